This is an optimization exercise on Yosys and OpenROAD, whose aim is small area, not a production implementation. RTL that was checked went through simulation tests only; none was proved equivalent to the original. The runs stand in the order in which they began. Some may have run side by side, so a run need not build on the results above it, and the first need not be the original design. Not every run is shown, and edits may drop behaviour that the tests do not exercise. Only the layout flow was run in runs 6 and 8; the RTL was not checked for function there.

===== config.mk =====
export PLATFORM = sky130hd
export DESIGN_NAME = store_datapath
export DESIGN_NICKNAME = store_datapath
export VERILOG_FILES = /design/flow/design.v
export SDC_FILE = /design/flow/constraint.sdc
export NUM_CORES = 4
export LEC_CHECK = 0
export CAP_MARGIN = 20
export CORE_AREA = 5 5 555 555
export DIE_AREA = 0 0 560 560
export PLACE_DENSITY = 0.45
export SLEW_MARGIN = 20

===== constraint.sdc =====
create_clock -name core_clock -period 6.0 [get_ports {clk}]
set_input_delay 1.2000 -clock core_clock [delete_from_list [all_inputs] [get_ports {clk}]]
set_output_delay 1.2000 -clock core_clock [all_outputs]
set_load 0.01 [all_outputs]

===== design.v =====
`default_nettype none
module store_datapath #(
    parameter int         W                 = 64,
    parameter int         RATE_MAX          = 1344,
    parameter int         SIZE_W            = 32,
    parameter logic [1:0] SHAKE128_MODE_VEC = 2'b00,
    parameter logic [1:0] SHAKE256_MODE_VEC = 2'b01
) (
    input  wire logic                clk,
    input  wire logic                rst,      
    input  wire logic                start,
    input  wire logic [1:0]          operation_mode,
    input  wire logic [SIZE_W-1:0]   output_size,
    input  wire logic                block_valid,
    output logic                     block_ready,
    input  wire logic [RATE_MAX-1:0] state_in,
    output logic                     squeeze_request,
    output logic [W-1:0]             data_out,
    output logic                     data_out_valid,
    input  wire logic                data_out_ready,
    output logic                     last_output_word,
    output logic                     busy,
    output logic [W/8-1:0]           data_out_keep,
    output logic                     done
);
    localparam int c_RATE_256  = 1088;
    localparam int c_DEPTH_128 = RATE_MAX / W;
    localparam int c_DEPTH_256 = c_RATE_256 / W;
    localparam int c_WL_W      = $clog2(c_DEPTH_128 + 1);
    localparam int c_KB_W      = $clog2(W + 8);
    localparam int c_KEEP_W    = W / 8;
    typedef enum logic [1:0] {
        S_IDLE       = 2'd0,
        S_WAIT_BLOCK = 2'd1,
        S_STREAM     = 2'd2
    } state_t;
    state_t              r_state;
    state_t              w_state_next;
    logic [RATE_MAX-1:0] r_piso;
    logic [c_WL_W-1:0]   r_words_left;
    logic [SIZE_W-1:0]   r_bits_left;
    logic                r_mode_256;
    logic                r_busy;
    logic                r_done;
    logic                w_mode_ok;
    logic                w_stream;
    logic                w_last;
    logic [c_KB_W-1:0]   w_bits_small;
    logic [W-1:0]        w_mask;
    logic                w_block_ready;
    logic                w_valid;
    logic                w_squeeze;
    assign w_mode_ok    = (operation_mode == SHAKE128_MODE_VEC) ||
                          (operation_mode == SHAKE256_MODE_VEC);
    assign w_stream     = (r_state == S_STREAM);
    assign w_last       = w_stream && (r_bits_left <= SIZE_W'(W));
    assign w_bits_small = r_bits_left[c_KB_W-1:0];
    assign w_mask       = w_last ? ({W{1'b1}} >> (c_KB_W'(W) - w_bits_small)) : {W{1'b1}};
    always_ff @(posedge clk or negedge rst) begin
        if (!rst) begin
            r_state <= S_IDLE;
        end else begin
            r_state <= w_state_next;
        end
    end
    always_comb begin
        w_state_next  = r_state;
        w_block_ready = 1'b0;
        w_valid       = 1'b0;
        w_squeeze     = 1'b0;
        case (r_state)
            S_IDLE: begin
                if (start && w_mode_ok && (output_size != '0)) begin
                    w_state_next = S_WAIT_BLOCK;
                end
            end
            S_WAIT_BLOCK: begin
                w_block_ready = 1'b1;
                if (block_valid) begin
                    w_state_next = S_STREAM;
                end
            end
            S_STREAM: begin
                w_valid = 1'b1;
                if (data_out_ready) begin
                    if (w_last) begin
                        w_state_next = S_IDLE;
                    end else if (r_words_left == c_WL_W'(1)) begin
                        w_state_next = S_WAIT_BLOCK;
                        w_squeeze    = 1'b1;
                    end
                end
            end
            default: begin
                w_state_next = S_IDLE;
            end
        endcase
    end
    always_ff @(posedge clk or negedge rst) begin
        if (!rst) begin
            r_piso       <= '0;
            r_words_left <= '0;
            r_bits_left  <= '0;
            r_mode_256   <= 1'b0;
            r_busy       <= 1'b0;
            r_done       <= 1'b0;
        end else begin
            r_done <= 1'b0;
            case (r_state)
                S_IDLE: begin
                    if (start && w_mode_ok) begin
                        if (output_size == '0) begin
                            r_done <= 1'b1;
                        end else begin
                            r_busy      <= 1'b1;
                            r_bits_left <= output_size;
                            r_mode_256  <= (operation_mode == SHAKE256_MODE_VEC);
                        end
                    end
                end
                S_WAIT_BLOCK: begin
                    if (block_valid) begin
                        r_piso       <= state_in;
                        r_words_left <= r_mode_256 ? c_WL_W'(c_DEPTH_256) : c_WL_W'(c_DEPTH_128);
                    end
                end
                S_STREAM: begin
                    if (data_out_ready) begin
                        r_piso       <= r_piso >> W;
                        r_words_left <= r_words_left - c_WL_W'(1);
                        r_bits_left  <= (r_bits_left > SIZE_W'(W)) ? (r_bits_left - SIZE_W'(W)) : '0;
                        if (w_last) begin
                            r_busy <= 1'b0;
                            r_done <= 1'b1;
                        end
                    end
                end
                default: begin
                end
            endcase
        end
    end
    assign block_ready      = w_block_ready;
    assign data_out_valid   = w_valid;
    assign squeeze_request  = w_squeeze;
    assign data_out         = w_stream ? (r_piso[W-1:0] & w_mask) : '0;
    assign last_output_word = w_last;
    assign busy             = r_busy;
    assign done             = r_done;
    logic [c_KB_W-1:0] w_nbytes;
    assign w_nbytes = (w_bits_small + c_KB_W'(7)) >> 3;
    assign data_out_keep = !w_stream ? '0 :
                               w_last    ? ({c_KEEP_W{1'b1}} >> (c_KB_W'(c_KEEP_W) - w_nbytes)) :
                                           {c_KEEP_W{1'b1}};
endmodule
`default_nettype wire

===== run.sh =====
#!/bin/bash
# synth_recipe.tcl (not shown) runs the flow's synth.tcl, then flattens the netlist and writes it again
# the make line also repeats each setting of config.mk as NAME=value (left out here)
make -C /OpenROAD-flow-scripts/flow DESIGN_CONFIG=/design/flow/config.mk WORK_HOME=/design/flow/orfs CLKGATE_MAP_FILE= SYNTH_SCRIPT=/design/flow/synth_recipe.tcl finish

==> qor.csv, run 1 <==
metric,value,unit
multiplexer share of the synthesized area,0,
relative slew slack,0.288,
CTS sink cnt,1386,
post-synth cell types,54,
Least-Margin Pin Slew,1.07,ns
data required time of the worst path,4.80,ns
DR vias/cell,4.78,
element type at the critical path end,output pin,
number of port buffers,1460,
Critical-path top delay cell,or4_2,
Critical R2R Launch,r_state[0],
total global routing overflow,0,
crit path time final,5.70,ns
startpoint types,flop,
main combinational cell family by area after synthesis,simple AND/OR/NAND/NOR gates,
Clock transition at path regs,0.05,ns
leading cell types by count after synthesis,"nand2_1 (2659), dfrtp_1 (1386), nor2_1 (1317), a31oi_1 (1285), clkbuf_1 (620)",
most numerous cell in the Yosys netlist,nand2_1,
final setup vio count,0,
Die ar.,314000,um^2
Area Growth Syn to Fin,38.7,%
simple-gate share of the synthesized area,0.248,
Adder-Cell Fraction of Synth Area,0.00179,
RePlAce Congestion,0.891,
row count,202,
YS warnings,1,
Yosys top cell area share,0.550,
r2r setup slk,1.56,ns
Routed Antenna Nets,0,
core area,302000,um^2
Critical Path Fanout Max,24,
async set-reset flop share out of synthesis,1.00,
Post-synth EDFFs,0,
antenna violations before repair,158,
share of cells above drive strength 1,0.0429,
fin crit share,0.951,
fill count,32700,
Post-Syn Instances,7716,
number of global-route vias before repair,61600,
Die W,560,um
DRT Wirelength,358000,um
detailed-route via count,62000,
DR iter-0 viols,5952,
hold_ws,0.255,ns
Initial Util,0.209,
top post-synthesis cells by area,"dfrtp_1 (55%), nand2_1 (16%), a31oi_1 (13%)",
Peak Freq,0.175,GHz
# nets final,10200,
H-tree Lvls,4,
clk latency of the worst-skew pair,0.84,ns
CTS Buf Count,174,
root buffer cell,clkbuf_16,
Crit Path Class,reg -> out,
leading area contributor after synthesis,dfrtp_1,
post-synthesis net count,9108,
die height,560,um
worst path arrival time,4.50,ns
DR DRC count,0,
number of synthesized register bits,1386,
final setup TNS,0,ns
Hold WC Path Type,in -> async,
Clock Skew,0.0593,ns
maxcap violations,0,
worst r2r path cells,9,
Clock Path Buffers,4,
WL per Instance,27.6,um
XOR/XNOR share of the synthesized area,0.00125,
postcts setup bufs,0,
I/O pins,1461,
status,"complete, no violations",
"Seq/Total Area, Yosys",0.550,
CP cell instances,or4_4 > or3_4 > or4_2 > buf_4 > or3_1 > o211a_1 > clkdlybuf4s50_1,
Reg-to-Reg End,r_piso[587],
slowest cell delay on critical path,0.74,ns
DRT Pass-1 Iters,6,
Final Hold Fails,0,
Mapped Area,63000,um^2
post-synthesis compound-gate area fraction,0.159,
post-DP HPWL,279000,um
CTS tree,built,
Synth Flop Type,dfrtp_1,
GRT Util Overall,0.219,
RSZ-0062 raised after global routing,no,
Avg Inst Size Synth,8.17,um^2
pin count of the biggest net entering global routing,181,
max-slew violation count,0,
global-route wire length before repair,492000,um
cell type report:
cell class                 instances  area, um^2  share of cell area
multi-input combinational       5673       25900               0.297
sequential                      1386       34700               0.397
antenna                           50         125             0.00143
timing repair buffer            1575       16000               0.183
inverter                          14        60.1            0.000687
tap                             3978        4980              0.0569
clock inverter                    38         558             0.00638
clock buffer                     258        5060              0.0579
registers in the layout, summed over array words and instances (netlist names):
signal        count
r_piso         1344
r_bits_left      32
r_words_left      5
r_state           2
r_busy            1
r_done            1
r_mode_256        1
worst max path at each step:
| stage | startpoint | endpoint | slack [ns] | cells past startpoint |
|---|---|---|---|---|
| after floorplan | r_bits_left[22] | data_out[20] | 2.24 | 6 |
| after global placement | r_bits_left[22] | data_out[9] | 1.01 | 8 |
| after detailed placement | r_bits_left[22] | data_out[9] | 1.02 | 8 |
| after CTS | r_bits_left[22] | data_out[20] | 0.08 | 7 |
| after global routing | r_bits_left[1] | data_out[9] | 0.09 | 10 |
| final | r_bits_left[22] | data_out[20] | 0.30 | 7 |
through the flow:
stage	worst slack (ns)	cells	cell area (um^2)	util
after global placement	1.01	12600	81700	0.270
final	0.295	13000	87400	0.289
after global routing	0.0889	12900	87400	0.289
after detailed placement	1.02	12600	81700	0.270
after CTS	0.0844	12900	87300	0.289
after floorplan	2.24	7716	63000	-
worst max-delay path, delay by kind of cell, from the launching register on:
kind	cells	cell delay, ns
AO/OA/AOI/OAI	1	0.27
AND/OR/NAND/NOR	4	2.21
buffers and inverters	2	0.78
flip-flops	1	0.40
repair_timing:
action	in CTS	in global routing
hold buffers	0	0
resized for setup	0	2
setup endpoints to repair	0	11
per-layer routing:
layer	vias to the layer above	routed length [um]	track usage
li1	28300	-	-
met1	30900	147000	0.274
met2	2232	176000	0.377
met3	540	22600	0.0446
met4	82	12200	0.0676
met5	-	517	0
placed cells by master (no fill, tap or decap), types with 32 or more instances in the layout:
master           instances
a21oi_1                 69
a22o_1                  82
a31oi_1               1285
buf_12                  42
buf_4                   73
clkbuf_1                46
clkbuf_16              175
clkbuf_8                37
clkdlybuf4s50_1       1459
dfrtp_1               1386
diode_2                 50
nand2_1               2659
nor2_1                1314
o21ai_0                 32
cell families after synthesis:
logic type / count (synthesis)
AO/OA/AOI/OAI: 1564
adder cells (fa/ha/maj): 9
buffers and inverters: 657
AND/OR/NAND/NOR: 4091
flip-flops: 1386
XOR/XNOR: 9
Power of run 1 is not shown: the default activity estimate is doubtful for this run.
==> run 2, diff against run 1 <==
==> design.v (replaced) <==
`default_nettype none
module store_datapath #(
    parameter int         W                 = 64,
    parameter int         RATE_MAX          = 1344,
    parameter int         SIZE_W            = 32,
    parameter logic [1:0] SHAKE128_MODE_VEC = 2'b00,
    parameter logic [1:0] SHAKE256_MODE_VEC = 2'b01
) (
    input  wire logic                clk,
    input  wire logic                rst,      
    input  wire logic                start,
    input  wire logic [1:0]          operation_mode,
    input  wire logic [SIZE_W-1:0]   output_size,
    input  wire logic                block_valid,
    output logic                     block_ready,
    input  wire logic [RATE_MAX-1:0] state_in,
    output logic                     squeeze_request,
    output logic [W-1:0]             data_out,
    output logic                     data_out_valid,
    input  wire logic                data_out_ready,
    output logic                     last_output_word,
    output logic                     busy,
    output logic [W/8-1:0]           data_out_keep,
    output logic                     done
);
    localparam int c_DEPTH_128 = RATE_MAX / W;      
    localparam int c_DEPTH_256 = 1088 / W;          
    localparam int c_PTR_W     = $clog2(c_DEPTH_128);
    localparam int c_LB        = $clog2(W);         
    localparam int c_KEEP_W    = W / 8;
    typedef enum logic [1:0] {
        S_IDLE       = 2'd0,
        S_WAIT_BLOCK = 2'd1,
        S_STREAM     = 2'd2
    } state_t;
    state_t              r_state;
    state_t              w_state_next;
    logic [RATE_MAX-1:0] r_blk;         
    logic [c_PTR_W-1:0]  r_ptr;         
    logic [SIZE_W-1:0]   r_bits_left;   
    logic                r_mode_256;
    logic                r_done;
    logic                w_mode_ok;
    logic                w_stream;
    logic                w_last;
    logic                w_final;
    logic                w_take;
    logic                w_load;
    logic                w_start;
    logic [c_DEPTH_128-1:0] w_sel;
    logic [W-1:0]        w_word;
    logic [W-1:0]        w_mask;
    assign w_mode_ok = (operation_mode == SHAKE128_MODE_VEC) ||
                       (operation_mode == SHAKE256_MODE_VEC);
    assign w_stream  = (r_state == S_STREAM);
    assign w_last    = w_stream && (r_bits_left[SIZE_W-1:c_LB+1] == '0) &&
                       (!r_bits_left[c_LB] || (r_bits_left[c_LB-1:0] == '0));
    assign w_final   = r_mode_256 ? (r_ptr == c_PTR_W'(c_DEPTH_256 - 1))
                                  : (r_ptr == c_PTR_W'(c_DEPTH_128 - 1));
    assign w_take    = w_stream && data_out_ready;
    assign w_load    = (r_state == S_WAIT_BLOCK) && block_valid;
    assign w_start   = (r_state == S_IDLE) && start && w_mode_ok;
    always_ff @(posedge clk or negedge rst) begin
        if (!rst) begin
            r_state <= S_IDLE;
            r_done  <= 1'b0;
        end else begin
            r_state <= w_state_next;
            r_done  <= (w_start && (output_size == '0)) || (w_take && w_last);
        end
    end
    always_comb begin
        w_state_next = r_state;
        case (r_state)
            S_IDLE:       if (w_start && (output_size != '0)) w_state_next = S_WAIT_BLOCK;
            S_WAIT_BLOCK: if (block_valid) w_state_next = S_STREAM;
            S_STREAM:     if (data_out_ready) begin
                              if (w_last)       w_state_next = S_IDLE;
                              else if (w_final) w_state_next = S_WAIT_BLOCK;
                          end
            default:      w_state_next = S_IDLE;
        endcase
    end
    always_ff @(posedge clk) begin
        if (w_start) begin
            r_bits_left <= output_size;
            r_mode_256  <= (operation_mode == SHAKE256_MODE_VEC);
        end else if (w_take) begin
            r_bits_left[SIZE_W-1:c_LB] <= r_bits_left[SIZE_W-1:c_LB] - 1'b1;
        end
    end
    always_ff @(posedge clk) begin
        if (w_load) begin
            r_ptr <= '0;
        end else if (w_take) begin
            r_ptr <= r_ptr + 1'b1;
        end
    end
    always_ff @(posedge clk) begin
        if (w_load) begin
            r_blk <= state_in;
        end
    end
    always_comb begin
        for (int k = 0; k < c_DEPTH_128; k++) begin
            w_sel[k] = w_stream && (r_ptr == c_PTR_W'(k));
        end
    end
    always_comb begin
        w_word = '0;
        for (int k = 0; k < c_DEPTH_128; k++) begin
            w_word = w_word | ({W{w_sel[k]}} & r_blk[k*W +: W]);
        end
    end
    always_comb begin
        for (int i = 0; i < W; i++) begin
            w_mask[i] = !w_last || (r_bits_left[c_LB:0] > (c_LB+1)'(i));
        end
    end
    assign block_ready      = (r_state == S_WAIT_BLOCK);
    assign data_out_valid   = w_stream;
    assign squeeze_request  = w_take && !w_last && w_final;
    assign data_out         = w_word & w_mask;
    assign last_output_word = w_last;
    assign busy             = (r_state != S_IDLE);
    assign done             = r_done;
    always_comb begin
        for (int j = 0; j < c_KEEP_W; j++) begin
            data_out_keep[j] = w_stream &&
                               (!w_last || (r_bits_left[c_LB:0] > (c_LB+1)'(8*j)));
        end
    end
endmodule
`default_nettype wire
==> qor.csv, run 2 <==
metric,value,unit
worst path arrival time,4.82,ns
RePlAce Congestion,0.931,
highest routed layer,met5,
layout check faults,setup timing,
"commonest non-fill, non-tap cell in the layout",clkdlybuf4s50_1,
# nets final,6084,
CTS sink cnt,1385,
DRT Pass-1 Iters,6,
Clock transition at path regs,0.06,ns
Met2 Routed Length,181000,um
leading area contributor after synthesis,edfxtp_1,
Place WS,0.415,ns
total global routing overflow,0,
Post-synth EDFFs,1377,
Peak Freq,0.166,GHz
top post-synthesis cells by area,"edfxtp_1 (79%), a22oi_1 (4.9%), mux2i_1 (1.7%)",
multiplexer share of the synthesized area,0.0244,
Adder-Cell Fraction of Synth Area,0.00144,
DRT Wirelength,390000,um
Critical-path top delay cell,and3_4,
DR vias/cell,4.58,
maxcap violations,0,
root buffer cell,clkbuf_16,
GRT Util Overall,0.238,
detailed route wirelength on metal3,38200,um
pin count of the biggest net entering global routing,111,
max FFs per register,1344,
number of port buffers,1460,
DR DRC count,0,
final setup vio count,1,
Avg Inst Size Synth,17.3,um^2
Crit Path Class,reg -> out,
"leading cell types in the layout, fill and taps excluded","clkdlybuf4s50_1 (1425), edfxtp_1 (1377), a22oi_1 (338)",
crit path time final,6.02,ns
CTS tree,built,
CP cell instances,inv_1 > ha_2 > and4bb_2 > and3_4 > buf_6 > a211o_1 > nor3_1 > a21oi_1 > clkdlybuf4s50_1,
Die W,560,um
Initial Util,0.173,
detailed-route via count,40600,
WL per Instance,44.0,um
Yosys top cell area share,0.792,
Largest Register,r_blk,
die height,560,um
YS warnings,1,
RSZ-0062 raised after global routing,no,
element type at the critical path end,output pin,
data required time of the worst path,4.80,ns
Area Growth Syn to Fin,52.2,%
number of global-route vias before repair,40000,
startpoint types,flop,
Die ar.,314000,um^2
fin crit share,1.00,
Final Hold Fails,0,
I/O pins,1461,
clk latency of the worst-skew pair,0.85,ns
XOR/XNOR share of the synthesized area,0.00453,
most numerous cell in the Yosys netlist,edfxtp_1,
post-synthesis net count,4415,
Mapped Area,52200,um^2
Least-Margin Pin Slew,1.28,ns
WL met1,159000,um
Hold WC Path Type,in -> async,
simple-gate share of the synthesized area,0.0549,
global-route wire length before repair,478000,um
relative slew slack,0.146,
async set-reset flop share out of synthesis,0.00217,
Routed Antenna Nets,0,
core area,302000,um^2
post-synthesis compound-gate area fraction,0.105,
Final WS setup,-0.0216,ns
H-tree Lvls,4,
number of synthesized register bits,1385,
"Seq/Total Area, Yosys",0.795,
row count,202,
main combinational cell family by area after synthesis,compound AO/OA/AOI/OAI gates,
largest registers,"r_blk x1344, r_bits_left x32, r_ptr x5",
DR iter-0 viols,4989,
"delay-heaviest family, CP",simple AND/OR/NAND/NOR gates,
slowest cell delay on critical path,0.93,ns
Post-Syn Instances,3026,
post-synth cell types,70,
share of cells above drive strength 1,0.128,
max-slew violation count,0,
CP bufs+invs,3,
CTS Buf Count,174,
Clock Skew,0.0435,ns
antenna violations before repair,273,
status,failed layout checks,
Critical Path Fanout Max,34,
post-DP HPWL,319000,um
leading cell types by count after synthesis,"edfxtp_1 (1377), a22oi_1 (340), nand2_1 (190), clkbuf_1 (130), mux2i_1 (87)",
Synth Flop Type,edfxtp_1,
Clock Path Buffers,4,
run 2: logic make-up (layout without fill, tap and decap cells):
| logic type | count (synthesis) | count (layout) |
|---|---|---|
| AOI/OAI and AO/OA | 739 | 739 |
| xor gates and xnor gates | 27 | 27 |
| adders and majority gates | 6 | 6 |
| buffers and inverters | 190 | 1995 |
| DFF | 1385 | 1385 |
| muxes | 120 | 120 |
| other | 0 | 74 |
| and+or+nand+nor | 559 | 559 |
run 2: final cells by class:
type / count / area [um^2]
clock buffer: 200 / 4450
timing repair buffer: 1670 / 16700
clock inverter: 112 / 1210
sequential: 1385 / 41500
antenna: 74 / 185
multi-input combinational: 1451 / 10300
fill: 31000 / 223000
inverter: 13 / 48.8
tap: 3978 / 4980
run 2: worst paths after layout:
| check | from | endpoint | slack [ns] | cells after the start |
|---|---|---|---|---|
| worst max-delay path | r_ptr[0] | data_out[12] | -0.02 | 9 |
| worst min-delay path | rst | r_state[0] | 0.65 | 1 |
| worst max register to register | r_bits_left[6] | r_bits_left[30] | 2.68 | 9 |
| min in group core_clock | r_ptr[0] | r_ptr[0] | 0.65 | 2 |
| worst min register to register | r_ptr[0] | r_ptr[0] | 0.65 | 2 |
| max in group asynchronous | rst | r_state[1] | 5.03 | 1 |
run 2: routing by layer:
layer / up-vias / track usage
met5: - / 0
met4: 186 / 0.0627
met3: 686 / 0.0793
met2: 2845 / 0.386
met1: 21000 / 0.304
li1: 15900 / -
run 2: repair_timing:
| item | 4_1_cts | 5_1_grt |
|---|---|---|
| setup endpoints to repair | 27 | 2 |
| pin swaps | 4 | 2 |
| gates resized for setup | 13 | 5 |
| hold buffers | 0 | 0 |
| setup buffers | 9 | 0 |
run 2: metrics by stage:
step / util / hold slack (ns) / cells / TNS, ns / instance area, um^2
floorplan: - / 0.554 / 3026 / 0 / 52200
finish: 0.263 / 0.649 / 8883 / -0.0216 / 79400
CTS: 0.262 / 0.578 / 8809 / 0 / 79200
global placement: 0.243 / 0.591 / 8487 / 0 / 73400
global route: 0.263 / 0.618 / 8841 / 0 / 79300
detailed placement: 0.243 / 0.623 / 8488 / 0 / 73400
Power of run 2 is not shown: the default activity estimate is doubtful for this run.
==> run 3, diff against run 2 <==
==> flow/run.sh (new file) <==
#!/bin/bash
# Layout flow: the standard ORFS flow (standard.sh), with
#  - port buffers of the smallest buffer cell instead of clkdlybuf4s50_1,
#  - a clock tree of small clock buffers and no dummy balancing loads.
# Each tool's full output goes to a log file in this folder.
set -euo pipefail
export BUFFER_PORTS_ARGS="-buffer_cell sky130_fd_sc_hd__buf_1"
export CTS_ARGS="-sink_clustering_enable -repair_clock_nets -dont_use_dummy_load -buf_list {sky130_fd_sc_hd__clkbuf_4 sky130_fd_sc_hd__clkbuf_8}"
bash standard.sh finish > standard_flow.log 2>&1
cp -r orfs/logs ./orfs_logs 2>/dev/null || true
==> standard.sh (new file) <==
#!/bin/bash
# synth_recipe.tcl (not shown) runs the flow's synth.tcl, then flattens the netlist and writes it again
# the make line also repeats each setting of config.mk as NAME=value (left out here)
make -C /OpenROAD-flow-scripts/flow DESIGN_CONFIG=/design/flow/config.mk WORK_HOME=/design/flow/orfs CLKGATE_MAP_FILE= SYNTH_SCRIPT=/design/flow/synth_recipe.tcl "${@:-finish}"
--- a/config.mk
+++ b/config.mk
@@ -6,7 +6,7 @@
 export NUM_CORES = 4
 export LEC_CHECK = 0
 export CAP_MARGIN = 20
-export CORE_AREA = 5 5 555 555
-export DIE_AREA = 0 0 560 560
-export PLACE_DENSITY = 0.45
+export CORE_MARGIN = 2
+export CORE_UTILIZATION = 55
+export PLACE_DENSITY = 0.7
 export SLEW_MARGIN = 20
removed: run.sh
==> qor.csv, run 3 <==
metric,value,unit
status,stopped before the end,
Failed at,I/O pin placement,
error msg,[ERROR PPL-0024] Number of IO pins (1461) exceeds maximum number of available positions (1126). Increase the die perimeter from 1248.36um to 1986.96um.,
most numerous cell in the Yosys netlist,edfxtp_1,
post-synth cell types,70,
main combinational cell family by area after synthesis,compound AO/OA/AOI/OAI gates,
async set-reset flop share out of synthesis,0.00217,
Synth Flop Type,edfxtp_1,
post-synthesis compound-gate area fraction,0.105,
Post-Syn Instances,3026,
die height,312,um
Adder-Cell Fraction of Synth Area,0.00144,
Die W,312,um
multiplexer share of the synthesized area,0.0244,
leading cell types by count after synthesis,"edfxtp_1 (1377), a22oi_1 (340), nand2_1 (190), clkbuf_1 (130), mux2i_1 (87)",
XOR/XNOR share of the synthesized area,0.00453,
Post-synth EDFFs,1377,
Initial Util,0.552,
post-synthesis net count,4415,
leading area contributor after synthesis,edfxtp_1,
"Seq/Total Area, Yosys",0.795,
number of synthesized register bits,1385,
simple-gate share of the synthesized area,0.0549,
YS warnings,1,
Avg Inst Size Synth,17.3,um^2
Mapped Area,52200,um^2
top post-synthesis cells by area,"edfxtp_1 (79%), a22oi_1 (4.9%), mux2i_1 (1.7%)",
Yosys top cell area share,0.792,
row count,113,
## run 3: cell counts after synthesis
No cell type changed its count.
## run 3: cells by family after synthesis
logic type	after synthesis
adders and majority gates	6
muxes	120
buffers and inverters	190
DFF	1385
AOI/OAI and AO/OA	739
xor gates and xnor gates	27
and+or+nand+nor	559
==> run 4, diff against run 3 <==
--- a/flow/run.sh
+++ b/flow/run.sh
@@ -5,6 +5,6 @@
 # Each tool's full output goes to a log file in this folder.
 set -euo pipefail
 export BUFFER_PORTS_ARGS="-buffer_cell sky130_fd_sc_hd__buf_1"
+export PLACE_PINS_ARGS="-min_distance 1 -min_distance_in_tracks"
 export CTS_ARGS="-sink_clustering_enable -repair_clock_nets -dont_use_dummy_load -buf_list {sky130_fd_sc_hd__clkbuf_4 sky130_fd_sc_hd__clkbuf_8}"
 bash standard.sh finish > standard_flow.log 2>&1
-cp -r orfs/logs ./orfs_logs 2>/dev/null || true
==> qor.csv, run 4 <==
metric,value,unit
status,stopped before the end,
Failed at,global routing,
error msg,[ERROR GRT-0116] Global routing finished with congestion. Check the congestion regions in the DRC Viewer.,
top post-synthesis cells by area,"edfxtp_1 (79%), a22oi_1 (4.9%), mux2i_1 (1.7%)",
pin count of the biggest net entering global routing,147,
RePlAce Congestion,1.04,
Post-Syn Instances,3026,
root buffer cell,clkbuf_8,
Inst Count DP,5682,
CTS Buf Count,213,
row count,113,
I/O pins,1461,
Initial Util,0.552,
Post-CTS Hold Buffers,0,
leading cell types by count after synthesis,"edfxtp_1 (1377), a22oi_1 (340), nand2_1 (190), clkbuf_1 (130), mux2i_1 (87)",
total global routing overflow,7,
H-tree Lvls,4,
CTS sink cnt,1385,
GRT Util Overall,0.518,
Synth Flop Type,edfxtp_1,
number of synthesized register bits,1385,
Yosys top cell area share,0.792,
most numerous cell in the Yosys netlist,edfxtp_1,
number of port buffers,1460,
Mapped Area,52200,um^2
YS warnings,1,
global-route wire length before repair,333000,um
Avg Inst Size Synth,17.3,um^2
Clock Path Buffers,3,
post-synth cell types,70,
Die W,312,um
post-synthesis net count,4415,
"Seq/Total Area, Yosys",0.795,
die height,312,um
leading area contributor after synthesis,edfxtp_1,
postcts setup bufs,0,
number of global-route vias before repair,40500,
Post-synth EDFFs,1377,
"Cell Area, Placed",59900,um^2
async set-reset flop share out of synthesis,0.00217,
post-DP HPWL,175000,um
run 4: routing by layer:
| layer | GRT overflow | global-route usage |
|---|---|---|
| met1 | 0 | 0.595 |
| met2 | 6 | 0.709 |
| met3 | 0 | 0.296 |
| met4 | 1 | 0.402 |
| met5 | 0 | 0.0358 |
run 4: how the worst min path moves through the flow:
stage,startpoint,to,slack [ns],depth (start not counted)
after floorplan,r_ptr[0],r_ptr[0],0.55,2
after global placement,r_ptr[0],r_ptr[0],0.58,2
after detailed placement,r_ptr[0],r_ptr[0],0.59,2
after CTS,rst,r_state[0],0.09,1
run 4: logic make-up after synthesis:
| kind of cell | synth area share |
|---|---|
| buf+inv | 0.0146 |
| simple gates | 0.0549 |
| mux | 0.0244 |
| xor+xnor | 0.00453 |
| fa+ha+maj | 0.00144 |
| compound gates | 0.105 |
| flops | 0.795 |
run 4: what timing repair did:
item | CTS
cloned | 0
setup endpoints to repair | 5
resized for setup | 3
run 4: metrics by stage:
step / hold WS, ns / utilization / setup slack [ns]
2_1_floorplan: 0.554 / - / 0.899
3_3_place_gp: 0.580 / 0.634 / 0.581
3_5_place_dp: 0.585 / 0.634 / 0.820
4_1_cts: 0.0931 / 0.665 / 0.0568
==> run 5, diff against run 4 <==
--- a/design.v
+++ b/design.v
@@ -28,6 +28,7 @@
     localparam int c_PTR_W     = $clog2(c_DEPTH_128);
     localparam int c_LB        = $clog2(W);         
     localparam int c_KEEP_W    = W / 8;
+    localparam int c_GROUPS    = c_DEPTH_128 / 3;   
     typedef enum logic [1:0] {
         S_IDLE       = 2'd0,
         S_WAIT_BLOCK = 2'd1,
@@ -36,6 +37,8 @@
     state_t              r_state;
     state_t              w_state_next;
     logic [RATE_MAX-1:0] r_blk;         
+    logic [RATE_MAX-1:0] w_blk_next;
+    logic                r_par;         
     logic [c_PTR_W-1:0]  r_ptr;         
     logic [SIZE_W-1:0]   r_bits_left;   
     logic                r_mode_256;
@@ -46,9 +49,9 @@
     logic                w_final;
     logic                w_take;
     logic                w_load;
+    logic                w_keep;
     logic                w_start;
     logic [c_DEPTH_128-1:0] w_sel;
-    logic [W-1:0]        w_word;
     logic [W-1:0]        w_mask;
     assign w_mode_ok = (operation_mode == SHAKE128_MODE_VEC) ||
                        (operation_mode == SHAKE256_MODE_VEC);
@@ -59,6 +62,7 @@
                                   : (r_ptr == c_PTR_W'(c_DEPTH_128 - 1));
     assign w_take    = w_stream && data_out_ready;
     assign w_load    = (r_state == S_WAIT_BLOCK) && block_valid;
+    assign w_keep    = !w_load;
     assign w_start   = (r_state == S_IDLE) && start && w_mode_ok;
     always_ff @(posedge clk or negedge rst) begin
         if (!rst) begin
@@ -97,9 +101,22 @@
         end
     end
     always_ff @(posedge clk) begin
-        if (w_load) begin
-            r_blk <= state_in;
+        r_par <= w_load | ~r_par;
+    end
+    genvar gb;
+    generate
+        for (gb = 0; gb < RATE_MAX; gb++) begin : g_blk
+            store_datapath_keep u_keep (
+                .d (state_in[gb]),
+                .q (r_blk[gb]),
+                .l (w_load),
+                .h (w_keep),
+                .y (w_blk_next[gb])
+            );
         end
+    endgenerate
+    always_ff @(posedge clk) begin
+        r_blk <= w_blk_next;
     end
     always_comb begin
         for (int k = 0; k < c_DEPTH_128; k++) begin
@@ -107,20 +124,33 @@
         end
     end
     always_comb begin
-        w_word = '0;
-        for (int k = 0; k < c_DEPTH_128; k++) begin
-            w_word = w_word | ({W{w_sel[k]}} & r_blk[k*W +: W]);
+        for (int i = 0; i < W; i++) begin
+            w_mask[i] = w_stream &&
+                        (!w_last || (r_bits_left[c_LB:0] > (c_LB+1)'(i)));
         end
     end
-    always_comb begin
-        for (int i = 0; i < W; i++) begin
-            w_mask[i] = !w_last || (r_bits_left[c_LB:0] > (c_LB+1)'(i));
+    genvar gi, gj;
+    generate
+        for (gi = 0; gi < W; gi++) begin : g_bit
+            logic [c_GROUPS-1:0] w_grp_n;
+            for (gj = 0; gj < c_GROUPS; gj++) begin : g_grp
+                store_datapath_aoi3 u_aoi (
+                    .s (w_sel[3*gj +: 3]),
+                    .d ({r_blk[(3*gj+2)*W + gi], r_blk[(3*gj+1)*W + gi], r_blk[(3*gj)*W + gi]}),
+                    .y (w_grp_n[gj])
+                );
+            end
+            store_datapath_or_mask u_or (
+                .n (w_grp_n),
+                .p (r_par),
+                .m (w_mask[gi]),
+                .y (data_out[gi])
+            );
         end
-    end
+    endgenerate
     assign block_ready      = (r_state == S_WAIT_BLOCK);
     assign data_out_valid   = w_stream;
     assign squeeze_request  = w_take && !w_last && w_final;
-    assign data_out         = w_word & w_mask;
     assign last_output_word = w_last;
     assign busy             = (r_state != S_IDLE);
     assign done             = r_done;
@@ -131,4 +161,28 @@
         end
     end
 endmodule
+module store_datapath_keep (
+    input  wire logic d,
+    input  wire logic q,
+    input  wire logic l,
+    input  wire logic h,
+    output logic      y
+);
+    assign y = ~((d | h) & (q | l));
+endmodule
+module store_datapath_aoi3 (
+    input  wire logic [2:0] s,
+    input  wire logic [2:0] d,
+    output logic            y
+);
+    assign y = ~((s[0] & d[0]) | (s[1] & d[1]) | (s[2] & d[2]));
+endmodule
+module store_datapath_or_mask (
+    input  wire logic [6:0] n,
+    input  wire logic       p,
+    input  wire logic       m,
+    output logic            y
+);
+    assign y = m & (p ^ ~(&n));
+endmodule
 `default_nettype wire
--- a/config.mk
+++ b/config.mk
@@ -7,6 +7,8 @@
 export LEC_CHECK = 0
 export CAP_MARGIN = 20
 export CORE_MARGIN = 2
-export CORE_UTILIZATION = 55
-export PLACE_DENSITY = 0.7
+export CORE_UTILIZATION = 40
+export PLACE_DENSITY = 0.5
 export SLEW_MARGIN = 20
+export SYNTH_HIERARCHICAL = 1
+export SYNTH_MINIMUM_KEEP_SIZE = 0
==> qor.csv, run 5 <==
metric,value,unit
detailed-route via count,46800,
DR iter-0 viols,6465,
share of cells above drive strength 1,0.0603,
DR vias/cell,6.39,
Peak Freq,0.175,GHz
GRT Util Overall,0.388,
post-synth cell types,68,
DR DRC count,0,
Synth Flop Type,dfxtp_1,
Die ar.,116000,um^2
final setup TNS,0,ns
Clock Path Buffers,3,
Least-Margin Pin Slew,1.16,ns
Yosys top cell area share,0.597,
die height,340,um
CTS tree,built,
total global routing overflow,0,
Crit Path Class,reg -> out,
Mapped Area,45300,um^2
largest registers,"r_blk x1344, r_bits_left x32, r_ptr x5",
most numerous cell in the Yosys netlist,dfxtp_1,
post-synthesis net count,5313,
top post-synthesis cells by area,"dfxtp_1 (60%), o22ai_1 (19%), a222oi_1 (9.9%)",
postcts setup bufs,0,
RSZ-0062 raised after global routing,no,
max FFs per register,1344,
Largest Register,r_blk,
I/O pins,1461,
post-DP HPWL,161000,um
CTS sink cnt,1386,
Post-CTS Hold Buffers,0,
hold_ws,0.194,ns
DRT Pass-1 Iters,10,
Post-Syn Instances,3924,
"Cell Area, Placed",53300,um^2
Initial Util,0.403,
Routed Antenna Nets,0,
"commonest non-fill, non-tap cell in the layout",buf_1,
WL per Instance,32.3,um
global-route wire length before repair,324000,um
startpoint types,flop,
number of synthesized register bits,1386,
row count,123,
crit path time final,5.71,ns
max-slew violation count,0,
final core occ,0.507,
CTS resizes,0,
number of global-route vias before repair,44200,
data required time of the worst path,4.80,ns
leading area contributor after synthesis,dfxtp_1,
core area,112000,um^2
YS warnings,7,
clk latency of the worst-skew pair,0.91,ns
"Seq/Total Area, Yosys",0.620,
Hold WC Path Type,in -> async,
Final Hold Fails,0,
element type at the critical path end,output pin,
number of port buffers,1460,
# nets final,7028,
Clock Skew,0.112,ns
H-tree Lvls,4,
Avg Inst Size Synth,11.5,um^2
DRT Wirelength,236000,um
root buffer cell,clkbuf_8,
antenna violations before repair,246,
Die W,340,um
maxcap violations,0,
relative slew slack,0.227,
finished layout cell area,56900,um^2
status,"complete, no violations",
CTS Buf Count,225,
async set-reset flop share out of synthesis,0.00216,
Area Growth Syn to Fin,25.8,%
Post-synth EDFFs,33,
worst path arrival time,4.51,ns
fin crit share,0.951,
pin count of the biggest net entering global routing,253,
Clock transition at path regs,0.06,ns
final setup vio count,0,
Critical Path Fanout Max,46,
RePlAce Congestion,0.953,
leading cell types by count after synthesis,"dfxtp_1 (1350), o22ai_1 (1345), a222oi_1 (448), o21ai_0 (110), nand3_1 (77)",
"leading cell types in the layout, fill and taps excluded","buf_1 (1460), dfxtp_1 (1349), o22ai_1 (1345)",
-- run 5: logic make-up after synthesis --
family	after synthesis	synth area share
xor gates and xnor gates	26	0.00503
DFF	1386	0.620
AOI/OAI and AO/OA	1961	0.305
adders and majority gates	6	0.00166
buffers and inverters	52	0.00517
muxes	1	0.000221
and+or+nand+nor	492	0.0622
-- run 5: path summary, 6_finish.rpt --
check / startpoint / end / slack [ns] / cells after the start
hold / removal: rst / r_state[0] / 0.19 / 1
hold reg to reg: r_blk[975] / r_blk[975] / 0.43 / 1
setup / recovery: r_state[0] / data_out[46] / 0.29 / 11
max in group asynchronous: rst / r_state[1] / 5.60 / 1
min in group core_clock: r_blk[975] / r_blk[975] / 0.43 / 1
setup reg to reg: r_state[0] / r_blk[90] / 2.67 / 5
-- run 5: worst max-delay path, stage by stage, from the launching register on --
cell      delay (ns)
dfrtp_1         0.43
nand2b_2        0.30
inv_1           0.13
nand3_1         0.14
nor2_1          0.25
and2_4          0.75
buf_4           0.47
a222oi_1        0.17
nand4_1         0.20
or3_1           0.14
and3_1          0.14
buf_1           0.51
-- run 5: cell type report --
class | count | area, um^2
Multi-Input combinational cell | 2486 | 17000
Clock buffer | 225 | 3100
Antenna cell | 182 | 455
Timing Repair Buffer | 1530 | 6330
Sequential cell | 1386 | 28100
Tap cell | 1500 | 1880
Inverter | 10 | 45.0
Fill cell | 10900 | 55400
-- run 5: Yosys stat by module, one instance, submodules excluded --
| module | area [um^2] | cells | flip-flops and latches | copies in the design |
|---|---|---|---|---|
| store_datapath | 30500 | 1812 | 1386 | 1 |
| store_datapath_or_mask | 28.8 | 5 | 0 | 64 |
| store_datapath_aoi3 | 10.0 | 1 | 0 | 448 |
| store_datapath_keep | 6.26 | 1 | 0 | 1344 |
-- run 5: per-stage QoR --
| step | instances | setup slack (ns) |
|---|---|---|
| after detailed placement | 6910 | 1.34 |
| after global placement | 6909 | 1.38 |
| after floorplan | 3924 | -26.02 |
| final | 7319 | 0.295 |
| after global routing | 7262 | 0.172 |
| after CTS | 7135 | 0.434 |
-- run 5: metal layers --
metal | share of wire | GRT usage | up-vias
li1 | - | - | 20800
met1 | 0.36 | 0.441 | 22200
met2 | 0.42 | 0.542 | 2772
met3 | 0.13 | 0.186 | 910
met4 | 0.094 | 0.332 | 146
met5 | 0.0042 | 0.0208 | -
Power of run 5 is not shown: the default activity estimate is doubtful for this run.
==> run 6, diff against run 5 <==
--- a/design.v
+++ b/design.v
@@ -25,7 +25,6 @@
 );
     localparam int c_DEPTH_128 = RATE_MAX / W;      
     localparam int c_DEPTH_256 = 1088 / W;          
-    localparam int c_PTR_W     = $clog2(c_DEPTH_128);
     localparam int c_LB        = $clog2(W);         
     localparam int c_KEEP_W    = W / 8;
     localparam int c_GROUPS    = c_DEPTH_128 / 3;   
@@ -39,7 +38,7 @@
     logic [RATE_MAX-1:0] r_blk;         
     logic [RATE_MAX-1:0] w_blk_next;
     logic                r_par;         
-    logic [c_PTR_W-1:0]  r_ptr;         
+    logic [c_DEPTH_128-1:0] r_sel;      
     logic [SIZE_W-1:0]   r_bits_left;   
     logic                r_mode_256;
     logic                r_done;
@@ -58,8 +57,7 @@
     assign w_stream  = (r_state == S_STREAM);
     assign w_last    = w_stream && (r_bits_left[SIZE_W-1:c_LB+1] == '0) &&
                        (!r_bits_left[c_LB] || (r_bits_left[c_LB-1:0] == '0));
-    assign w_final   = r_mode_256 ? (r_ptr == c_PTR_W'(c_DEPTH_256 - 1))
-                                  : (r_ptr == c_PTR_W'(c_DEPTH_128 - 1));
+    assign w_final   = r_mode_256 ? r_sel[c_DEPTH_256 - 1] : r_sel[c_DEPTH_128 - 1];
     assign w_take    = w_stream && data_out_ready;
     assign w_load    = (r_state == S_WAIT_BLOCK) && block_valid;
     assign w_keep    = !w_load;
@@ -95,9 +93,9 @@
     end
     always_ff @(posedge clk) begin
         if (w_load) begin
-            r_ptr <= '0;
+            r_sel <= c_DEPTH_128'(1);
         end else if (w_take) begin
-            r_ptr <= r_ptr + 1'b1;
+            r_sel <= {r_sel[c_DEPTH_128-2:0], 1'b0};
         end
     end
     always_ff @(posedge clk) begin
@@ -118,11 +116,7 @@
     always_ff @(posedge clk) begin
         r_blk <= w_blk_next;
     end
-    always_comb begin
-        for (int k = 0; k < c_DEPTH_128; k++) begin
-            w_sel[k] = w_stream && (r_ptr == c_PTR_W'(k));
-        end
-    end
+    assign w_sel = r_sel;
     always_comb begin
         for (int i = 0; i < W; i++) begin
             w_mask[i] = w_stream &&
--- a/flow/run.sh
+++ b/flow/run.sh
@@ -6,5 +6,5 @@
 set -euo pipefail
 export BUFFER_PORTS_ARGS="-buffer_cell sky130_fd_sc_hd__buf_1"
 export PLACE_PINS_ARGS="-min_distance 1 -min_distance_in_tracks"
-export CTS_ARGS="-sink_clustering_enable -repair_clock_nets -dont_use_dummy_load -buf_list {sky130_fd_sc_hd__clkbuf_4 sky130_fd_sc_hd__clkbuf_8}"
+export CTS_ARGS="-sink_clustering_enable -repair_clock_nets -dont_use_dummy_load -sink_clustering_size 30 -sink_clustering_max_diameter 60 -buf_list {sky130_fd_sc_hd__clkbuf_4 sky130_fd_sc_hd__clkbuf_8 sky130_fd_sc_hd__clkbuf_16}"
 bash standard.sh finish > standard_flow.log 2>&1
--- a/config.mk
+++ b/config.mk
@@ -7,8 +7,8 @@
 export LEC_CHECK = 0
 export CAP_MARGIN = 20
 export CORE_MARGIN = 2
-export CORE_UTILIZATION = 40
-export PLACE_DENSITY = 0.5
+export CORE_UTILIZATION = 45
+export PLACE_DENSITY = 0.55
 export SLEW_MARGIN = 20
 export SYNTH_HIERARCHICAL = 1
 export SYNTH_MINIMUM_KEEP_SIZE = 0
==> qor.csv, run 6 <==
metric,value,unit
status,stopped before the end,
Failed at,global routing,
error msg,[ERROR GRT-0116] Global routing finished with congestion. Check the congestion regions in the DRC Viewer.,
GRT Util Overall,0.437,
async set-reset flop share out of synthesis,0.00214,
Mapped Area,45500,um^2
CTS sink cnt,1402,
"Seq/Total Area, Yosys",0.625,
global-route wire length before repair,324000,um
YS warnings,7,
post-synth cell types,55,
post-synthesis net count,5326,
"Cell Area, Placed",53000,um^2
post-DP HPWL,154000,um
CTS Buf Count,113,
I/O pins,1461,
H-tree Lvls,3,
total global routing overflow,12,
Post-Syn Instances,3942,
Initial Util,0.454,
leading area contributor after synthesis,dfxtp_1,
Synth Flop Type,dfxtp_1,
die height,322,um
number of global-route vias before repair,45800,
row count,116,
Die W,322,um
Yosys top cell area share,0.601,
Post-synth EDFFs,33,
CTS resizes,0,
postcts setup bufs,0,
Inst Count DP,6708,
number of synthesized register bits,1402,
number of port buffers,1460,
top post-synthesis cells by area,"dfxtp_1 (60%), o22ai_1 (18%), a222oi_1 (9.9%)",
leading cell types by count after synthesis,"dfxtp_1 (1366), o22ai_1 (1344), a222oi_1 (448), o21ai_0 (104), nand2_1 (98)",
root buffer cell,clkbuf_16,
Clock Path Buffers,3,
Avg Inst Size Synth,11.5,um^2
Post-CTS Hold Buffers,0,
pin count of the biggest net entering global routing,218,
most numerous cell in the Yosys netlist,dfxtp_1,
RePlAce Congestion,0.943,
run 6: cell types whose count changed after synthesis, moves of 4 or more:
cell	change
clkbuf_1	+9
and2_1	-15
nor3b_1	-4
a21oi_1	+46
ha_1	-5
nand4_1	-6
dfxtp_1	+16
nor2_1	-22
buf_2	-6
o21ai_0	-6
nand2_1	+32
or3_1	+5
nor3_1	-4
o21a_1	+4
run 6: per-stage QoR:
| stage | setup slack (ns) | hold WS, ns | utilization | TNS (ns) |
|---|---|---|---|---|
| floorplan | -1.91 | 0.410 | - | -2505.47 |
| global placement | 1.34 | 0.417 | 0.530 | 0 |
| detailed placement | 1.25 | 0.426 | 0.530 | 0 |
| CTS | 0.509 | 0.289 | 0.558 | 0 |
run 6: how the worst min path moves through the flow:
stage          slack [ns]        start  cells after the start          end
2_1_floorplan        0.41     r_blk[0]                      1     r_blk[0]
3_3_place_gp         0.42     r_blk[4]                      1     r_blk[4]
3_5_place_dp         0.43  r_blk[1019]                      1  r_blk[1019]
4_1_cts              0.29          rst                      1       r_done
run 6: logic make-up after synthesis:
family | count (synthesis) | synth area share
AO/OA/AOI/OAI | 1994 | 0.307
XOR/XNOR | 23 | 0.00443
adder cells (fa/ha/maj) | 1 | 0.000275
buffers and inverters | 54 | 0.00564
flip-flops | 1402 | 0.625
multiplexers | 2 | 0.000468
AND/OR/NAND/NOR | 466 | 0.0575
run 6: modules after synthesis, one instance, submodules excluded:
module / cells / flops+latches / area (um^2)
store_datapath_keep: 1 / 0 / 6.26
store_datapath: 1830 / 1402 / 30700
store_datapath_or_mask: 5 / 0 / 28.8
store_datapath_aoi3: 1 / 0 / 10.0
run 6: per-layer routing:
metal | overflow | track usage
met1 | 0 | 0.501
met2 | 6 | 0.631
met3 | 0 | 0.208
met4 | 6 | 0.318
met5 | 0 | 0.0241
==> run 7, diff against run 6 <==
--- a/design.v
+++ b/design.v
@@ -25,6 +25,7 @@
 );
     localparam int c_DEPTH_128 = RATE_MAX / W;      
     localparam int c_DEPTH_256 = 1088 / W;          
+    localparam int c_PTR_W     = $clog2(c_DEPTH_128);
     localparam int c_LB        = $clog2(W);         
     localparam int c_KEEP_W    = W / 8;
     localparam int c_GROUPS    = c_DEPTH_128 / 3;   
@@ -38,7 +39,7 @@
     logic [RATE_MAX-1:0] r_blk;         
     logic [RATE_MAX-1:0] w_blk_next;
     logic                r_par;         
-    logic [c_DEPTH_128-1:0] r_sel;      
+    logic [c_PTR_W-1:0]  r_ptr;         
     logic [SIZE_W-1:0]   r_bits_left;   
     logic                r_mode_256;
     logic                r_done;
@@ -57,7 +58,8 @@
     assign w_stream  = (r_state == S_STREAM);
     assign w_last    = w_stream && (r_bits_left[SIZE_W-1:c_LB+1] == '0) &&
                        (!r_bits_left[c_LB] || (r_bits_left[c_LB-1:0] == '0));
-    assign w_final   = r_mode_256 ? r_sel[c_DEPTH_256 - 1] : r_sel[c_DEPTH_128 - 1];
+    assign w_final   = r_mode_256 ? (r_ptr == c_PTR_W'(c_DEPTH_256 - 1))
+                                  : (r_ptr == c_PTR_W'(c_DEPTH_128 - 1));
     assign w_take    = w_stream && data_out_ready;
     assign w_load    = (r_state == S_WAIT_BLOCK) && block_valid;
     assign w_keep    = !w_load;
@@ -93,9 +95,9 @@
     end
     always_ff @(posedge clk) begin
         if (w_load) begin
-            r_sel <= c_DEPTH_128'(1);
+            r_ptr <= '0;
         end else if (w_take) begin
-            r_sel <= {r_sel[c_DEPTH_128-2:0], 1'b0};
+            r_ptr <= r_ptr + 1'b1;
         end
     end
     always_ff @(posedge clk) begin
@@ -116,7 +118,11 @@
     always_ff @(posedge clk) begin
         r_blk <= w_blk_next;
     end
-    assign w_sel = r_sel;
+    always_comb begin
+        for (int k = 0; k < c_DEPTH_128; k++) begin
+            w_sel[k] = w_stream && (r_ptr == c_PTR_W'(k));
+        end
+    end
     always_comb begin
         for (int i = 0; i < W; i++) begin
             w_mask[i] = w_stream &&
--- a/config.mk
+++ b/config.mk
@@ -7,8 +7,8 @@
 export LEC_CHECK = 0
 export CAP_MARGIN = 20
 export CORE_MARGIN = 2
-export CORE_UTILIZATION = 45
-export PLACE_DENSITY = 0.55
+export CORE_UTILIZATION = 40
+export PLACE_DENSITY = 0.5
 export SLEW_MARGIN = 20
 export SYNTH_HIERARCHICAL = 1
 export SYNTH_MINIMUM_KEEP_SIZE = 0
==> qor.csv, run 7 <==
metric,value,unit
worst path arrival time,4.34,ns
die height,340,um
Avg Inst Size Synth,11.5,um^2
Hold WC Path Type,in -> async,
top post-synthesis cells by area,"dfxtp_1 (60%), o22ai_1 (19%), a222oi_1 (9.9%)",
GRT Util Overall,0.384,
core area,112000,um^2
Post-CTS Hold Buffers,0,
DR vias/cell,6.42,
Post-Syn Instances,3924,
max-slew violation count,0,
# nets final,6918,
"commonest non-fill, non-tap cell in the layout",buf_1,
most numerous cell in the Yosys netlist,dfxtp_1,
share of cells above drive strength 1,0.0416,
status,"complete, no violations",
WL per Instance,32.3,um
Area Growth Syn to Fin,25.3,%
worst r2r path cells,5,
Clock Skew,0.0785,ns
CTS sink cnt,1386,
Post-synth EDFFs,33,
I/O pins,1461,
Least-Margin Pin Slew,1.14,ns
max FFs per register,1344,
clk latency of the worst-skew pair,0.75,ns
crit path time final,5.54,ns
CP cell instances,nand2b_2 > inv_1 > and3_1 > and3_2 > buf_12 > a222oi_1 > nand4_1 > or3_1 > and3_1 > buf_1,
"leading cell types in the layout, fill and taps excluded","buf_1 (1460), dfxtp_1 (1349), o22ai_1 (1345)",
Mapped Area,45300,um^2
Crit path top cell by count,and3_1,
RSZ-0062 raised after global routing,no,
RePlAce Congestion,0.953,
Critical R2R Launch,r_state[0],
Final Hold Fails,0,
leading cell types by count after synthesis,"dfxtp_1 (1350), o22ai_1 (1345), a222oi_1 (448), o21ai_0 (110), nand3_1 (77)",
r2r setup slk,2.65,ns
number of synthesized register bits,1386,
DR DRC count,0,
DR iter-0 viols,6492,
DRT Pass-1 Iters,10,
Peak Freq,0.180,GHz
row count,123,
global-route wire length before repair,321000,um
detailed-route via count,46300,
postcts setup bufs,0,
data required time of the worst path,4.80,ns
Critical-path top delay cell,a222oi_1,
"Seq/Total Area, Yosys",0.620,
final setup vio count,0,
CTS Buf Count,116,
antenna violations before repair,242,
Die ar.,116000,um^2
number of global-route vias before repair,43200,
Clock transition at path regs,0.04,ns
Critical Path Fanout Max,64,
number of port buffers,1460,
fin crit share,0.924,
YS warnings,7,
Yosys top cell area share,0.597,
async set-reset flop share out of synthesis,0.00216,
post-DP HPWL,161000,um
post-synth cell types,68,
relative slew slack,0.237,
root buffer cell,clkbuf_16,
total global routing overflow,0,
Clock Path Buffers,3,
Routed Antenna Nets,0,
slowest cell delay on critical path,0.95,ns
post-synthesis net count,5313,
Reg-to-Reg End,r_blk[831],
final setup TNS,0,ns
element type at the critical path end,output pin,
DRT Wirelength,233000,um
pin count of the biggest net entering global routing,253,
Initial Util,0.403,
CTS tree,built,
Synth Flop Type,dfxtp_1,
maxcap violations,0,
Crit Path Class,reg -> out,
CTS resizes,0,
leading area contributor after synthesis,dfxtp_1,
Die W,340,um
Largest Register,r_blk,
startpoint types,flop,
H-tree Lvls,3,
largest registers,"r_blk x1344, r_bits_left x32, r_ptr x5",
-- run 7: cell types whose count changed after synthesis, moves of 5 or more --
cell | before | now
clkbuf_1 | 33 | 24
and2_1 | 4 | 19
nand4_1 | 66 | 72
ha_1 | 1 | 6
buf_2 | 1 | 7
o21ai_0 | 104 | 110
nor2_1 | 26 | 48
a21oi_1 | 74 | 28
or3_1 | 72 | 67
nand2_1 | 98 | 66
dfxtp_1 | 1366 | 1350
-- run 7: worst max-delay path, delay by kind of cell, from the launching register on --
family                 cells  cell delay [ns]
AND/OR/NAND/NOR            6             1.71
buffers and inverters      3             0.52
flip-flops                 1             0.41
AO/OA/AOI/OAI              1             0.95
-- run 7: routing by layer --
metal | global-route usage | part of all wire | routed length (um) | vias up
met4 | 0.317 | 0.094 | 22000 | 138
li1 | - | - | - | 20600
met5 | 0.0200 | 0.0043 | 1010 | -
met3 | 0.175 | 0.12 | 28700 | 860
met1 | 0.441 | 0.36 | 83800 | 22100
met2 | 0.542 | 0.42 | 97800 | 2680
-- run 7: worst max path at each step --
stage,startpoint,endpoint,slack [ns],cells after the start
after detailed placement,r_state[0],data_out[39],1.34,9
after floorplan,block_valid,r_state[1],-26.02,3
after global placement,r_state[0],data_out[39],1.38,9
after CTS,r_bits_left[1],data_out[32],0.56,6
after global routing,r_state[0],data_out[46],0.27,11
final,r_state[0],data_out[12],0.46,10
-- run 7: per-stage QoR --
step | hold slack (ns) | setup WS (ns) | utilization | area, um^2 | instances
global route | 0.316 | 0.270 | 0.504 | 56600 | 7159
global placement | 0.417 | 1.38 | 0.475 | 53300 | 6909
floorplan | 0.410 | -26.02 | - | 45300 | 3924
finish | 0.348 | 0.458 | 0.505 | 56700 | 7214
detailed placement | 0.426 | 1.34 | 0.475 | 53300 | 6910
CTS | 0.302 | 0.557 | 0.501 | 56200 | 7026
-- run 7: Yosys stat by module, one instance, submodules excluded --
module / flops+latches / cell area (um^2)
store_datapath: 1386 / 30500
store_datapath_aoi3: 0 / 10.0
store_datapath_keep: 0 / 6.26
store_datapath_or_mask: 0 / 28.8
-- run 7: cell type report --
| type | count | area, um^2 |
|---|---|---|
| timing repair buffer | 1529 | 6310 |
| antenna | 187 | 468 |
| fill | 10800 | 55600 |
| tap | 1500 | 1880 |
| clock buffer | 116 | 2900 |
| sequential | 1386 | 28100 |
| inverter | 10 | 45.0 |
| multi-input combinational | 2486 | 17000 |
-- run 7: logic make-up after synthesis --
family	count (synthesis)	synth area share
multiplexers	1	0.000221
flip-flops	1386	0.620
AND/OR/NAND/NOR	492	0.0622
buffers and inverters	52	0.00517
adder cells (fa/ha/maj)	6	0.00166
XOR/XNOR	26	0.00503
AO/OA/AOI/OAI	1961	0.305
Power of run 7 is not shown: the default activity estimate is doubtful for this run.
==> run 8, diff against run 7 <==
--- a/design.v
+++ b/design.v
@@ -25,7 +25,6 @@
 );
     localparam int c_DEPTH_128 = RATE_MAX / W;      
     localparam int c_DEPTH_256 = 1088 / W;          
-    localparam int c_PTR_W     = $clog2(c_DEPTH_128);
     localparam int c_LB        = $clog2(W);         
     localparam int c_KEEP_W    = W / 8;
     localparam int c_GROUPS    = c_DEPTH_128 / 3;   
@@ -39,7 +38,7 @@
     logic [RATE_MAX-1:0] r_blk;         
     logic [RATE_MAX-1:0] w_blk_next;
     logic                r_par;         
-    logic [c_PTR_W-1:0]  r_ptr;         
+    logic [c_DEPTH_128-1:0] r_sel;      
     logic [SIZE_W-1:0]   r_bits_left;   
     logic                r_mode_256;
     logic                r_done;
@@ -58,8 +57,7 @@
     assign w_stream  = (r_state == S_STREAM);
     assign w_last    = w_stream && (r_bits_left[SIZE_W-1:c_LB+1] == '0) &&
                        (!r_bits_left[c_LB] || (r_bits_left[c_LB-1:0] == '0));
-    assign w_final   = r_mode_256 ? (r_ptr == c_PTR_W'(c_DEPTH_256 - 1))
-                                  : (r_ptr == c_PTR_W'(c_DEPTH_128 - 1));
+    assign w_final   = r_mode_256 ? r_sel[c_DEPTH_256 - 1] : r_sel[c_DEPTH_128 - 1];
     assign w_take    = w_stream && data_out_ready;
     assign w_load    = (r_state == S_WAIT_BLOCK) && block_valid;
     assign w_keep    = !w_load;
@@ -95,9 +93,9 @@
     end
     always_ff @(posedge clk) begin
         if (w_load) begin
-            r_ptr <= '0;
+            r_sel <= c_DEPTH_128'(1);
         end else if (w_take) begin
-            r_ptr <= r_ptr + 1'b1;
+            r_sel <= {r_sel[c_DEPTH_128-2:0], 1'b0};
         end
     end
     always_ff @(posedge clk) begin
@@ -118,11 +116,7 @@
     always_ff @(posedge clk) begin
         r_blk <= w_blk_next;
     end
-    always_comb begin
-        for (int k = 0; k < c_DEPTH_128; k++) begin
-            w_sel[k] = w_stream && (r_ptr == c_PTR_W'(k));
-        end
-    end
+    assign w_sel = r_sel;
     always_comb begin
         for (int i = 0; i < W; i++) begin
             w_mask[i] = w_stream &&
==> flow/run.sh (replaced) <==
#!/bin/bash
# Layout flow: the standard ORFS flow (standard.sh), with
#  - port buffers of the smallest buffer cell instead of clkdlybuf4s50_1,
#  - a clock tree of small clock buffers and no dummy balancing loads.
# Each tool's full output goes to a log file in this folder.
set -euo pipefail
export BUFFER_PORTS_ARGS="-buffer_cell sky130_fd_sc_hd__buf_1"
export PLACE_PINS_ARGS="-min_distance 1 -min_distance_in_tracks"
export CTS_ARGS="-sink_clustering_enable -repair_clock_nets -dont_use_dummy_load -buf_list {sky130_fd_sc_hd__clkbuf_4 sky130_fd_sc_hd__clkbuf_8} -sink_clustering_buffer sky130_fd_sc_hd__clkbuf_4 -sink_clustering_size 8 -sink_clustering_max_diameter 50"
bash standard.sh finish > standard_flow.log 2>&1
==> qor.csv, run 8 <==
metric,value,unit
Synth Flop Type,dfxtp_1,
# nets final,7000,
clk latency of the worst-skew pair,0.90,ns
WL per Instance,32.4,um
CTS sink cnt,1402,
CTS Buf Count,197,
total global routing overflow,0,
post-synth cell types,55,
"Seq/Total Area, Yosys",0.625,
Hold WC Path Type,in -> async,
Post-Layout Cell Count,7312,
most numerous cell in the Yosys netlist,dfxtp_1,
root buffer cell,clkbuf_8,
Yosys top cell area share,0.601,
DRT Wirelength,237000,um
Initial Util,0.404,
Die ar.,116000,um^2
Largest Register,r_blk,
CTS resizes,0,
largest registers,"r_blk x1344, r_bits_left x32, r_sel x21",
max FFs per register,1344,
YS warnings,7,
Routed Antenna Nets,0,
max-slew violation count,0,
Post-CTS Hold Buffers,0,
Clock Path Buffers,3,
Post-Syn Instances,3942,
core area,113000,um^2
Die W,341,um
DR vias/cell,6.52,
DR iter-0 viols,6095,
Mapped Area,45500,um^2
number of synthesized register bits,1402,
Area Growth Syn to Fin,22.0,%
GRT Util Overall,0.390,
final core occ,0.493,
Final Hold Fails,0,
Clock transition at path regs,0.10,ns
status,"complete, no violations",
global-route wire length before repair,328000,um
Clock Skew,0.107,ns
fin crit share,0.905,
maxcap violations,0,
Post-synth EDFFs,33,
data required time of the worst path,4.80,ns
RSZ-0062 raised after global routing,no,
row count,123,
Avg Inst Size Synth,11.5,um^2
postcts setup bufs,0,
DRT Pass-1 Iters,10,
number of port buffers,1460,
number of global-route vias before repair,44600,
Inst Count DP,6917,
leading area contributor after synthesis,dfxtp_1,
die height,341,um
final setup vio count,0,
antenna violations before repair,267,
fill count,11200,
Peak Freq,0.184,GHz
I/O pins,1461,
pin count of the biggest net entering global routing,245,
RePlAce Congestion,0.929,
relative slew slack,0.111,
detailed-route via count,47700,
top post-synthesis cells by area,"dfxtp_1 (60%), o22ai_1 (18%), a222oi_1 (9.9%)",
share of cells above drive strength 1,0.0550,
post-synthesis net count,5326,
H-tree Lvls,4,
Critical Path Fanout Max,8,
crit path time final,5.43,ns
startpoint types,flop,
leading cell types by count after synthesis,"dfxtp_1 (1366), o22ai_1 (1344), a222oi_1 (448), o21ai_0 (104), nand2_1 (98)",
async set-reset flop share out of synthesis,0.00214,
"leading cell types in the layout, fill and taps excluded","buf_1 (1460), o22ai_1 (1344), dfxtp_1 (1344)",
post-DP HPWL,160000,um
worst path arrival time,4.23,ns
CTS tree,built,
Least-Margin Pin Slew,1.33,ns
element type at the critical path end,output pin,
"commonest non-fill, non-tap cell in the layout",buf_1,
DR DRC count,0,
Crit Path Class,reg -> out,
[run 8: cell types whose count changed after synthesis, moves of 5 or more]
cell      change
a21oi_1      +46
nand2_1      +32
nor2_1       -22
dfxtp_1      +16
and2_1       -15
clkbuf_1      +9
buf_2         -6
nand4_1       -6
o21ai_0       -6
ha_1          -5
or3_1         +5
[run 8: kinds of logic after synthesis]
group | synth area share
compound gates | 0.307
xor+xnor | 0.00443
fa+ha+maj | 0.000275
buf+inv | 0.00564
flops | 0.625
simple gates | 0.0575
mux | 0.000468
[run 8: Yosys stat by module (local to each module, per instance)]
module,cells inside,copies in the design
store_datapath_aoi3,1,448
store_datapath_keep,1,1344
store_datapath_or_mask,5,64
store_datapath,1830,1
[run 8: final timing paths]
path	start	to	slack, ns	depth (start not counted)
max in group asynchronous	rst	r_state[0]	5.61	1
setup reg to reg	r_state[1]	r_blk[1282]	2.87	5
setup / recovery	r_bits_left[14]	data_out[0]	0.57	7
min in group core_clock	r_blk[636]	r_blk[636]	0.44	1
hold reg to reg	r_blk[636]	r_blk[636]	0.44	1
hold / removal	rst	r_done	0.13	1
[run 8: through the flow]
stage	TNS, ns	area [um^2]	hold WS (ns)	setup WS, ns
global placement	0	53400	0.417	1.61
detailed placement	0	53400	0.426	1.57
CTS	0	55000	0.0875	0.633
floorplan	-2505.47	45500	0.410	-1.91
global route	0	55300	0.0979	0.391
finish	0	55500	0.129	0.568
[run 8: area by class of cell]
cell class / count / area [um^2] / area share
Antenna cell: 198 / 495 / 0.00893
Clock buffer: 197 / 1590 / 0.0286
Inverter: 8 / 37.5 / 0.000677
Multi-Input combinational cell: 2486 / 16800 / 0.304
Sequential cell: 1402 / 28500 / 0.514
Tap cell: 1500 / 1880 / 0.0338
Timing Repair Buffer: 1521 / 6150 / 0.111
[run 8: metal layers]
layer	wire length, um	up-vias	global-route usage	part of all wire
met2	100000	2864	0.556	0.42
met5	1040	-	0.0114	0.0044
li1	-	20800	-	-
met4	19400	164	0.282	0.082
met1	87000	22900	0.458	0.37
met3	29000	963	0.181	0.12
[run 8: worst max-delay path, stage by stage (launching register included)]
cell,delay (ns)
edfxtp_1,0.46
nor4_2,0.46
nand3_2,0.26
or4_4,0.66
nor4_4,0.68
a31oi_1,0.45
and3_1,0.28
buf_1,0.13
Power of run 8 is not shown: the default activity estimate is doubtful for this run.
==> run 9, diff against run 8 <==
--- a/design.v
+++ b/design.v
@@ -85,11 +85,13 @@
     end
     always_ff @(posedge clk) begin
         if (w_start) begin
-            r_bits_left <= output_size;
-            r_mode_256  <= (operation_mode == SHAKE256_MODE_VEC);
-        end else if (w_take) begin
-            r_bits_left[SIZE_W-1:c_LB] <= r_bits_left[SIZE_W-1:c_LB] - 1'b1;
+            r_bits_left[c_LB-1:0] <= output_size[c_LB-1:0];
+            r_mode_256            <= (operation_mode == SHAKE256_MODE_VEC);
         end
+    end
+    always_ff @(posedge clk) begin
+        r_bits_left[SIZE_W-1:c_LB] <= w_start ? output_size[SIZE_W-1:c_LB]
+                                              : r_bits_left[SIZE_W-1:c_LB] - (SIZE_W-c_LB)'(w_take);
     end
     always_ff @(posedge clk) begin
         if (w_load) begin
==> qor.csv, run 9 <==
metric,value,unit
post-synthesis net count,5325,
number of port buffers,1460,
post-DP HPWL,157000,um
row count,123,
H-tree Lvls,4,
Yosys top cell area share,0.616,
CTS Buf Count,196,
CTS sink cnt,1402,
Inst Count DP,6901,
Post-Syn Instances,3940,
error msg,[ERROR GRT-0116] Global routing finished with congestion. Check the congestion regions in the DRC Viewer.,
async set-reset flop share out of synthesis,0.00214,
pin count of the biggest net entering global routing,244,
postcts setup bufs,0,
Failed at,global routing,
number of global-route vias before repair,46400,
I/O pins,1461,
root buffer cell,clkbuf_8,
Initial Util,0.403,
Post-synth EDFFs,7,
Clock Path Buffers,3,
total global routing overflow,4,
top post-synthesis cells by area,"dfxtp_1 (62%), o22ai_1 (19%), a222oi_1 (9.9%)",
global-route wire length before repair,331000,um
status,stopped before the end,
GRT Util Overall,0.397,
Die W,340,um
"Cell Area, Placed",53000,um^2
leading area contributor after synthesis,dfxtp_1,
Post-CTS Hold Buffers,0,
YS warnings,7,
RePlAce Congestion,0.944,
Place WS,1.30,ns
"Seq/Total Area, Yosys",0.622,
die height,340,um
CTS resizes,0,
Mapped Area,45200,um^2
Synth Flop Type,dfxtp_1,
leading cell types by count after synthesis,"dfxtp_1 (1392), o22ai_1 (1344), a222oi_1 (448), nand2_1 (95), o21ai_0 (95)",
number of synthesized register bits,1402,
most numerous cell in the Yosys netlist,dfxtp_1,
Avg Inst Size Synth,11.5,um^2
post-synth cell types,57,
## run 9: cell count changes after synthesis, moves of 7 or more
| cell | before | now |
|---|---|---|
| nor2_1 | 26 | 42 |
| a21oi_1 | 74 | 67 |
| dfxtp_1 | 1366 | 1392 |
| a21oi_2 | 2 | 9 |
| edfxtp_1 | 33 | 7 |
| o21ai_1 | 1 | 10 |
| o21ai_0 | 104 | 95 |
## run 9: cell families after synthesis
logic type	count (synthesis)	share of synthesized area
AOI/OAI and AO/OA	1988	0.308
xor gates and xnor gates	23	0.00445
adders and majority gates	2	0.000553
buffers and inverters	52	0.00562
DFF	1402	0.622
muxes	3	0.000719
and+or+nand+nor	470	0.0578
## run 9: per-stage QoR
step	hold slack (ns)	utilization
floorplan	0.410	-
global placement	0.417	0.472
detailed placement	0.426	0.472
CTS	0.125	0.486
## run 9: how the worst min path moves through the flow
stage	start	end	slack, ns	cells after the start
after floorplan	r_blk[0]	r_blk[0]	0.41	1
after global placement	r_blk[72]	r_blk[72]	0.42	1
after detailed placement	r_blk[635]	r_blk[635]	0.43	1
after CTS	rst	r_state[1]	0.12	1
## run 9: layer usage
layer	GRT usage	overflow
met1	0.451	0
met2	0.584	2
met3	0.178	0
met4	0.299	2
met5	0.0131	0
## run 9: Yosys stat by module, one instance, submodules excluded
module,cells,cell area [um^2],flops+latches
store_datapath,1828,30500,1402
store_datapath_or_mask,5,28.8,0
store_datapath_aoi3,1,10.0,0
store_datapath_keep,1,6.26,0
==> run 10, diff against run 9 <==
==> flow/run.sh (replaced) <==
#!/bin/bash
# Layout flow: the standard ORFS flow (standard.sh), with
#  - port buffers of the smallest buffer cell instead of clkdlybuf4s50_1,
#  - a clock tree of small clock buffers and no dummy balancing loads.
# Each tool's full output goes to a log file in this folder.
set -euo pipefail
export BUFFER_PORTS_ARGS="-buffer_cell sky130_fd_sc_hd__buf_1"
export PLACE_PINS_ARGS="-min_distance 1 -min_distance_in_tracks"
export CTS_ARGS="-sink_clustering_enable -repair_clock_nets -dont_use_dummy_load -buf_list {sky130_fd_sc_hd__clkbuf_4 sky130_fd_sc_hd__clkbuf_8} -sink_clustering_buffer sky130_fd_sc_hd__clkbuf_4 -sink_clustering_size 10 -sink_clustering_max_diameter 60"
bash standard.sh finish > standard_flow.log 2>&1
--- a/config.mk
+++ b/config.mk
@@ -5,10 +5,10 @@
 export SDC_FILE = /design/flow/constraint.sdc
 export NUM_CORES = 4
 export LEC_CHECK = 0
-export CAP_MARGIN = 20
+export CAP_MARGIN = 5
 export CORE_MARGIN = 2
 export CORE_UTILIZATION = 40
 export PLACE_DENSITY = 0.5
-export SLEW_MARGIN = 20
+export SLEW_MARGIN = 5
 export SYNTH_HIERARCHICAL = 1
 export SYNTH_MINIMUM_KEEP_SIZE = 0
==> qor.csv, run 10 <==
metric,value,unit
status,stopped before the end,
Failed at,global routing,
error msg,[ERROR GRT-0116] Global routing finished with congestion. Check the congestion regions in the DRC Viewer.,
I/O pins,1461,
total global routing overflow,3,
Die W,340,um
leading cell types by count after synthesis,"dfxtp_1 (1392), o22ai_1 (1344), a222oi_1 (448), nand2_1 (95), o21ai_0 (95)",
post-synth cell types,57,
Clock Path Buffers,3,
root buffer cell,clkbuf_8,
H-tree Lvls,4,
postcts setup bufs,0,
top post-synthesis cells by area,"dfxtp_1 (62%), o22ai_1 (19%), a222oi_1 (9.9%)",
number of port buffers,1460,
YS warnings,7,
Synth Flop Type,dfxtp_1,
Post-CTS Hold Buffers,0,
"Seq/Total Area, Yosys",0.622,
async set-reset flop share out of synthesis,0.00214,
Post-Syn Instances,3940,
die height,340,um
most numerous cell in the Yosys netlist,dfxtp_1,
post-DP HPWL,157000,um
CTS sink cnt,1402,
pin count of the biggest net entering global routing,244,
number of synthesized register bits,1402,
RePlAce Congestion,0.944,
leading area contributor after synthesis,dfxtp_1,
row count,123,
Avg Inst Size Synth,11.5,um^2
number of global-route vias before repair,46000,
Post-synth EDFFs,7,
global-route wire length before repair,329000,um
Initial Util,0.403,
GRT Util Overall,0.395,
Yosys top cell area share,0.616,
post-synthesis net count,5325,
CTS resizes,0,
Mapped Area,45200,um^2
CTS Buf Count,159,
==> run 10: cell counts after synthesis <==
No cell type changed its count.
==> run 10: logic make-up after synthesis <==
group / after synthesis / share of synthesized area
AND/OR/NAND/NOR: 470 / 0.0578
flip-flops: 1402 / 0.622
adder cells (fa/ha/maj): 2 / 0.000553
buffers and inverters: 52 / 0.00562
AO/OA/AOI/OAI: 1988 / 0.308
multiplexers: 3 / 0.000719
XOR/XNOR: 23 / 0.00445
==> run 10: routing by layer <==
| layer | track usage | overflow |
|---|---|---|
| met2 | 0.588 | 2 |
| met4 | 0.285 | 1 |
| met5 | 0.0106 | 0 |
| met3 | 0.167 | 0 |
| met1 | 0.454 | 0 |
==> run 10: worst max-delay path by stage <==
stage | start | endpoint | slack (ns) | cells after the start
3_5_place_dp | data_out_ready | r_bits_left[30] | 1.30 | 10
3_3_place_gp | data_out_ready | r_bits_left[30] | 1.34 | 10
2_1_floorplan | block_valid | r_blk[0] | -1.84 | 4
4_1_cts | r_bits_left[12] | data_out[8] | 0.77 | 7
==> run 10: modules after synthesis (local to each module, per instance) <==
module | cells inside | copies in the design | area, um^2
store_datapath_aoi3 | 1 | 448 | 10.0
store_datapath_keep | 1 | 1344 | 6.26
store_datapath_or_mask | 5 | 64 | 28.8
store_datapath | 1828 | 1 | 30500
==> run 10: through the flow <==
step	instances	util	area (um^2)	setup WS, ns	setup TNS, ns
4_1_cts	7060	0.484	54300	0.775	0
3_5_place_dp	6901	0.472	53000	1.30	0
3_3_place_gp	6901	0.472	53000	1.34	0
2_1_floorplan	3940	-	45300	-1.84	-2404.67
==> run 11, diff against run 10 <==
==> flow/run.sh (replaced) <==
#!/bin/bash
# Layout flow: the standard ORFS flow (standard.sh), with
#  - port buffers of the smallest buffer cell instead of clkdlybuf4s50_1,
#  - I/O pins at least 0.6 um apart,
#  - a clock tree of small clock buffers and no dummy balancing loads.
# Each tool's full output goes to a log file in this folder.
set -euo pipefail
export BUFFER_PORTS_ARGS="-buffer_cell sky130_fd_sc_hd__buf_1"
export PLACE_PINS_ARGS="-min_distance 0.6"
export CTS_ARGS="-sink_clustering_enable -repair_clock_nets -dont_use_dummy_load -buf_list {sky130_fd_sc_hd__clkbuf_4 sky130_fd_sc_hd__clkbuf_8} -sink_clustering_buffer sky130_fd_sc_hd__clkbuf_4 -sink_clustering_size 8 -sink_clustering_max_diameter 50"
bash standard.sh finish > standard_flow.log 2>&1
--- a/config.mk
+++ b/config.mk
@@ -5,10 +5,10 @@
 export SDC_FILE = /design/flow/constraint.sdc
 export NUM_CORES = 4
 export LEC_CHECK = 0
-export CAP_MARGIN = 5
+export CAP_MARGIN = 20
 export CORE_MARGIN = 2
 export CORE_UTILIZATION = 40
 export PLACE_DENSITY = 0.5
-export SLEW_MARGIN = 5
+export SLEW_MARGIN = 20
 export SYNTH_HIERARCHICAL = 1
 export SYNTH_MINIMUM_KEEP_SIZE = 0
==> qor.csv, run 11 <==
metric,value,unit
pin count of the biggest net entering global routing,223,
most numerous cell in the Yosys netlist,dfxtp_1,
detailed-route via count,47600,
data required time of the worst path,4.80,ns
Yosys top cell area share,0.616,
Post-synth EDFFs,7,
post-synthesis net count,5325,
maxcap violations,0,
fin crit share,0.860,
status,"complete, no violations",
CTS tree,built,
Die W,340,um
root buffer cell,clkbuf_8,
H-tree Lvls,4,
number of synthesized register bits,1402,
Avg Inst Size Synth,11.5,um^2
async set-reset flop share out of synthesis,0.00214,
final setup vio count,0,
Die ar.,116000,um^2
core area,112000,um^2
largest registers,"r_blk x1344, r_bits_left x32, r_sel x21",
Routed Antenna Nets,0,
Clock Skew,0.100,ns
DR iter-0 viols,7520,
die height,340,um
RSZ-0062 raised after global routing,no,
CTS Buf Count,196,
post-synth cell types,57,
Post-Syn Instances,3940,
post-DP HPWL,179000,um
Final WS setup,0.840,ns
GRT Util Overall,0.403,
"Seq/Total Area, Yosys",0.622,
Crit Path Class,reg -> out,
top post-synthesis cells by area,"dfxtp_1 (62%), o22ai_1 (19%), a222oi_1 (9.9%)",
Synth Flop Type,dfxtp_1,
RePlAce Congestion,0.985,
Place WS,1.76,ns
row count,123,
global-route wire length before repair,336000,um
Critical Path Fanout Max,19,
I/O pins,1461,
element type at the critical path end,output pin,
"Cell Area, Placed",53200,um^2
Clock Path Buffers,3,
startpoint types,flop,
"leading cell types in the layout, fill and taps excluded","buf_1 (1460), dfxtp_1 (1370), o22ai_1 (1344)",
CTS resizes,0,
Largest Register,r_blk,
share of cells above drive strength 1,0.0559,
Critical Path Start,r_bits_left[12],
number of port buffers,1460,
Hold WC Path Type,in -> async,
max FFs per register,1344,
finished layout cell area,55100,um^2
WL per Instance,34.0,um
YS warnings,7,
Peak Freq,0.194,GHz
antenna violations before repair,230,
leading area contributor after synthesis,dfxtp_1,
Mapped Area,45200,um^2
clk latency of the worst-skew pair,0.88,ns
Critical R2R Launch,r_state[0],
number of global-route vias before repair,43100,
DRT Pass-1 Iters,8,
max-slew violation count,0,
Initial Util,0.403,
crit path time final,5.16,ns
DRT Wirelength,247000,um
relative slew slack,0.192,
Post-CTS Hold Buffers,0,
Final Hold Fails,0,
leading cell types by count after synthesis,"dfxtp_1 (1392), o22ai_1 (1344), a222oi_1 (448), nand2_1 (95), o21ai_0 (95)",
DR DRC count,0,
total global routing overflow,0,
Area Growth Syn to Fin,21.9,%
Clock transition at path regs,0.10,ns
Least-Margin Pin Slew,1.21,ns
"commonest non-fill, non-tap cell in the layout",buf_1,
# nets final,7002,
postcts setup bufs,0,
CTS sink cnt,1402,
DR vias/cell,6.55,
worst path arrival time,3.96,ns
==> run 11: cell counts after synthesis <==
No cell type changed its count.
==> run 11: kinds of logic after synthesis <==
| group | share of synthesized area |
|---|---|
| flops | 0.622 |
| buf+inv | 0.00562 |
| compound gates | 0.308 |
| xor+xnor | 0.00445 |
| fa+ha+maj | 0.000553 |
| mux | 0.000719 |
| simple gates | 0.0578 |
==> run 11: stage by stage <==
stage               instances  setup TNS (ns)  utilization  hold WS [ns]
finish                   7272               0        0.491         0.107
global route             7190               0        0.489        0.0663
CTS                      7115               0        0.487        0.0504
detailed placement       6919               0        0.473         0.426
global placement         6919               0        0.473         0.417
floorplan                3940        -2404.67            -         0.410
==> run 11: routing by layer <==
layer | share of wire | global-route usage
met5 | 0.0055 | 0.0204
met4 | 0.034 | 0.146
met3 | 0.14 | 0.189
met2 | 0.42 | 0.567
met1 | 0.40 | 0.535
==> run 11: per-module statistics from Yosys, one instance, submodules excluded <==
module	area, um^2	copies in the design	flops+latches	cells
store_datapath	30500	1	1402	1828
store_datapath_or_mask	28.8	64	0	5
store_datapath_aoi3	10.0	448	0	1
store_datapath_keep	6.26	1344	0	1
==> run 11: cell type report <==
cell class | count | area [um^2]
repair buffers | 1525 | 6180
multi-input cells | 2486 | 16900
inverters | 6 | 30.0
diodes | 157 | 393
clock buffers | 196 | 1580
well taps | 1500 | 1880
fillers | 11000 | 57200
flip-flops and latches | 1402 | 28200
==> run 11: worst max-delay path, stage by stage, from the launching register on <==
cell and delay, ns:
dfxtp_1 0.35, or4_1 0.73, nor4_4 0.29, nand4_4 0.40
nor2_8 0.64, a21oi_1 0.26, and3_1 0.29, buf_1 0.15
==> run 11: worst paths after layout <==
check                               end  slack [ns]  depth (start not counted)
setup / recovery           data_out[24]        0.84                          7
hold / removal               r_state[0]        0.11                          1
setup reg to reg             r_blk[485]        2.54                          5
hold reg to reg             r_blk[1028]        0.44                          1
max in group asynchronous    r_state[1]        5.73                          1
min in group core_clock     r_blk[1028]        0.44                          1
Power of run 11 is not shown: the default activity estimate is doubtful for this run.
==> run 12, diff against run 11 <==
==> flow/run.sh (replaced) <==
#!/bin/bash
# Layout flow: the standard ORFS flow (standard.sh), with
#  - port buffers of the smallest buffer cell instead of clkdlybuf4s50_1,
#  - I/O pins at least 0.6 um apart,
#  - global routing layer adjustment 0.1 instead of 0.2,
#  - a clock tree of small clock buffers and no dummy balancing loads.
# Each tool's full output goes to a log file in this folder.
set -euo pipefail
export BUFFER_PORTS_ARGS="-buffer_cell sky130_fd_sc_hd__buf_1"
export PLACE_PINS_ARGS="-min_distance 0.6"
export FASTROUTE_TCL="$(pwd)/flow/fastroute.tcl"
export CTS_ARGS="-sink_clustering_enable -repair_clock_nets -dont_use_dummy_load -buf_list {sky130_fd_sc_hd__clkbuf_4 sky130_fd_sc_hd__clkbuf_8} -sink_clustering_buffer sky130_fd_sc_hd__clkbuf_4 -sink_clustering_size 8 -sink_clustering_max_diameter 50"
bash standard.sh finish > standard_flow.log 2>&1
==> flow/fastroute.tcl (new file) <==
# The platform's global-routing setup with a smaller layer adjustment.
set_global_routing_layer_adjustment $::env(MIN_ROUTING_LAYER)-$::env(MAX_ROUTING_LAYER) 0.1

set_routing_layers -clock $::env(MIN_CLK_ROUTING_LAYER)-$::env(MAX_ROUTING_LAYER)
set_routing_layers -signal $::env(MIN_ROUTING_LAYER)-$::env(MAX_ROUTING_LAYER)
==> qor.csv, run 12 <==
metric,value,unit
total global routing overflow,0,
relative slew slack,0.230,
# nets final,7002,
Mapped Area,45200,um^2
status,"complete, no violations",
post-synth cell types,57,
Area Growth Syn to Fin,21.8,%
Least-Margin Pin Slew,1.16,ns
Avg Inst Size Synth,11.5,um^2
worst r2r path cells,11,
DR vias/cell,6.60,
"Seq/Total Area, Yosys",0.622,
YS warnings,7,
largest registers,"r_blk x1344, r_bits_left x32, r_sel x21",
post-synthesis net count,5325,
Clock Path Buffers,3,
Post-CTS Hold Buffers,0,
CTS sink cnt,1402,
number of synthesized register bits,1402,
Clock Skew,0.0703,ns
async set-reset flop share out of synthesis,0.00214,
die height,340,um
Critical Path Fanout Max,15,
RePlAce Congestion,0.914,
max-slew violation count,0,
row count,123,
max FFs per register,1344,
H-tree Lvls,4,
Synth Flop Type,dfxtp_1,
Final WS setup,0.734,ns
Place WS,1.71,ns
WL per Instance,34.1,um
Post-Syn Instances,3940,
Die W,340,um
Post-synth EDFFs,7,
DR DRC count,0,
finished layout cell area,55100,um^2
"Cell Area, Placed",53100,um^2
pin count of the biggest net entering global routing,189,
Clock transition at path regs,0.09,ns
DR iter-0 viols,7979,
global-route wire length before repair,335000,um
CTS tree,built,
leading cell types by count after synthesis,"dfxtp_1 (1392), o22ai_1 (1344), a222oi_1 (448), nand2_1 (95), o21ai_0 (95)",
GRT Util Overall,0.360,
post-DP HPWL,178000,um
number of global-route vias before repair,43200,
element type at the critical path end,output pin,
Die ar.,116000,um^2
Initial Util,0.403,
DRT Wirelength,247000,um
Routed Antenna Nets,0,
Yosys top cell area share,0.616,
top post-synthesis cells by area,"dfxtp_1 (62%), o22ai_1 (19%), a222oi_1 (9.9%)",
maxcap violations,0,
CTS Buf Count,197,
Largest Register,r_blk,
clk latency of the worst-skew pair,0.88,ns
Final Hold Fails,0,
Crit Path Class,reg -> out,
final setup TNS,0,ns
"commonest non-fill, non-tap cell in the layout",buf_1,
data required time of the worst path,4.80,ns
number of port buffers,1460,
crit path time final,5.27,ns
fin crit share,0.878,
Hold WC Path Type,in -> async,
most numerous cell in the Yosys netlist,dfxtp_1,
RSZ-0062 raised after global routing,no,
postcts setup bufs,0,
CTS resizes,0,
root buffer cell,clkbuf_8,
I/O pins,1461,
startpoint types,flop,
share of cells above drive strength 1,0.0559,
core area,112000,um^2
leading area contributor after synthesis,dfxtp_1,
DRT Pass-1 Iters,12,
detailed-route via count,47900,
Peak Freq,0.190,GHz
antenna violations before repair,214,
final setup vio count,0,
worst path arrival time,4.07,ns
"leading cell types in the layout, fill and taps excluded","buf_1 (1460), dfxtp_1 (1370), o22ai_1 (1344)",
## run 12: final timing paths
| path | startpoint | to | slack, ns |
|---|---|---|---|
| hold / removal | rst | r_state[0] | 0.13 |
| setup reg to reg | r_state[0] | r_bits_left[30] | 2.47 |
| setup / recovery | r_bits_left[22] | data_out[0] | 0.73 |
| min in group core_clock | r_blk[792] | r_blk[792] | 0.44 |
| hold reg to reg | r_blk[792] | r_blk[792] | 0.44 |
| max in group asynchronous | rst | r_state[1] | 5.67 |
## run 12: routing by layer
metal | vias up | GRT usage | part of all wire
li1 | 20800 | - | -
met1 | 23200 | 0.478 | 0.40
met2 | 3178 | 0.529 | 0.42
met3 | 572 | 0.167 | 0.15
met4 | 152 | 0.0971 | 0.030
met5 | - | 0.0163 | 0.0051
## run 12: cell families after synthesis
kind of cell             after synthesis  synth area share
flip-flops                          1402             0.622
XOR/XNOR                              23           0.00445
AND/OR/NAND/NOR                      470            0.0578
adder cells (fa/ha/maj)                2          0.000553
AO/OA/AOI/OAI                       1988             0.308
multiplexers                           3          0.000719
buffers and inverters                 52           0.00562
## run 12: area by class of cell
type / count / area [um^2]
Tap cell: 1500 / 1880
Sequential cell: 1402 / 28200
Timing Repair Buffer: 1524 / 6150
Multi-Input combinational cell: 2486 / 16900
Clock buffer: 197 / 1590
Inverter: 6 / 30.0
Fill cell: 11000 / 57300
Antenna cell: 142 / 355
## run 12: stage by stage
stage | util | std cells | hold slack [ns]
2_1_floorplan | - | 3940 | 0.410
3_5_place_dp | 0.473 | 6918 | 0.426
5_1_grt | 0.488 | 7169 | 0.120
3_3_place_gp | 0.473 | 6918 | 0.417
6_report | 0.490 | 7257 | 0.135
4_1_cts | 0.487 | 7115 | 0.0777
## run 12: per-module statistics from Yosys, one instance, submodules excluded
| module | flops+latches | cells inside |
|---|---|---|
| store_datapath | 1402 | 1828 |
| store_datapath_or_mask | 0 | 5 |
| store_datapath_aoi3 | 0 | 1 |
| store_datapath_keep | 0 | 1 |
## run 12: worst max-delay path: stages (launching register included)
cell and delay, ns:
dfxtp_1 0.33, or4_4 0.57, nor2_1 0.34, nand4_1 0.26, nor2_2 0.67, a31oi_1 0.57, and3_1 0.33, buf_1 0.13
Power of run 12 is not shown: the default activity estimate is doubtful for this run.
==> run 13, diff against run 12 <==
==> flow/run.sh (replaced) <==
#!/bin/bash
# Layout flow: the standard ORFS flow (standard.sh), with
#  - port buffers of the smallest buffer cell instead of clkdlybuf4s50_1,
#  - I/O pins at least 0.6 um apart,
#  - a clock tree of small clock buffers and no dummy balancing loads.
# Each tool's full output goes to a log file in this folder.
set -euo pipefail
export BUFFER_PORTS_ARGS="-buffer_cell sky130_fd_sc_hd__buf_1"
export PLACE_PINS_ARGS="-min_distance 0.6"
export CTS_ARGS="-sink_clustering_enable -repair_clock_nets -dont_use_dummy_load -buf_list {sky130_fd_sc_hd__clkbuf_4 sky130_fd_sc_hd__clkbuf_8} -sink_clustering_buffer sky130_fd_sc_hd__clkbuf_4 -sink_clustering_size 8 -sink_clustering_max_diameter 50"
bash standard.sh finish > standard_flow.log 2>&1
--- a/config.mk
+++ b/config.mk
@@ -5,10 +5,10 @@
 export SDC_FILE = /design/flow/constraint.sdc
 export NUM_CORES = 4
 export LEC_CHECK = 0
-export CAP_MARGIN = 20
+export CAP_MARGIN = 5
 export CORE_MARGIN = 2
 export CORE_UTILIZATION = 40
 export PLACE_DENSITY = 0.5
-export SLEW_MARGIN = 20
+export SLEW_MARGIN = 5
 export SYNTH_HIERARCHICAL = 1
 export SYNTH_MINIMUM_KEEP_SIZE = 0
removed: flow/fastroute.tcl
==> qor.csv, run 13 <==
metric,value,unit
post-DP HPWL,179000,um
Reg-to-Reg End,r_blk[485],
root buffer cell,clkbuf_8,
Avg Inst Size Synth,11.5,um^2
YS warnings,7,
Final Hold Fails,0,
Post-Layout Cell Count,7272,
largest registers,"r_blk x1344, r_bits_left x32, r_sel x21",
DR DRC count,0,
element type at the critical path end,output pin,
"Seq/Total Area, Yosys",0.622,
maxcap violations,0,
RSZ-0062 raised after global routing,no,
Critical R2R Launch,r_state[0],
top post-synthesis cells by area,"dfxtp_1 (62%), o22ai_1 (19%), a222oi_1 (9.9%)",
Synth Flop Type,dfxtp_1,
post-synthesis net count,5325,
WL per Instance,34.0,um
Post-CTS Hold Buffers,0,
slowest cell delay on critical path,0.73,ns
"commonest non-fill, non-tap cell in the layout",buf_1,
Hold WC Path Type,in -> async,
async set-reset flop share out of synthesis,0.00214,
antenna violations before repair,230,
final setup vio count,0,
Clock Skew,0.100,ns
DR iter-0 viols,7520,
Inst Count DP,6919,
Clock transition at path regs,0.10,ns
final setup TNS,0,ns
post-synth cell types,57,
Crit Path Class,reg -> out,
DRT Wirelength,247000,um
CTS resizes,0,
Post-synth EDFFs,7,
r2r setup slk,2.54,ns
Die W,340,um
Clock Path Buffers,3,
Yosys top cell area share,0.616,
number of synthesized register bits,1402,
area occupied by multi-input gates,16900,um^2
core area,112000,um^2
Largest Register,r_blk,
crit path time final,5.16,ns
total global routing overflow,0,
"leading cell types in the layout, fill and taps excluded","buf_1 (1460), dfxtp_1 (1370), o22ai_1 (1344)",
worst path arrival time,3.96,ns
detailed-route via count,47600,
clk latency of the worst-skew pair,0.88,ns
postcts setup bufs,0,
# nets final,7002,
relative slew slack,0.192,
DRT Pass-1 Iters,8,
number of global-route vias before repair,43100,
status,"complete, no violations",
I/O pins,1461,
fill count,11000,
number of port buffers,1460,
CP cell instances,or4_1 > nor4_4 > nand4_4 > nor2_8 > a21oi_1 > and3_1 > buf_1,
Initial Util,0.403,
leading cell types by count after synthesis,"dfxtp_1 (1392), o22ai_1 (1344), a222oi_1 (448), nand2_1 (95), o21ai_0 (95)",
Area Growth Syn to Fin,21.9,%
GRT Util Overall,0.403,
CTS tree,built,
Routed Antenna Nets,0,
row count,123,
flip-flop and latch area,28200,um^2
RePlAce Congestion,0.985,
data required time of the worst path,4.80,ns
Critical-path top delay cell,or4_1,
global-route wire length before repair,336000,um
startpoint types,flop,
Peak Freq,0.194,GHz
H-tree Lvls,4,
Post-Syn Instances,3940,
leading area contributor after synthesis,dfxtp_1,
Die ar.,116000,um^2
pin count of the biggest net entering global routing,223,
final core occ,0.491,
Critical Path Fanout Max,19,
die height,340,um
fin crit share,0.860,
CTS sink cnt,1402,
Mapped Area,45200,um^2
max FFs per register,1344,
share of cells above drive strength 1,0.0559,
worst r2r path cells,5,
max-slew violation count,0,
Least-Margin Pin Slew,1.21,ns
most numerous cell in the Yosys netlist,dfxtp_1,
CTS Buf Count,196,
DR vias/cell,6.55,
run 13: cell counts after synthesis:
Identical to the previous run, type by type.
run 13: worst max path at each step:
stage                     from           end  slack [ns]
6_report       r_bits_left[12]  data_out[24]        0.84
3_3_place_gp   r_bits_left[12]  data_out[24]        1.79
2_1_floorplan      block_valid      r_blk[0]       -1.84
4_1_cts        r_bits_left[12]  data_out[24]        0.83
3_5_place_dp   r_bits_left[12]  data_out[24]        1.76
5_1_grt        r_bits_left[20]   data_out[0]        0.72
run 13: modules after synthesis (local to each module, per instance):
module | copies in the design | flops+latches | cell area, um^2 | cells
store_datapath | 1 | 1402 | 30500 | 1828
store_datapath_or_mask | 64 | 0 | 28.8 | 5
store_datapath_keep | 1344 | 0 | 6.26 | 1
store_datapath_aoi3 | 448 | 0 | 10.0 | 1
run 13: critical path, delay by kind of cell (launching register included):
kind	cells	cell delay [ns]
flip-flops	1	0.35
AND/OR/NAND/NOR	5	2.35
AO/OA/AOI/OAI	1	0.26
buffers and inverters	1	0.15
run 13: final cells by class:
class | count | area share
diodes | 157 | 0.00712
clock buffers | 196 | 0.0286
inverters | 6 | 0.000545
multi-input cells | 2486 | 0.306
flip-flops and latches | 1402 | 0.512
well taps | 1500 | 0.0340
repair buffers | 1525 | 0.112
run 13: logic make-up after synthesis:
| kind of cell | count (synthesis) | share of synthesized area |
|---|---|---|
| AO/OA/AOI/OAI | 1988 | 0.308 |
| flip-flops | 1402 | 0.622 |
| AND/OR/NAND/NOR | 470 | 0.0578 |
| buffers and inverters | 52 | 0.00562 |
| XOR/XNOR | 23 | 0.00445 |
| multiplexers | 3 | 0.000719 |
| adder cells (fa/ha/maj) | 2 | 0.000553 |
run 13: routing by layer:
| layer | global-route usage | vias up | share of wire |
|---|---|---|---|
| li1 | - | 20800 | - |
| met1 | 0.535 | 23000 | 0.40 |
| met2 | 0.567 | 3099 | 0.42 |
| met3 | 0.189 | 581 | 0.14 |
| met4 | 0.146 | 166 | 0.034 |
| met5 | 0.0204 | - | 0.0055 |
run 13: stage by stage:
step	area [um^2]	hold slack [ns]	worst slack [ns]
after detailed placement	53200	0.426	1.76
after CTS	54800	0.0504	0.827
after global placement	53200	0.417	1.79
after floorplan	45300	0.410	-1.84
final	55100	0.107	0.840
after global routing	54900	0.0663	0.723
Power of run 13 is not shown: the default activity estimate is doubtful for this run.
==> run 14, diff against run 13 <==
--- a/config.mk
+++ b/config.mk
@@ -5,10 +5,11 @@
 export SDC_FILE = /design/flow/constraint.sdc
 export NUM_CORES = 4
 export LEC_CHECK = 0
-export CAP_MARGIN = 5
+export CAP_MARGIN = 20
 export CORE_MARGIN = 2
 export CORE_UTILIZATION = 40
+export GPL_TIMING_DRIVEN = 0
 export PLACE_DENSITY = 0.5
-export SLEW_MARGIN = 5
+export SLEW_MARGIN = 20
 export SYNTH_HIERARCHICAL = 1
 export SYNTH_MINIMUM_KEEP_SIZE = 0
==> qor.csv, run 14 <==
metric,value,unit
Post-CTS Hold Buffers,0,
# nets final,7041,
RSZ-0062 raised after global routing,no,
die height,340,um
worst r2r path cells,8,
leading area contributor after synthesis,dfxtp_1,
leading cell types by count after synthesis,"dfxtp_1 (1392), o22ai_1 (1344), a222oi_1 (448), nand2_1 (95), o21ai_0 (95)",
detailed-route via count,47200,
YS warnings,7,
Die W,340,um
top post-synthesis cells by area,"dfxtp_1 (62%), o22ai_1 (19%), a222oi_1 (9.9%)",
row count,123,
Die ar.,116000,um^2
Area Growth Syn to Fin,23.8,%
I/O pins,1461,
postcts setup bufs,0,
clk latency of the worst-skew pair,0.85,ns
"delay-heaviest family, CP",simple AND/OR/NAND/NOR gates,
Post-synth EDFFs,7,
Routed Antenna Nets,0,
Yosys top cell area share,0.616,
RePlAce Congestion,0.955,
total global routing overflow,0,
CTS Buf Count,198,
most numerous cell in the Yosys netlist,dfxtp_1,
GRT Util Overall,0.399,
post-DP HPWL,177000,um
pin count of the biggest net entering global routing,194,
CP bufs+invs,3,
Clock transition at path regs,0.09,ns
final core occ,0.498,
"commonest non-fill, non-tap cell in the layout",buf_1,
Avg Inst Size Synth,11.5,um^2
CTS sink cnt,1402,
"Seq/Total Area, Yosys",0.622,
number of port buffers,1460,
Mapped Area,45200,um^2
DR DRC count,0,
DRT Pass-1 Iters,9,
data required time of the worst path,4.80,ns
Critical R2R Launch,r_state[1],
Critical Path Fanout Max,29,
DR vias/cell,6.49,
DR iter-0 viols,6476,
Final Hold Fails,0,
antenna violations before repair,229,
largest registers,"r_blk x1344, r_bits_left x32, r_sel x21",
Peak Freq,0.183,GHz
Largest Register,r_blk,
post-synthesis net count,5325,
relative slew slack,0.284,
startpoint types,flop,
Initial Util,0.403,
number of global-route vias before repair,43100,
root buffer cell,clkbuf_8,
CP cell instances,buf_16 > buf_12 > a222oi_1 > nand4_1 > or3_1 > and3_1 > buf_1,
core area,112000,um^2
max FFs per register,1344,
Clock Skew,0.0775,ns
Hold WC Path Type,in -> async,
Clock Path Buffers,3,
status,"complete, no violations",
async set-reset flop share out of synthesis,0.00214,
share of cells above drive strength 1,0.0561,
slowest cell delay on critical path,0.97,ns
crit path to,data_out[13],
max-slew violation count,0,
global-route wire length before repair,333000,um
H-tree Lvls,4,
Post-Syn Instances,3940,
element type at the critical path end,output pin,
Least-Margin Pin Slew,1.07,ns
Crit Path Class,reg -> out,
r2r setup slk,1.89,ns
"leading cell types in the layout, fill and taps excluded","buf_1 (1460), dfxtp_1 (1370), o22ai_1 (1344)",
Critical Path Start,r_sel[12],
WL per Instance,33.7,um
CTS tree,built,
number of synthesized register bits,1402,
Synth Flop Type,dfxtp_1,
CP Depth,7,
Reg-to-Reg End,r_blk[960],
Critical-path top delay cell,a222oi_1,
fin crit share,0.909,
crit path time final,5.45,ns
post-synth cell types,57,
DRT Wirelength,245000,um
final setup vio count,0,
maxcap violations,0,
CTS resizes,0,
worst path arrival time,4.25,ns
-- run 14: metrics by stage --
step	setup TNS, ns	setup slack (ns)	instance area, um^2	hold slack (ns)	cells
finish	0	0.548	56000	0.143	7280
CTS	0	0.545	55700	0.0904	7154
floorplan	-2404.67	-1.84	45300	0.410	3940
global placement	-8259.44	-6.24	52600	0.417	6900
global route	0	0.503	55900	0.117	7222
detailed placement	0	1.17	54100	0.426	6956
-- run 14: cell type report --
type	instances	area, um^2
multi-input cells	2486	16800
diodes	126	315
well taps	1500	1880
fillers	10900	56300
clock buffers	198	1590
plain buffers	46	253
inverters	6	22.5
flip-flops and latches	1402	28200
repair buffers	1516	6870
-- run 14: worst min-delay path by stage --
stage,from,to,cells after the start
after floorplan,r_blk[0],r_blk[0],1
after global placement,r_blk[583],r_blk[583],1
after detailed placement,r_blk[590],r_blk[590],1
after CTS,rst,r_done,1
after global routing,rst,r_state[1],1
final,rst,r_done,1
-- run 14: routing by layer --
layer,global-route usage,vias to the layer above,wire length [um]
met5,0,-,1170
met4,0.148,182,9070
met3,0.199,643,35000
met2,0.564,2899,102000
met1,0.519,22700,98400
li1,-,20800,-
-- run 14: kinds of logic (layout without fill, tap and decap cells) --
kind of cell / Yosys count / in the layout / share of synthesized area
and+or+nand+nor: 470 / 470 / 0.0578
xor gates and xnor gates: 23 / 23 / 0.00445
DFF: 1402 / 1402 / 0.622
AOI/OAI and AO/OA: 1988 / 1988 / 0.308
buffers and inverters: 52 / 1766 / 0.00562
muxes: 3 / 3 / 0.000719
adders and majority gates: 2 / 2 / 0.000553
other: 0 / 126 / 0
-- run 14: Yosys stat by module (local to each module, per instance) --
module | flip-flops and latches | cells | area, um^2
store_datapath | 1402 | 1828 | 30500
store_datapath_aoi3 | 0 | 1 | 10.0
store_datapath_keep | 0 | 1 | 6.26
store_datapath_or_mask | 0 | 5 | 28.8
-- run 14: worst reg2reg max path: stages (launching register included) --
cell and delay, ns:
dfrtp_1 0.45, nor2b_1 0.37, nand2_8 0.43, inv_1 0.32, clkbuf_16 0.38, buf_16 0.42
buf_16 0.61, buf_16 0.69, o22ai_1 0.33
Power of run 14 is not shown: the default activity estimate is doubtful for this run.
==> run 15, diff against run 14 <==
--- a/design.v
+++ b/design.v
@@ -38,7 +38,7 @@
     logic [RATE_MAX-1:0] r_blk;         
     logic [RATE_MAX-1:0] w_blk_next;
     logic                r_par;         
-    logic [c_DEPTH_128-1:0] r_sel;      
+    logic [4:0]          r_ptr;         
     logic [SIZE_W-1:0]   r_bits_left;   
     logic                r_mode_256;
     logic                r_done;
@@ -57,7 +57,7 @@
     assign w_stream  = (r_state == S_STREAM);
     assign w_last    = w_stream && (r_bits_left[SIZE_W-1:c_LB+1] == '0) &&
                        (!r_bits_left[c_LB] || (r_bits_left[c_LB-1:0] == '0));
-    assign w_final   = r_mode_256 ? r_sel[c_DEPTH_256 - 1] : r_sel[c_DEPTH_128 - 1];
+    assign w_final   = r_mode_256 ? (r_ptr == 5'(c_DEPTH_256 - 1)) : (r_ptr == 5'(c_DEPTH_128 - 1));
     assign w_take    = w_stream && data_out_ready;
     assign w_load    = (r_state == S_WAIT_BLOCK) && block_valid;
     assign w_keep    = !w_load;
@@ -95,9 +95,9 @@
     end
     always_ff @(posedge clk) begin
         if (w_load) begin
-            r_sel <= c_DEPTH_128'(1);
+            r_ptr <= '0;
         end else if (w_take) begin
-            r_sel <= {r_sel[c_DEPTH_128-2:0], 1'b0};
+            r_ptr <= r_ptr + 1'b1;
         end
     end
     always_ff @(posedge clk) begin
@@ -118,7 +118,11 @@
     always_ff @(posedge clk) begin
         r_blk <= w_blk_next;
     end
-    assign w_sel = r_sel;
+    always_comb begin
+        for (int k = 0; k < c_DEPTH_128; k++) begin
+            w_sel[k] = (r_ptr[1:0] == 2'(k % 4)) && (r_ptr[4:2] == 3'(k / 4));
+        end
+    end
     always_comb begin
         for (int i = 0; i < W; i++) begin
             w_mask[i] = w_stream &&
--- a/config.mk
+++ b/config.mk
@@ -8,7 +8,6 @@
 export CAP_MARGIN = 20
 export CORE_MARGIN = 2
 export CORE_UTILIZATION = 40
-export GPL_TIMING_DRIVEN = 0
 export PLACE_DENSITY = 0.5
 export SLEW_MARGIN = 20
 export SYNTH_HIERARCHICAL = 1
==> qor.csv, run 15 <==
metric,value,unit
max-slew violation count,0,
post-synthesis compound-gate area fraction,0.309,
Avg Inst Size Synth,11.4,um^2
fill count,10900,
Area Growth Syn to Fin,22.2,%
I/O pins,1461,
multiplexer share of the synthesized area,0,
CTS Buf Count,195,
worst r2r path cells,12,
Critical-path top delay cell,nor2_4,
core area,111000,um^2
number of synthesized register bits,1386,
YS warnings,7,
leading area contributor after synthesis,dfxtp_1,
Final Hold Fails,0,
Least-Margin Pin Slew,1.22,ns
share of cells above drive strength 1,0.0535,
DR vias/cell,6.52,
Post-synth EDFFs,7,
H-tree Lvls,4,
top post-synthesis cells by area,"dfxtp_1 (61%), o22ai_1 (19%), a222oi_1 (10%)",
Synth Flop Type,dfxtp_1,
root buffer cell,clkbuf_8,
RSZ-0062 raised after global routing,no,
# nets final,6996,
most numerous cell in the Yosys netlist,dfxtp_1,
element type at the critical path end,output pin,
number of global-route vias before repair,43500,
number of port buffers,1460,
WL per Instance,33.1,um
post-DP HPWL,175000,um
CP cell instances,nand2b_1 > nor2_4 > buf_4 > a222oi_1 > nand4_1 > or3_1 > and3_1 > buf_1,
Yosys top cell area share,0.613,
"leading cell types in the layout, fill and taps excluded","buf_1 (1460), dfxtp_1 (1375), o22ai_1 (1345)",
worst path arrival time,4.58,ns
Hold WC Path Type,in -> async,
total global routing overflow,0,
Die ar.,115000,um^2
Clock Skew,0.0688,ns
slowest cell delay on critical path,0.93,ns
Initial Util,0.405,
antenna violations before repair,243,
"Seq/Total Area, Yosys",0.620,
post-synth cell types,57,
Clock Path Buffers,3,
global-route wire length before repair,329000,um
pin count of the biggest net entering global routing,246,
XOR/XNOR share of the synthesized area,0.00566,
crit path time final,5.78,ns
row count,122,
Post-CTS Hold Buffers,0,
detailed-route via count,47200,
DRT Pass-1 Iters,10,
CTS sink cnt,1386,
Mapped Area,44900,um^2
Post-Syn Instances,3928,
DR iter-0 viols,7094,
async set-reset flop share out of synthesis,0.00216,
status,"complete, no violations",
fin crit share,0.964,
startpoint types,flop,
maxcap violations,0,
die height,339,um
simple-gate share of the synthesized area,0.0575,
largest registers,"r_blk x1344, r_bits_left x32, r_ptr x5",
Inst Count DP,6898,
Peak Freq,0.173,GHz
DRT Wirelength,240000,um
CTS tree,built,
Place WS,1.11,ns
data required time of the worst path,4.80,ns
Clock transition at path regs,0.09,ns
max FFs per register,1344,
"commonest non-fill, non-tap cell in the layout",buf_1,
Final WS setup,0.217,ns
clk latency of the worst-skew pair,0.88,ns
postcts setup bufs,0,
Largest Register,r_blk,
relative slew slack,0.188,
Critical Path Fanout Max,34,
final setup TNS,0,ns
main combinational cell family by area after synthesis,compound AO/OA/AOI/OAI gates,
Die W,339,um
Post-Layout Cell Count,7237,
DR DRC count,0,
GRT Util Overall,0.395,
leading cell types by count after synthesis,"dfxtp_1 (1376), o22ai_1 (1345), a222oi_1 (448), o21ai_0 (104)",
post-synthesis net count,5317,
final setup vio count,0,
CTS resizes,0,
Routed Antenna Nets,0,
Crit Path Class,reg -> out,
Adder-Cell Fraction of Synth Area,0.00167,
RePlAce Congestion,0.977,
==> run 15: area by class of cell <==
cell class	count	area [um^2]	share of cell area
antenna	144	360	0.00657
clock buffer	195	1570	0.0286
inverter	14	60.1	0.00109
multi-input combinational	2481	16900	0.309
sequential	1386	27800	0.507
tap	1488	1860	0.0339
timing repair buffer	1529	6220	0.113
==> run 15: logic make-up after synthesis <==
group                      Yosys count
AOI/OAI and AO/OA                 1980
xor gates and xnor gates            29
adders and majority gates            6
buffers and inverters               61
DFF                               1386
and+or+nand+nor                    466
==> run 15: metal layers <==
metal  vias up  share of wire  global-route usage  routed length, um
met4       192          0.043               0.172              10300
li1      20800              -                   -                  -
met5         -         0.0047                   0               1130
met3       686           0.15               0.211              35600
met2      2931           0.42               0.569             101000
met1     22600           0.38               0.485              91700
==> run 15: modules after synthesis, one instance, submodules excluded <==
module / area, um^2 / flip-flops and latches / cells
store_datapath: 30200 / 1386 / 1816
store_datapath_aoi3: 10.0 / 0 / 1
store_datapath_keep: 6.26 / 0 / 1
store_datapath_or_mask: 28.8 / 0 / 5
==> run 15: final timing paths <==
kind | slack (ns) | endpoint | startpoint
worst max-delay path | 0.22 | data_out[3] | r_ptr[4]
worst min-delay path | 0.17 | r_done | rst
min in group core_clock | 0.44 | r_blk[53] | r_blk[53]
max in group asynchronous | 5.68 | r_state[0] | rst
worst max register to register | 1.83 | r_bits_left[30] | r_state[0]
worst min register to register | 0.44 | r_blk[53] | r_blk[53]
==> run 15: critical path, delay by kind of cell, from the launching register on <==
kind            cells  cell delay [ns]
simple gates        5             1.99
buf+inv             2             0.98
flops               1             0.59
compound gates      1             0.14
==> run 15: per-stage QoR <==
| stage | hold WS [ns] | instance area (um^2) | utilization |
|---|---|---|---|
| finish | 0.171 | 54900 | 0.494 |
| global route | 0.120 | 54700 | 0.493 |
| CTS | 0.0998 | 54500 | 0.491 |
| detailed placement | 0.426 | 52900 | 0.477 |
| global placement | 0.417 | 52900 | 0.477 |
| floorplan | 0.410 | 44900 | - |
Power of run 15 is not shown: the default activity estimate is doubtful for this run.

==> what the ideal ports hide <==
The flow's constraints put no driver on any port. The routed layouts listed below were extracted and timed again, unchanged, in two steps.
Step 1 (the two cells are an assumption about what drives the block):
set clk [get_ports {clk}]
set_driving_cell -lib_cell sky130_fd_sc_hd__clkbuf_16 $clk
set_driving_cell -lib_cell sky130_fd_sc_hd__buf_2 [delete_from_list [all_inputs] $clk]
Step 2 times the ports against the registers' clock, not the clock port: input delays grow and output delays shrink by t, the midpoint of the rising clock arrivals with the driver on.
a / b / c = ideal ports / drivers / drivers and shift; a / b = the first two.
run	t (ns)	setup WS [ns]	latest minus earliest clock arrival (ns)
run 1	0.911	0.295 / 0.192 / 1.103	0.063 / 0.062
run 2	0.939	-0.022 / -0.127 / 0.812	0.057 / 0.056
run 5	0.927	0.295 / 0.221 / 1.148	0.112 / 0.112
run 7	0.791	0.458 / 0.376 / 1.168	0.086 / 0.085
run 8	0.923	0.568 / 0.488 / 1.411	0.108 / 0.108
run 11	0.910	0.840 / 0.769 / 1.679	0.109 / 0.110
run 12	0.913	0.734 / 0.654 / 1.567	0.093 / 0.094
run 13	0.910	0.840 / 0.769 / 1.679	0.109 / 0.110
run 14	0.910	0.548 / 0.465 / 1.202	0.115 / 0.115
run 15	0.913	0.217 / 0.141 / 1.055	0.085 / 0.085
